This design comes from an exercise in tuning for small area, a short achievable clock period and few clock cycles per item on the open sky130 flow, not from production work.
The RTL was checked by simulation tests, not by an equivalence proof against the original design.
The runs stand in the order in which they began. Some may have run side by side, so a run need not build on the results above it, and the first need not be the original design.
Not every run is shown, and edits may drop behaviour that the tests do not exercise.
Power is estimated from default activity; no workload was simulated.

**flow/design.v**
```verilog
package ufta_pkg;
  localparam int unsigned CfgIdxW = 2;
  localparam int unsigned EvW     = 2;
  typedef enum logic [CfgIdxW-1:0] {
    CFG_HALF_TIMEOUT  = 2'd0,
    CFG_FULL_TIMEOUT  = 2'd1,
    CFG_CHECK_INTERVAL = 2'd2
  } cfg_idx_t;
  typedef enum logic [EvW-1:0] {
    EV_DELETED   = 2'd0,
    EV_CREATED   = 2'd1,
    EV_PROCESSED = 2'd2,
    EV_TABLE_FULL = 2'd3
  } event_t;
  typedef struct packed {
    logic load;
    logic check;
    logic scan;
    logic match;
    logic rev;
    logic flush;
  } cmd_t;
  typedef struct packed {
    logic due;
    logic udp;
    logic scan_last;
    logic hit;
    logic free;
  } sts_t;
  typedef struct packed {
    logic [EvW-1:0] ev;
    logic [31:0]    sip;
    logic [15:0]    sp;
    logic [31:0]    dip;
    logic [15:0]    dp;
    logic           full;
    logic [31:0]    tm;
  } res_t;
endpackage
module ufta_ctrl (
  input  logic          clk,
  input  logic          rst_n,
  input  logic          start,
  input  ufta_pkg::sts_t sts,
  output ufta_pkg::cmd_t cmd,
  output logic          busy
);
  typedef enum logic [5:0] {
    S_IDLE  = 6'b000001,
    S_CHECK = 6'b000010,
    S_SCAN  = 6'b000100,
    S_MATCH = 6'b001000,
    S_REV   = 6'b010000,
    S_FLUSH = 6'b100000
  } state_t;
  state_t state_r, state_nxt;
  always_ff @(posedge clk) begin
    if (!rst_n) state_r <= S_IDLE;
    else        state_r <= state_nxt;
  end
  assign busy = (state_r != S_IDLE);
  always_comb begin
    cmd       = '0;
    state_nxt = state_r;
    unique case (state_r)
      S_IDLE: begin
        if (start) begin
          cmd.load  = 1'b1;
          state_nxt = S_CHECK;
        end
      end
      S_CHECK: begin
        cmd.check = 1'b1;
        if (sts.due)      state_nxt = S_SCAN;
        else if (sts.udp) state_nxt = S_MATCH;
        else              state_nxt = S_FLUSH;
      end
      S_SCAN: begin
        cmd.scan = 1'b1;
        if (sts.scan_last) state_nxt = sts.udp ? S_MATCH : S_FLUSH;
      end
      S_MATCH: begin
        cmd.match = 1'b1;
        state_nxt = (sts.hit || !sts.free) ? S_FLUSH : S_REV;
      end
      S_REV: begin
        cmd.rev   = 1'b1;
        state_nxt = S_FLUSH;
      end
      S_FLUSH: begin
        cmd.flush = 1'b1;
        state_nxt = S_IDLE;
      end
      default: state_nxt = S_IDLE;
    endcase
  end
endmodule
module ufta_dp #(
  parameter int unsigned TABLE_DEPTH = 16,
  parameter int unsigned TIME_BITS   = 32
) (
  input  logic                              clk,
  input  logic                              rst_n,
  input  ufta_pkg::cmd_t                    cmd,
  output ufta_pkg::sts_t                    sts,
  input  logic                              cfg_valid,
  input  logic [ufta_pkg::CfgIdxW-1:0]      cfg_index,
  input  logic [31:0]                       cfg_data,
  input  logic                              in_is_udp,
  input  logic [31:0]                       in_src_ip,
  input  logic [15:0]                       in_src_port,
  input  logic [31:0]                       in_dst_ip,
  input  logic [15:0]                       in_dst_port,
  input  logic [31:0]                       in_time_sec,
  output logic                              out_valid,
  output logic [ufta_pkg::EvW-1:0]          out_event_res,
  output logic [31:0]                       out_flow_src_ip,
  output logic [15:0]                       out_flow_src_port,
  output logic [31:0]                       out_flow_dst_ip,
  output logic [15:0]                       out_flow_dst_port,
  output logic                              out_flow_full,
  output logic [31:0]                       out_flow_time,
  output logic                              out_last
);
  localparam int unsigned IW = (TABLE_DEPTH > 1) ? $clog2(TABLE_DEPTH) : 1;
  localparam int unsigned CW = (TIME_BITS > 32) ? TIME_BITS : 32;
  localparam logic [IW-1:0] LastIdx = IW'(TABLE_DEPTH - 1);
  logic [31:0] half_to_r, full_to_r, chk_int_r;
  logic [TIME_BITS-1:0] last_chk_r;
  logic                 udp_r;
  logic [31:0]          sip_r, dip_r;
  logic [15:0]          sp_r, dp_r;
  logic [TIME_BITS-1:0] now_r;
  logic [TABLE_DEPTH-1:0] valid_r;
  logic [31:0]            e_sip [TABLE_DEPTH];
  logic [15:0]            e_sp  [TABLE_DEPTH];
  logic [31:0]            e_dip [TABLE_DEPTH];
  logic [15:0]            e_dp  [TABLE_DEPTH];
  logic                   e_full[TABLE_DEPTH];
  logic [TIME_BITS-1:0]   e_time[TABLE_DEPTH];
  logic [IW-1:0] idx_r, slot_r;
  logic          pend_v_r;
  ufta_pkg::res_t          pend_r;
  logic [TABLE_DEPTH-1:0] fwd_m, rev_m;
  logic [IW-1:0] hit_idx, free_idx, rev_idx;
  logic hit, free, rev_hit;
  always_comb begin
    for (int i = 0; i < TABLE_DEPTH; i++) begin
      fwd_m[i] = valid_r[i] && e_sip[i] == sip_r && e_sp[i] == sp_r &&
                 e_dip[i] == dip_r && e_dp[i] == dp_r;
      rev_m[i] = valid_r[i] && e_sip[i] == dip_r && e_sp[i] == dp_r &&
                 e_dip[i] == sip_r && e_dp[i] == sp_r;
    end
  end
  always_comb begin
    hit_idx  = '0;
    free_idx = '0;
    rev_idx  = '0;
    for (int i = TABLE_DEPTH - 1; i >= 0; i--) begin
      if (fwd_m[i])    hit_idx  = IW'(i);
      if (!valid_r[i]) free_idx = IW'(i);
      if (rev_m[i])    rev_idx  = IW'(i);
    end
  end
  assign hit     = |fwd_m;
  assign free    = ~&valid_r;
  assign rev_hit = |rev_m;
  logic [TIME_BITS-1:0] since_chk, idle;
  logic [31:0]          limit;
  logic                 due, expire;
  assign since_chk = now_r - last_chk_r;
  assign due       = (chk_int_r != '0) && (CW'(since_chk) >= CW'(chk_int_r));
  assign idle      = now_r - e_time[idx_r];
  assign limit     = e_full[idx_r] ? full_to_r : half_to_r;
  assign expire    = valid_r[idx_r] && (CW'(idle) >= CW'(limit));
  assign sts.due       = due;
  assign sts.udp       = udp_r;
  assign sts.scan_last = (idx_r == LastIdx);
  assign sts.hit       = hit;
  assign sts.free      = free;
  logic push;
  ufta_pkg::res_t push_d;
  always_comb begin
    push   = 1'b0;
    push_d.ev   = ufta_pkg::EV_PROCESSED;
    push_d.sip  = sip_r;
    push_d.sp   = sp_r;
    push_d.dip  = dip_r;
    push_d.dp   = dp_r;
    push_d.full = 1'b0;
    push_d.tm   = 32'(now_r);
    if (cmd.scan) begin
      push   = expire;
      push_d.ev   = ufta_pkg::EV_DELETED;
      push_d.sip  = e_sip[idx_r];
      push_d.sp   = e_sp[idx_r];
      push_d.dip  = e_dip[idx_r];
      push_d.dp   = e_dp[idx_r];
      push_d.full = e_full[idx_r];
      push_d.tm   = 32'(e_time[idx_r]);
    end else if (cmd.match) begin
      push = 1'b1;
      if (hit) begin
        push_d.ev   = ufta_pkg::EV_PROCESSED;
        push_d.full = e_full[hit_idx];
      end else if (free) begin
        push_d.ev = ufta_pkg::EV_CREATED;
      end else begin
        push_d.ev = ufta_pkg::EV_TABLE_FULL;
      end
    end else if (cmd.rev) begin
      push        = 1'b1;
      push_d.ev   = ufta_pkg::EV_PROCESSED;
      push_d.full = rev_hit;
    end
  end
  always_ff @(posedge clk) begin
    if (!rst_n) begin
      half_to_r  <= 32'd60;
      full_to_r  <= 32'd180;
      chk_int_r  <= 32'd1;
      last_chk_r <= '0;
      valid_r    <= '0;
      pend_v_r   <= 1'b0;
      out_valid  <= 1'b0;
    end else begin
      out_valid <= 1'b0;
      if (cfg_valid) begin
        unique case (cfg_index)
          ufta_pkg::CFG_HALF_TIMEOUT:   half_to_r <= cfg_data;
          ufta_pkg::CFG_FULL_TIMEOUT:   full_to_r <= cfg_data;
          ufta_pkg::CFG_CHECK_INTERVAL: chk_int_r <= cfg_data;
          default: ;
        endcase
      end
      if (cmd.scan) begin
        if (expire) valid_r[idx_r] <= 1'b0;
        if (idx_r == LastIdx) last_chk_r <= now_r;
      end
      if (cmd.match && !hit && free) valid_r[free_idx] <= 1'b1;
      if (push) begin
        pend_v_r <= 1'b1;
        if (pend_v_r) out_valid <= 1'b1;
      end
      if (cmd.flush) begin
        pend_v_r <= 1'b0;
        if (pend_v_r) out_valid <= 1'b1;
      end
    end
  end
  always_ff @(posedge clk) begin
    if (cmd.load) begin
      udp_r <= in_is_udp;
      sip_r <= in_src_ip;
      sp_r  <= in_src_port;
      dip_r <= in_dst_ip;
      dp_r  <= in_dst_port;
      now_r <= TIME_BITS'(in_time_sec);
    end
    if (cmd.check) idx_r <= '0;
    else if (cmd.scan) idx_r <= idx_r + IW'(1);
    if (cmd.match) begin
      slot_r <= free_idx;
      if (hit) begin
        e_time[hit_idx] <= now_r;
      end else if (free) begin
        e_sip[free_idx]  <= sip_r;
        e_sp[free_idx]   <= sp_r;
        e_dip[free_idx]  <= dip_r;
        e_dp[free_idx]   <= dp_r;
        e_full[free_idx] <= 1'b0;
        e_time[free_idx] <= now_r;
      end
    end
    if (cmd.rev && rev_hit) begin
      e_full[slot_r]  <= 1'b1;
      e_full[rev_idx] <= 1'b1;
    end
    if (push) pend_r <= push_d;
    if ((push || cmd.flush) && pend_v_r) begin
      out_event_res     <= pend_r.ev;
      out_flow_src_ip   <= pend_r.sip;
      out_flow_src_port <= pend_r.sp;
      out_flow_dst_ip   <= pend_r.dip;
      out_flow_dst_port <= pend_r.dp;
      out_flow_full     <= pend_r.full;
      out_flow_time     <= pend_r.tm;
      out_last          <= cmd.flush;
    end
  end
endmodule
module udp_flow_table_with_aging #(
  parameter int unsigned TABLE_DEPTH = 16,
  parameter int unsigned TIME_BITS   = 32
) (
  input  logic                         clk,
  input  logic                         rst_n,
  input  logic                         start,
  output logic                         busy,
  input  logic                         in_is_udp,
  input  logic [31:0]                  in_src_ip,
  input  logic [15:0]                  in_src_port,
  input  logic [31:0]                  in_dst_ip,
  input  logic [15:0]                  in_dst_port,
  input  logic [31:0]                  in_time_sec,
  input  logic                         cfg_valid,
  output logic                         cfg_ready,
  input  logic [ufta_pkg::CfgIdxW-1:0] cfg_index,
  input  logic [31:0]                  cfg_data,
  output logic                         out_valid,
  output logic [ufta_pkg::EvW-1:0]     out_event_res,
  output logic [31:0]                  out_flow_src_ip,
  output logic [15:0]                  out_flow_src_port,
  output logic [31:0]                  out_flow_dst_ip,
  output logic [15:0]                  out_flow_dst_port,
  output logic                         out_flow_full,
  output logic [31:0]                  out_flow_time,
  output logic                         out_last
);
  ufta_pkg::cmd_t cmd;
  ufta_pkg::sts_t sts;
  assign cfg_ready = 1'b1;
  ufta_ctrl u_ctrl (
    .clk   (clk),
    .rst_n (rst_n),
    .start (start),
    .sts   (sts),
    .cmd   (cmd),
    .busy  (busy)
  );
  ufta_dp #(
    .TABLE_DEPTH (TABLE_DEPTH),
    .TIME_BITS   (TIME_BITS)
  ) u_dp (
    .clk               (clk),
    .rst_n             (rst_n),
    .cmd               (cmd),
    .sts               (sts),
    .cfg_valid         (cfg_valid),
    .cfg_index         (cfg_index),
    .cfg_data          (cfg_data),
    .in_is_udp         (in_is_udp),
    .in_src_ip         (in_src_ip),
    .in_src_port       (in_src_port),
    .in_dst_ip         (in_dst_ip),
    .in_dst_port       (in_dst_port),
    .in_time_sec       (in_time_sec),
    .out_valid         (out_valid),
    .out_event_res     (out_event_res),
    .out_flow_src_ip   (out_flow_src_ip),
    .out_flow_src_port (out_flow_src_port),
    .out_flow_dst_ip   (out_flow_dst_ip),
    .out_flow_dst_port (out_flow_dst_port),
    .out_flow_full     (out_flow_full),
    .out_flow_time     (out_flow_time),
    .out_last          (out_last)
  );
endmodule
```
**flow/run.sh**
```bash
#!/bin/bash
# synth_recipe.tcl (not shown) runs the flow's synth.tcl, then flattens the netlist and writes it again
# the make line also repeats each setting of config.mk as NAME=value (left out here)
make -C /OpenROAD-flow-scripts/flow DESIGN_CONFIG=/design/flow/config.mk WORK_HOME=/design/flow/orfs CLKGATE_MAP_FILE= SYNTH_SCRIPT=/design/flow/synth_recipe.tcl finish
```
**flow/config.mk**
```make
export PLATFORM = sky130hd
export DESIGN_NAME = udp_flow_table_with_aging
export DESIGN_NICKNAME = udp_flow_table_with_aging
export VERILOG_FILES = /design/flow/design.v
export SDC_FILE = /design/flow/constraint.sdc
export NUM_CORES = 4
export LEC_CHECK = 0
export CAP_MARGIN = 20
export CORE_MARGIN = 2
export CORE_UTILIZATION = 25
export SLEW_MARGIN = 20
```
**flow/constraint.sdc**
```tcl
create_clock -name core_clock -period 10.0 [get_ports {clk}]
set_input_delay 2.0000 -clock core_clock [delete_from_list [all_inputs] [get_ports {clk}]]
set_output_delay 2.0000 -clock core_clock [all_outputs]
set_load 0.01 [all_outputs]
```
==> qor.csv, run 1 <==
metric,value,unit
"CP delay by family, top",compound AO/OA/AOI/OAI gates,
Top Ports,302,
Slew HR,0.0821,
FMAX,0.116,GHz
largest net degree at the start of global routing,103,
Place WS,1320,ps
final worst slack,1380,ps
Max-cap violations,0,
clock buffer depth,4,
DR vias/cell,6.74,
most frequent cells in the layout,"edfxtp_1, xnor2_1, nand2b_1",
crit path DAT,9350,ps
H-tree depth,5,
Die ar.,0.569,mm^2
final setup vio count,0,
Resized cells post-CTS,0,
VDD IR max,0.000148,V
Syn Std Cell Area,0.141,mm^2
CTS Buf Count,340,
fin crit share,0.862,
dpl cell area,0.158,mm^2
Synthesized Nets,10700,
height of the die,754,um
DRC Markers,0,
Worst-path clk slew,60,ps
Final #Nets,11500,
total negative setup slack,0,ps
slew of the pin with the lowest slew margin,1360,ps
Synth Flop Type,edfxtp_1,
cts hold-fix bufs,0,
crit path kind,register to register,
initial antenna violation count,525,
Cells after Synth,10400,
layout overhead on the synthesized area,21.0,%
core area,0.561,mm^2
DRT Wirelength,1330,mm
via count,131000,
Worst Path Max Fanout,29,
CP Launch Type,register,
CP Buf/Inv Count,3,
clock latency at the later pin of the worst-skew pair,1130,ps
reg2reg end,u_dp.out_flow_src_port[13],
Pleak,0.0515,uW
site row count,275,
GPL Wtd Cong,1.11,
Starting Density,0.251,
Period minus WS final,8620,ps
1st-pass router iterations,8,
Antenna Nets Post-Route,0,
"most common cell after layout, fill and taps aside",edfxtp_1,
CTS Root Cell,clkbuf_16,
WHS,376,ps
CP max stage delay,780,ps
vias in the first global route,111000,
outcome,"complete, no violations",
GR Overflow Total,0,
Clock Sinks,2620,
RSZ-0062 raised after global routing,no,
starting DRC count in detailed routing,26500,
power consumption,31000,uW
TritonCTS clock tree,done,
Finished Cell Area,0.170,mm^2
post-synth cell types,99,
R2R Setup Slk,1380,ps
Worst path slowest cell,dfxtp_4,
I/O Buffers,300,
Post-synth EDFFs,2444,
Reg2Reg Depth,29,
WL/cell,68.3,um
post-synthesis sequential area ratio,0.547,
global-route wire length before repair,1580,mm
setup bufs post-CTS,0,
Post-synth ARST share,0,
Worst Setup EP,u_dp.out_flow_src_port[13],
power per cell area,182,mW/mm^2
syn_area_per_cell,13.5,um^2
"Top cell by count, worst path",a21oi_1,
Worst Hold Class,register to register,
Crit. End Element,register,
warnings from Yosys,2,
Worst path depth,29,
hpwl dp,1010,mm
Max Slew Vio Count,0,
die width,754,um
Hold Fails Final Rpt,0,
Total Routing Usage GR,0.449,
fraction of layout cells with a size suffix above 1,0.188,
Worst Skew,102,ps
Synth Register Bits,2620,
CP required,10730,ps
-- stage by stage --
| stage | cells | util |
|---|---|---|
| 4_1_cts | 19000 | 0.301 |
| 6_report | 19400 | 0.304 |
| 3_5_place_dp | 18400 | 0.281 |
| 3_3_place_gp | 18300 | 0.281 |
| 2_1_floorplan | 10400 | - |
| 5_1_grt | 19000 | 0.302 |
-- worst min-delay path by stage --
stage / end / cells past startpoint / slack, ps / start
floorplan: u_dp.out_event_res[0] / 0 / 400 / u_dp.pend_r[129]
global placement: u_dp.out_flow_src_port[12] / 0 / 400 / u_dp.pend_r[93]
detailed placement: u_dp.out_flow_dst_ip[14] / 0 / 400 / u_dp.pend_r[63]
CTS: u_dp.out_flow_src_port[8] / 0 / 360 / u_dp.pend_r[89]
global route: u_dp.out_flow_src_port[11] / 0 / 390 / u_dp.pend_r[92]
finish: u_dp.out_flow_src_port[8] / 0 / 380 / u_dp.pend_r[89]
-- report_power, final --
| part | internal (uW) | switching, uW | total (uW) |
|---|---|---|---|
| clock | 7220 | 5800 | 13000 |
| combinational | 1530 | 4290 | 5820 |
| sequential | 12100 | 135 | 12200 |
| total | 20800 | 10200 | 31000 |
-- worst register-to-register path, delay by kind of cell (launching register included) --
| kind | cells | cell delay [ps] |
|---|---|---|
| compound gates | 16 | 3900 |
| mux | 2 | 1110 |
| buf+inv | 3 | 910 |
| flops | 1 | 780 |
| fa+ha+maj | 3 | 730 |
| simple gates | 4 | 640 |
| xor+xnor | 1 | 170 |
-- layout make-up --
cell class                      instances  area (um^2)
Inverter                              361         1410
Sequential cell                      2620        76900
Clock inverter                        205         2340
Clock buffer                          418         8910
Antenna cell                          440         1100
Multi-Input combinational cell       6797        59500
Timing Repair Buffer                 1099        10700
Tap cell                             7479         9360
Fill cell                           56600       391000
-- Yosys cell counts (all sizes together), types with 173 or more instances --
master	count	share of area
dfxtp	176	0.025
inv	343	0.0092
clkbuf	209	0.0056
mux4	645	0.10
edfxtp	2444	0.52
xnor2	1494	0.093
buf	435	0.020
nor4	365	0.016
o21ai	201	0.0072
xor2	446	0.028
nor2	173	0.0047
nand4	461	0.020
a21oi	199	0.0072
nand2b	668	0.030
nand2	507	0.014
o2111ai	221	0.014
o22ai	277	0.012
-- registers in the layout, indices dropped and copies added (netlist names), 131 cells and up, named ones only --
name         count
u_dp.e_dip     512
u_dp.e_sip     512
u_dp.e_time    512
u_dp.e_dp      256
u_dp.e_sp      256
u_dp.pend_r    131
-- per-layer routing --
metal,up-vias,GRT usage,routed length (um)
met2,14500,0.583,506000
li1,42500,-,-
met5,-,0.000337,868
met1,70200,0.569,523000
met4,124,0.309,107000
met3,3722,0.229,188000
-- logic make-up after synthesis --
| kind of cell | synth area share |
|---|---|
| DFF | 0.547 |
| and+or+nand+nor | 0.100 |
| xor gates and xnor gates | 0.121 |
| AOI/OAI and AO/OA | 0.0777 |
| buffers and inverters | 0.0348 |
| muxes | 0.108 |
| adders and majority gates | 0.0124 |
| other | 0.0000266 |
Testbench counts, summed over its fixed seeds: cycles 95,498, packets 16,000.
==> inputs of run 2 (changes only) <==
==> flow/design.v (replaced) <==
package ufta_pkg;
  localparam int unsigned CfgIdxW = 2;
  localparam int unsigned EvW     = 2;
  typedef enum logic [CfgIdxW-1:0] {
    CFG_HALF_TIMEOUT  = 2'd0,
    CFG_FULL_TIMEOUT  = 2'd1,
    CFG_CHECK_INTERVAL = 2'd2
  } cfg_idx_t;
  typedef enum logic [EvW-1:0] {
    EV_DELETED   = 2'd0,
    EV_CREATED   = 2'd1,
    EV_PROCESSED = 2'd2,
    EV_TABLE_FULL = 2'd3
  } event_t;
  typedef struct packed {
    logic load;
    logic check;
    logic scan;
    logic match;
    logic rev;
    logic flush;
  } cmd_t;
  typedef struct packed {
    logic due;
    logic udp;
    logic scan_last;
    logic hit;
    logic free;
  } sts_t;
  typedef struct packed {
    logic [EvW-1:0] ev;
    logic [31:0]    sip;
    logic [15:0]    sp;
    logic [31:0]    dip;
    logic [15:0]    dp;
    logic           full;
    logic [31:0]    tm;
  } res_t;
endpackage
module udp_flow_table_with_aging #(
  parameter int unsigned TABLE_DEPTH = 16,
  parameter int unsigned TIME_BITS   = 32
) (
  input  logic                         clk,
  input  logic                         rst_n,
  input  logic                         start,
  output logic                         busy,
  input  logic                         in_is_udp,
  input  logic [31:0]                  in_src_ip,
  input  logic [15:0]                  in_src_port,
  input  logic [31:0]                  in_dst_ip,
  input  logic [15:0]                  in_dst_port,
  input  logic [31:0]                  in_time_sec,
  input  logic                         cfg_valid,
  output logic                         cfg_ready,
  input  logic [ufta_pkg::CfgIdxW-1:0] cfg_index,
  input  logic [31:0]                  cfg_data,
  output logic                         out_valid,
  output logic [ufta_pkg::EvW-1:0]     out_event_res,
  output logic [31:0]                  out_flow_src_ip,
  output logic [15:0]                  out_flow_src_port,
  output logic [31:0]                  out_flow_dst_ip,
  output logic [15:0]                  out_flow_dst_port,
  output logic                         out_flow_full,
  output logic [31:0]                  out_flow_time,
  output logic                         out_last
);
  localparam int unsigned N = TABLE_DEPTH;
  function automatic logic gt32(input logic [31:0] x, input logic [31:0] y);
    logic r;
    begin
      r = 1'b0;
      for (int b = 0; b < 32; b++) r = (x[b] & ~y[b]) | (~(~x[b] & y[b]) & r);
      gt32 = r;
    end
  endfunction
  function automatic logic [31:0] add32(input logic [31:0] a, input logic [31:0] b,
                                        input logic cin);
    logic [31:0] p, g, gp, pp, ng, np;
    begin
      p = a ^ b;
      g = a & b;
      gp = g;
      gp[0] = g[0] | (p[0] & cin);
      pp = p;
      for (int d = 1; d < 32; d = d * 2) begin
        ng = gp;
        np = pp;
        for (int i = d; i < 32; i++) begin
          ng[i] = gp[i] | (pp[i] & gp[i-d]);
          np[i] = pp[i] & pp[i-d];
        end
        gp = ng;
        pp = np;
      end
      add32 = p ^ {gp[30:0], cin};
    end
  endfunction
  assign cfg_ready = 1'b1;
  logic [31:0] half_to_r, full_to_r, im1_r;
  logic        nz_r;
  logic [31:0] lchk_r, hi_r;
  logic [N-1:0] valid_r;
  logic [N-1:0] e_full;
  logic [31:0]  e_sip  [N];
  logic [15:0]  e_sp   [N];
  logic [31:0]  e_dip  [N];
  logic [15:0]  e_dp   [N];
  logic [31:0]  e_time [N];
  logic         busy_r;      
  logic         age_r;       
  logic         slow_r;      
  logic         rev_r;       
  logic         udp_r;
  logic [31:0]  k_sip, k_dip, k_tm;
  logic [15:0]  k_sp, k_dp;
  logic [31:0]  lo_h_r, lo_f_r;   
  logic [N-1:0] m_r;         
  logic [N-1:0] x_r;         
  logic [N-1:0] alloc_r;     
  logic [N-1:0] ref_r;       
  logic         ov_r, olast_r, full_r;
  logic [1:0]   ev_r;
  logic [31:0]  o_sip, o_dip, o_tm;
  logic [15:0]  o_sp, o_dp;
  assign busy              = busy_r;
  assign out_valid         = ov_r;
  assign out_event_res     = ev_r;
  assign out_flow_src_ip   = o_sip;
  assign out_flow_src_port = o_sp;
  assign out_flow_dst_ip   = o_dip;
  assign out_flow_dst_port = o_dp;
  assign out_flow_full     = full_r;
  assign out_flow_time     = o_tm;
  assign out_last          = olast_r;
  logic [31:0]  c_sip, c_dip;
  logic [15:0]  c_sp, c_dp;
  logic [N-1:0] cmp_m;
  always_comb begin
    if (rev_r) begin
      c_sip = k_dip; c_sp = k_dp; c_dip = k_sip; c_dp = k_sp;
    end else begin
      c_sip = in_src_ip; c_sp = in_src_port; c_dip = in_dst_ip; c_dp = in_dst_port;
    end
    for (int i = 0; i < N; i++)
      cmp_m[i] = (e_sip[i] == c_sip) && (e_sp[i] == c_sp) &&
                 (e_dip[i] == c_dip) && (e_dp[i] == c_dp);
  end
  logic         go, due_in, chk_wrap, t_ge_last, t_le_hi, s_hit, s_free, s_full;
  logic [N-1:0] s_m, s_alloc;
  assign go        = start && !busy_r;
  assign chk_wrap  = gt32(lchk_r, hi_r);
  assign t_ge_last = !gt32(lchk_r, in_time_sec);
  assign t_le_hi   = !gt32(in_time_sec, hi_r);
  assign due_in    = nz_r && !(chk_wrap ? (t_ge_last || t_le_hi) : (t_ge_last && t_le_hi));
  assign s_m     = cmp_m & valid_r;
  assign s_hit   = |s_m;
  assign s_full  = |(s_m & e_full);
  assign s_free  = ~&valid_r;
  assign s_alloc = ~valid_r & (valid_r + 1'b1);
  logic         wrap_h, wrap_f, zero_h, zero_f;
  logic [N-1:0] a_x;
  assign wrap_h = gt32(lo_h_r, k_tm);
  assign wrap_f = gt32(lo_f_r, k_tm);
  assign zero_h = half_to_r == 32'd0;
  assign zero_f = full_to_r == 32'd0;
  always_comb begin
    for (int i = 0; i < N; i++) begin
      logic above, below, wrap, zero;
      above  = gt32(e_time[i], e_full[i] ? lo_f_r : lo_h_r);
      below  = !gt32(e_time[i], k_tm);
      wrap   = e_full[i] ? wrap_f : wrap_h;
      zero   = e_full[i] ? zero_f : zero_h;
      a_x[i] = valid_r[i] && (zero || !(wrap ? (above || below) : (above && below)));
    end
  end
  logic [N-1:0] p_x, p_sel, w_m, w_alloc;
  logic         p_any, p_multi, w_hit, w_free, w_full;
  logic [31:0]  d_sip, d_dip, d_tm;
  logic [15:0]  d_sp, d_dp;
  logic         d_full;
  assign p_x     = age_r ? a_x : x_r;
  assign p_sel   = p_x & (~p_x + 1'b1);
  assign p_any   = |p_x;
  assign p_multi = |(p_x & (p_x - 1'b1));
  assign w_m     = m_r & valid_r;
  assign w_hit   = |w_m;
  assign w_full  = |(w_m & e_full);
  assign w_free  = ~&valid_r;
  assign w_alloc = ~valid_r & (valid_r + 1'b1);
  always_comb begin
    d_sip = '0; d_sp = '0; d_dip = '0; d_dp = '0; d_tm = '0; d_full = 1'b0;
    for (int i = 0; i < N; i++) begin
      if (p_sel[i]) begin
        d_sip  = d_sip  | e_sip[i];
        d_sp   = d_sp   | e_sp[i];
        d_dip  = d_dip  | e_dip[i];
        d_dp   = d_dp   | e_dp[i];
        d_tm   = d_tm   | e_time[i];
        d_full = d_full | e_full[i];
      end
    end
  end
  logic [N-1:0] r_m;
  logic         r_hit;
  assign r_m   = cmp_m & valid_r;
  assign r_hit = (|r_m) || ((k_sip == k_dip) && (k_sp == k_dp));
  always_ff @(posedge clk) begin
    if (!rst_n) begin
      half_to_r <= 32'd60;
      full_to_r <= 32'd180;
      nz_r      <= 1'b1;
      im1_r     <= 32'd0;
      lchk_r    <= 32'd0;
      hi_r      <= 32'd0;
      busy_r    <= 1'b0;
      age_r     <= 1'b0;
      slow_r    <= 1'b0;
      rev_r     <= 1'b0;
      ov_r      <= 1'b0;
    end else begin
      if (cfg_valid) begin
        case (cfg_index)
          2'd0: half_to_r <= cfg_data;
          2'd1: full_to_r <= cfg_data;
          2'd2: begin
            nz_r  <= cfg_data != 32'd0;
            im1_r <= add32(cfg_data, 32'hFFFF_FFFF, 1'b0);
            hi_r  <= add32(~(lchk_r ^ cfg_data), {(lchk_r[30:0] | cfg_data[30:0]), 1'b0}, 1'b0);
          end
          default: ;
        endcase
      end
      if (age_r) begin
        lchk_r <= k_tm;
        hi_r   <= add32(k_tm, im1_r, 1'b0);
      end
      ov_r   <= 1'b0;
      busy_r <= 1'b0;
      age_r  <= 1'b0;
      slow_r <= 1'b0;
      rev_r  <= 1'b0;
      if (rev_r) begin
        ov_r <= 1'b1;
      end else if (age_r || slow_r) begin
        if (p_any) begin
          ov_r   <= 1'b1;
          busy_r <= p_multi || udp_r;
          slow_r <= p_multi || udp_r;
        end else if (udp_r) begin
          ov_r   <= 1'b1;
          busy_r <= !w_hit && w_free;
          rev_r  <= !w_hit && w_free;
        end
      end else if (go) begin
        if (due_in) begin
          busy_r <= 1'b1;
          age_r  <= 1'b1;
        end else if (in_is_udp) begin
          ov_r   <= 1'b1;
          busy_r <= !s_hit && s_free;
          rev_r  <= !s_hit && s_free;
        end
      end
    end
  end
  always_ff @(posedge clk) begin
    ref_r <= '0;
    if (rev_r) begin
      ev_r   <= ufta_pkg::EV_PROCESSED;
      full_r <= r_hit;
      olast_r <= 1'b1;
    end else if (age_r || slow_r) begin
      if (p_any) begin
        ev_r   <= ufta_pkg::EV_DELETED;
        o_sip  <= d_sip;
        o_sp   <= d_sp;
        o_dip  <= d_dip;
        o_dp   <= d_dp;
        o_tm   <= d_tm;
        full_r <= d_full;
        olast_r <= !(p_multi || udp_r);
        x_r    <= p_x & ~p_sel;
      end else begin
        ev_r    <= w_hit ? ufta_pkg::EV_PROCESSED :
                   w_free ? ufta_pkg::EV_CREATED : ufta_pkg::EV_TABLE_FULL;
        o_sip   <= k_sip;
        o_sp    <= k_sp;
        o_dip   <= k_dip;
        o_dp    <= k_dp;
        o_tm    <= k_tm;
        full_r  <= w_hit && w_full;
        olast_r  <= w_hit || !w_free;
        alloc_r <= w_alloc;
        ref_r   <= udp_r ? w_m : '0;
      end
    end else if (go) begin
      udp_r   <= in_is_udp;
      k_sip   <= in_src_ip;
      k_sp    <= in_src_port;
      k_dip   <= in_dst_ip;
      k_dp    <= in_dst_port;
      k_tm    <= in_time_sec;
      lo_h_r  <= add32(in_time_sec, ~half_to_r, 1'b1);
      lo_f_r  <= add32(in_time_sec, ~full_to_r, 1'b1);
      m_r     <= cmp_m;
      ev_r    <= s_hit ? ufta_pkg::EV_PROCESSED :
                 s_free ? ufta_pkg::EV_CREATED : ufta_pkg::EV_TABLE_FULL;
      o_sip   <= in_src_ip;
      o_sp    <= in_src_port;
      o_dip   <= in_dst_ip;
      o_dp    <= in_dst_port;
      o_tm    <= in_time_sec;
      full_r  <= s_hit && s_full;
      olast_r  <= s_hit || !s_free;
      alloc_r <= s_alloc;
      ref_r   <= (in_is_udp && !due_in) ? s_m : '0;
    end
  end
  always_ff @(posedge clk) begin
    if (!rst_n) begin
      valid_r <= '0;
    end else begin
      if ((age_r || slow_r) && p_any) valid_r <= valid_r & ~p_x;
      if (rev_r) valid_r <= valid_r | alloc_r;
    end
  end
  always_ff @(posedge clk) begin
    for (int i = 0; i < N; i++) begin
      if (ref_r[i]) e_time[i] <= k_tm;
      if (rev_r && alloc_r[i]) begin
        e_sip[i]  <= k_sip;
        e_sp[i]   <= k_sp;
        e_dip[i]  <= k_dip;
        e_dp[i]   <= k_dp;
        e_time[i] <= k_tm;
        e_full[i] <= r_hit;
      end else if (rev_r && r_m[i]) begin
        e_full[i] <= 1'b1;
      end
    end
  end
endmodule
--- a/flow/config.mk
+++ b/flow/config.mk
@@ -8,4 +8,5 @@
 export CAP_MARGIN = 20
 export CORE_MARGIN = 2
-export CORE_UTILIZATION = 25
+export CORE_UTILIZATION = 45
+export SETUP_SLACK_MARGIN = 4
 export SLEW_MARGIN = 20
==> run 2 against run 1 <==
  * The run now fails in 5_1_grt
  * Synthesized area increased by 3.9%
  * Synthesized cell count increased by 25%
==> qor.csv, run 2 <==
metric,value,unit
outcome,stopped before the end,
Failed at,5_1_grt,
tool error,[ERROR GRT-0232] Routing congestion too high. Check the congestion heatmap in the GUI.,
largest net degree at the start of global routing,87,
syn_area_per_cell,11.3,um^2
top-count cell post-synth,edfxtp_1,
cts hold-fix bufs,0,
largest cells by area after synthesis,"edfxtp_1, xor2_1, mux2i_1",
main combinational cell family by area after synthesis,compound AO/OA/AOI/OAI gates,
Simple-Gate Fraction of Synth Area,0.110,
die width,574,um
CTS Root Cell,clkbuf_16,
post-synth cell types,111,
post-synth top area share,0.500,
leading area contributor after synthesis,edfxtp_1,
Post-synth EDFFs,2433,
CTS Buf Count,314,
Clock Sinks,2634,
XOR/XNOR Fraction of Synth Area,0.101,
Synth Flop Type,edfxtp_1,
post-synthesis sequential area ratio,0.527,
Synthesized Nets,13300,
clock buffer depth,4,
Top Ports,302,
I/O Buffers,300,
Cells after Synth,13000,
post-synthesis compound-gate area fraction,0.154,
"top cells by count, synth","edfxtp_1, xor2_1, nand2_1, xnor2_1, a21oi_1",
site row count,209,
H-tree depth,5,
hpwl dp,716,mm
warnings from Yosys,6,
Synth Register Bits,2634,
height of the die,574,um
dpl cell area,0.159,mm^2
Adder-Cell Fraction of Synth Area,0.0269,
Total Routing Usage GR,0.634,
Post-synth ARST share,0,
GR Overflow Total,1,
post-synthesis mux area share,0.0428,
Syn Std Cell Area,0.146,mm^2
Starting Density,0.452,
GPL Wtd Cong,1.23,
## run 2: cell count changes after synthesis, moves of 426 or more
cell / before / now
nor2_1: 172 / 615
mux4_2: 645 / 0
xor2_1: 446 / 990
mux2i_1: 60 / 605
xnor2_1: 1494 / 690
nand2b_1: 668 / 146
a21oi_1: 196 / 622
## run 2: per-layer routing
| metal | GRT overflow | global-route usage |
|---|---|---|
| met1 | 0 | 0.620 |
| met2 | 0 | 0.844 |
| met3 | 0 | 0.411 |
| met4 | 1 | 0.702 |
| met5 | 0 | 0.112 |
## run 2: how the worst max path moves through the flow
stage | depth (start not counted) | slack (ps) | endpoint
detailed placement | 20 | 1340 | ref_r[1]
CTS | 24 | 3970 | o_dip[3]
global placement | 21 | 1320 | ref_r[1]
floorplan | 2 | 2510 | k_dip[0]
## run 2: stage by stage
step	instances	setup WS [ps]	hold slack, ps
after floorplan	13000	2510	449
after global placement	17500	1320	434
after detailed placement	17500	1340	437
after CTS	18400	3970	452
## run 2: cell families after synthesis
| group | Yosys count |
|---|---|
| flip-flops | 2634 |
| other | 1 |
| AND/OR/NAND/NOR | 3124 |
| buffers and inverters | 1326 |
| XOR/XNOR | 1680 |
| AO/OA/AOI/OAI | 3246 |
| multiplexers | 623 |
| adder cells (fa/ha/maj) | 349 |
## run 2: timing repair
| item | 4_1_cts |
|---|---|
| gates cloned | 17 |
| setup endpoints to repair | 263 |
| setup buffers | 284 |
| pin swaps | 124 |
| resized for setup | 679 |
## run 2: power groups by stage
stage	Sequential [uW]	Clock, uW	Combinational [uW]
after floorplan	15900	0	9010
after global placement	16500	0	20500
after detailed placement	16500	0	20600
after CTS	16000	11800	22500
Testbench counts for the RTL of run 2, summed over its fixed seeds: cycles 20,848, packets 16,000.
==> inputs of run 3 (changes only) <==
--- a/flow/design.v
+++ b/flow/design.v
@@ -68,9 +68,15 @@
   localparam int unsigned N = TABLE_DEPTH;
   function automatic logic gt32(input logic [31:0] x, input logic [31:0] y);
-    logic r;
+    logic [31:0] g, l;
     begin
-      r = 1'b0;
-      for (int b = 0; b < 32; b++) r = (x[b] & ~y[b]) | (~(~x[b] & y[b]) & r);
-      gt32 = r;
+      g = x & ~y;
+      l = ~x & y;
+      for (int w = 16; w >= 1; w = w / 2) begin
+        for (int i = 0; i < w; i++) begin
+          g[i] = g[2*i+1] | (~l[2*i+1] & g[2*i]);
+          l[i] = l[2*i+1] | (~g[2*i+1] & l[2*i]);
+        end
+      end
+      gt32 = g[0];
     end
   endfunction
@@ -180,5 +186,7 @@
   logic [15:0]  d_sp, d_dp;
   logic         d_full;
-  assign p_x     = age_r ? a_x : x_r;
+  logic a_any;
+  assign a_any   = |a_x;
+  assign p_x     = x_r;
   assign p_sel   = p_x & (~p_x + 1'b1);
   assign p_any   = |p_x;
@@ -243,9 +251,12 @@
       if (rev_r) begin
         ov_r <= 1'b1;
+      end else if (slow_r && p_any) begin
+        ov_r   <= 1'b1;
+        busy_r <= p_multi || udp_r;
+        slow_r <= p_multi || udp_r;
       end else if (age_r || slow_r) begin
-        if (p_any) begin
-          ov_r   <= 1'b1;
-          busy_r <= p_multi || udp_r;
-          slow_r <= p_multi || udp_r;
+        if (age_r && a_any) begin
+          busy_r <= 1'b1;
+          slow_r <= 1'b1;
         end else if (udp_r) begin
           ov_r   <= 1'b1;
@@ -271,28 +282,27 @@
       full_r <= r_hit;
       olast_r <= 1'b1;
+    end else if (slow_r && p_any) begin
+      ev_r    <= ufta_pkg::EV_DELETED;
+      o_sip   <= d_sip;
+      o_sp    <= d_sp;
+      o_dip   <= d_dip;
+      o_dp    <= d_dp;
+      o_tm    <= d_tm;
+      full_r  <= d_full;
+      olast_r <= !(p_multi || udp_r);
+      x_r     <= p_x & ~p_sel;
     end else if (age_r || slow_r) begin
-      if (p_any) begin
-        ev_r   <= ufta_pkg::EV_DELETED;
-        o_sip  <= d_sip;
-        o_sp   <= d_sp;
-        o_dip  <= d_dip;
-        o_dp   <= d_dp;
-        o_tm   <= d_tm;
-        full_r <= d_full;
-        olast_r <= !(p_multi || udp_r);
-        x_r    <= p_x & ~p_sel;
-      end else begin
-        ev_r    <= w_hit ? ufta_pkg::EV_PROCESSED :
-                   w_free ? ufta_pkg::EV_CREATED : ufta_pkg::EV_TABLE_FULL;
-        o_sip   <= k_sip;
-        o_sp    <= k_sp;
-        o_dip   <= k_dip;
-        o_dp    <= k_dp;
-        o_tm    <= k_tm;
-        full_r  <= w_hit && w_full;
-        olast_r  <= w_hit || !w_free;
-        alloc_r <= w_alloc;
-        ref_r   <= udp_r ? w_m : '0;
-      end
+      if (age_r) x_r <= a_x;
+      ev_r    <= w_hit ? ufta_pkg::EV_PROCESSED :
+                 w_free ? ufta_pkg::EV_CREATED : ufta_pkg::EV_TABLE_FULL;
+      o_sip   <= k_sip;
+      o_sp    <= k_sp;
+      o_dip   <= k_dip;
+      o_dp    <= k_dp;
+      o_tm    <= k_tm;
+      full_r  <= w_hit && w_full;
+      olast_r  <= w_hit || !w_free;
+      alloc_r <= w_alloc;
+      ref_r   <= udp_r ? (w_m & ~(age_r ? a_x : '0)) : '0;
     end else if (go) begin
       udp_r   <= in_is_udp;
@@ -322,5 +332,5 @@
       valid_r <= '0;
     end else begin
-      if ((age_r || slow_r) && p_any) valid_r <= valid_r & ~p_x;
+      if (age_r) valid_r <= valid_r & ~a_x;
       if (rev_r) valid_r <= valid_r | alloc_r;
     end
--- a/flow/config.mk
+++ b/flow/config.mk
@@ -6,7 +6,7 @@
 export NUM_CORES = 4
 export LEC_CHECK = 0
-export CAP_MARGIN = 20
+export CAP_MARGIN = 40
 export CORE_MARGIN = 2
-export CORE_UTILIZATION = 45
-export SETUP_SLACK_MARGIN = 4
-export SLEW_MARGIN = 20
+export CORE_UTILIZATION = 30
+export SETUP_SLACK_MARGIN = 5
+export SLEW_MARGIN = 40
==> run 3 against run 2 <==
  * The run now finishes clean
  * Synthesized area grew 1.4%
  * Synthesized cell count grew 4.1%
==> qor.csv, run 3 <==
metric,value,unit
Post-synth ARST share,0,
Pleak,0.0649,uW
VDD IR max,0.000211,V
Worst Path Max Fanout,5,
clock latency at the later pin of the worst-skew pair,1080,ps
CTS Buf Count,332,
DRT Wirelength,1030,mm
Synth Register Bits,2635,
site row count,258,
hpwl dp,764,mm
area occupied by multi-input gates,0.0749,mm^2
Starting Density,0.301,
Final #Nets,14800,
CP required,10870,ps
vias in the first global route,122000,
GR Overflow Total,0,
global-route wire length before repair,1300,mm
Fill cells,47800,
Hold Fails Final Rpt,0,
Finished Cell Area,0.188,mm^2
CP Launch Type,register,
post-synth top area share,0.493,
Syn Std Cell Area,0.148,mm^2
power per cell area,284,mW/mm^2
TritonCTS clock tree,done,
FMAX,0.176,GHz
top-count cell post-synth,edfxtp_1,
most frequent cells in the layout,"edfxtp_1, nand2_1, buf_4",
largest net degree at the start of global routing,114,
starting DRC count in detailed routing,24500,
slew of the pin with the lowest slew margin,1060,ps
final setup vio count,0,
Slew HR,0.294,
largest cells by area after synthesis,"edfxtp_1, xor2_1, xnor2_1",
initial antenna violation count,167,
Antenna Nets Post-Route,0,
post-synthesis sequential area ratio,0.520,
Cells after Synth,13500,
Top Ports,302,
Max-cap violations,0,
Max Slew Vio Count,0,
warnings from Yosys,6,
core area,0.493,mm^2
clock buffer depth,4,
Clock Sinks,2635,
layout overhead on the synthesized area,26.5,%
Synth Flop Type,edfxtp_1,
GPL Wtd Cong,1.14,
1st-pass router iterations,15,
syn_area_per_cell,11.0,um^2
outcome,"complete, no violations",
final core occ,0.381,
fraction of layout cells with a size suffix above 1,0.183,
H-tree depth,5,
Die ar.,0.500,mm^2
FF+latch area,0.0771,mm^2
leading area contributor after synthesis,edfxtp_1,
Synthesized Nets,13800,
Total Routing Usage GR,0.397,
Crit. End Element,register,
CTS Root Cell,clkbuf_16,
"most common cell after layout, fill and taps aside",edfxtp_1,
cts hold-fix bufs,0,
Worst Skew,129,ps
DRC Markers,0,
Post-synth EDFFs,2434,
RSZ-0062 raised after global routing,yes,
Period minus WS final,5670,ps
I/O Buffers,300,
Worst-path clk slew,60,ps
total negative setup slack,0,ps
die width,707,um
fin crit share,0.567,
crit path DAT,6550,ps
"top cells by count, synth","edfxtp_1, nand2_1, xor2_1, xnor2_1, nor2_1",
DR vias/cell,6.43,
post-synth cell types,90,
Worst Hold Class,register to register,
WL/cell,48.2,um
crit path kind,register to register,
via count,137000,
dpl cell area,0.167,mm^2
Largest regs,"e_dip (512), e_sip (512), e_time (512)",
height of the die,707,um
[run 3: cell count changes after synthesis, sizes merged, moves of 84 or more]
| cell | previous run | this run |
|---|---|---|
| a211oi | 94 | 240 |
| a221o | 19 | 144 |
| a222oi | 180 | 264 |
| a22oi | 342 | 200 |
| and3 | 161 | 16 |
| buf | 320 | 142 |
| clkbuf | 496 | 675 |
| maj3 | 190 | 423 |
| nand2 | 783 | 1315 |
| nand4b | 132 | 0 |
| nor2 | 616 | 743 |
| o22ai | 367 | 163 |
[run 3: kinds of logic (layout without fill, tap and decap cells)]
family                     after synthesis  in the layout  share of synthesized area
and+or+nand+nor                       3444           3446                      0.108
adders and majority gates              582            582                     0.0423
DFF                                   2635           2635                      0.520
AOI/OAI and AO/OA                     3273           3273                      0.156
buffers and inverters                 1316           2561                     0.0338
muxes                                  602            602                     0.0407
other                                    1             76                  0.0000253
xor gates and xnor gates              1666           1666                     0.0984
[run 3: what timing repair did]
action | 4_1_cts | 5_1_grt
gates cloned | 8 | 3
gates resized for setup | 945 | 202
setup endpoints to repair | 266 | 188
pin swaps | 185 | 127
setup buffers | 328 | 59
[run 3: cell type report]
class / instances / share of cell area
diodes: 75 / 0.00100
flip-flops and latches: 2635 / 0.411
repair buffers: 1447 / 0.0766
repair inverters: 1 / 0.0000333
well taps: 6500 / 0.0434
multi-input cells: 9570 / 0.399
clock buffers: 411 / 0.0471
inverters: 499 / 0.0106
clock inverters: 203 / 0.0110
[run 3: per-layer routing]
layer | global-route usage | share of wire
met5 | 0 | 0.00035
met1 | 0.461 | 0.35
met4 | 0.382 | 0.12
met2 | 0.575 | 0.41
met3 | 0.126 | 0.12
[run 3: worst paths after layout]
kind	depth (start not counted)	from	end	slack (ps)
worst max-delay path	21	k_tm[8]	rev_r	4330
worst min-delay path	2	full_to_r[18]	full_to_r[18]	480
worst max register to register	21	k_tm[8]	rev_r	4330
worst min register to register	2	full_to_r[18]	full_to_r[18]	480
[run 3: report_power, final]
| group | switching (uW) | total (uW) | leakage (uW) | internal [uW] |
|---|---|---|---|---|
| Combinational | 17200 | 24200 | 0.0358 | 7050 |
| Sequential | 1760 | 16400 | 0.0238 | 14600 |
| Clock | 5510 | 12600 | 0.00530 | 7110 |
| Total | 24400 | 53200 | 0.0649 | 28800 |
[run 3: worst max-delay path: stages, from the launching register on]
cell and delay, ps:
edfxtp_1 390, buf_12 120, clkinvlp_4 90, buf_12 140
a21oi_2 100, or3_4 130, nand4_1 130, nor4bb_4 490
nand4_1 330, nand4_1 750, a31oi_1 210, maj3_2 340
a21o_1 190, maj3_2 310, maj3_2 420, o21ai_2 190
nand4_1 130, a211oi_2 220, nand4_1 120, o41a_1 410
a2bb2oi_2 200, nor3_2 110
[run 3: stage by stage]
step | power (uW) | hold WS, ps | cells | worst slack (ps)
6_report | 53200 | 476 | 21300 | 4330
3_5_place_dp | 37300 | 468 | 20200 | 2400
4_1_cts | 51300 | 476 | 21200 | 4390
2_1_floorplan | 24900 | 449 | 13500 | 4240
5_1_grt | 53400 | 493 | 21300 | 4290
3_3_place_gp | 36900 | 460 | 20200 | 1760
Testbench counts for the RTL of run 3, summed over its fixed seeds: cycles 21,783, packets 16,000.
==> inputs of run 4 (changes only) <==
--- a/flow/design.v
+++ b/flow/design.v
@@ -104,7 +104,7 @@
   endfunction
   assign cfg_ready = 1'b1;
-  logic [31:0] half_to_r, full_to_r, im1_r;
-  logic        nz_r;
-  logic [31:0] lchk_r, hi_r;
+  logic [31:0] half_to_r, full_to_r, chk_int_r;
+  logic        nz_r;         
+  logic [31:0] lchk_r, tp_r;
   logic [N-1:0] valid_r;
   logic [N-1:0] e_full;
@@ -121,5 +121,8 @@
   logic [31:0]  k_sip, k_dip, k_tm;
   logic [15:0]  k_sp, k_dp;
-  logic [31:0]  lo_h_r, lo_f_r;   
+  logic [31:0]  et_r, elo_h_r, elo_f_r;
+  logic         tpok_r;      
+  logic [N-1:0] spec_r;      
+  logic         spec_ok_r;   
   logic [N-1:0] m_r;         
   logic [N-1:0] x_r;         
@@ -153,11 +156,11 @@
                  (e_dip[i] == c_dip) && (e_dp[i] == c_dp);
   end
-  logic         go, due_in, chk_wrap, t_ge_last, t_le_hi, s_hit, s_free, s_full;
+  logic         go, due_in, chk_wrap, t_ge_last, t_lt_tp, s_hit, s_free, s_full;
   logic [N-1:0] s_m, s_alloc;
   assign go        = start && !busy_r;
-  assign chk_wrap  = gt32(lchk_r, hi_r);
+  assign chk_wrap  = gt32(lchk_r, tp_r);
   assign t_ge_last = !gt32(lchk_r, in_time_sec);
-  assign t_le_hi   = !gt32(in_time_sec, hi_r);
-  assign due_in    = nz_r && !(chk_wrap ? (t_ge_last || t_le_hi) : (t_ge_last && t_le_hi));
+  assign t_lt_tp   = gt32(tp_r, in_time_sec);
+  assign due_in    = nz_r && !(chk_wrap ? (t_ge_last || t_lt_tp) : (t_ge_last && t_lt_tp));
   assign s_m     = cmp_m & valid_r;
   assign s_hit   = |s_m;
@@ -167,18 +170,34 @@
   logic         wrap_h, wrap_f, zero_h, zero_f;
   logic [N-1:0] a_x;
-  assign wrap_h = gt32(lo_h_r, k_tm);
-  assign wrap_f = gt32(lo_f_r, k_tm);
+  function automatic logic expired(input logic [31:0] x, input logic [31:0] lo,
+                                   input logic [31:0] t, input logic wrap,
+                                   input logic zero);
+    logic above, below;
+    begin
+      above   = gt32(x, lo);
+      below   = !gt32(x, t);
+      expired = zero || !(wrap ? (above || below) : (above && below));
+    end
+  endfunction
+  assign wrap_h = gt32(elo_h_r, et_r);
+  assign wrap_f = gt32(elo_f_r, et_r);
   assign zero_h = half_to_r == 32'd0;
   assign zero_f = full_to_r == 32'd0;
   always_comb begin
-    for (int i = 0; i < N; i++) begin
-      logic above, below, wrap, zero;
-      above  = gt32(e_time[i], e_full[i] ? lo_f_r : lo_h_r);
-      below  = !gt32(e_time[i], k_tm);
-      wrap   = e_full[i] ? wrap_f : wrap_h;
-      zero   = e_full[i] ? zero_f : zero_h;
-      a_x[i] = valid_r[i] && (zero || !(wrap ? (above || below) : (above && below)));
-    end
+    for (int i = 0; i < N; i++)
+      a_x[i] = valid_r[i] && expired(e_time[i], e_full[i] ? elo_f_r : elo_h_r, et_r,
+                                     e_full[i] ? wrap_f : wrap_h,
+                                     e_full[i] ? zero_f : zero_h);
   end
+  logic         corr_h_r, corr_f_r, corr_ok_r;
+  logic [31:0]  k_tm_nx;
+  logic [N-1:0] corr_v, spec_nx, sx;
+  logic         use_spec, sx_any;
+  assign k_tm_nx = go ? in_time_sec : k_tm;
+  assign corr_v  = e_full & {N{corr_f_r}} | ~e_full & {N{corr_h_r}};
+  assign spec_nx = (a_x & ~ref_r) | (ref_r & corr_v);
+  assign sx       = ((spec_r & ~ref_r) | (ref_r & corr_v)) & valid_r;
+  assign sx_any   = |sx;
+  assign use_spec = spec_ok_r && corr_ok_r && (in_time_sec == tp_r);
   logic [N-1:0] p_x, p_sel, w_m, w_alloc;
   logic         p_any, p_multi, w_hit, w_free, w_full;
@@ -188,5 +207,5 @@
   logic a_any;
   assign a_any   = |a_x;
-  assign p_x     = x_r;
+  assign p_x     = slow_r ? x_r : sx;
   assign p_sel   = p_x & (~p_x + 1'b1);
   assign p_any   = |p_x;
@@ -209,4 +228,5 @@
       end
     end
+    if (|(p_sel & ref_r)) d_tm = k_tm;
   end
   logic [N-1:0] r_m;
@@ -214,12 +234,18 @@
   assign r_m   = cmp_m & valid_r;
   assign r_hit = (|r_m) || ((k_sip == k_dip) && (k_sp == k_dp));
+  logic [31:0] tp_sum;
+  assign tp_sum = add32(age_r ? k_tm : (cfg_valid ? lchk_r : tp_r),
+                        cfg_valid ? cfg_data : chk_int_r, 1'b0);
   always_ff @(posedge clk) begin
     if (!rst_n) begin
       half_to_r <= 32'd60;
       full_to_r <= 32'd180;
+      chk_int_r <= 32'd1;
       nz_r      <= 1'b1;
-      im1_r     <= 32'd0;
       lchk_r    <= 32'd0;
-      hi_r      <= 32'd0;
+      tp_r      <= 32'd1;
+      tpok_r    <= 1'b0;
+      corr_ok_r <= 1'b0;
+      spec_ok_r <= 1'b0;
       busy_r    <= 1'b0;
       age_r     <= 1'b0;
@@ -233,7 +259,7 @@
           2'd1: full_to_r <= cfg_data;
           2'd2: begin
-            nz_r  <= cfg_data != 32'd0;
-            im1_r <= add32(cfg_data, 32'hFFFF_FFFF, 1'b0);
-            hi_r  <= add32(~(lchk_r ^ cfg_data), {(lchk_r[30:0] | cfg_data[30:0]), 1'b0}, 1'b0);
+            chk_int_r <= cfg_data;
+            nz_r      <= cfg_data != 32'd0;
+            tp_r      <= tp_sum;
           end
           default: ;
@@ -242,6 +268,13 @@
       if (age_r) begin
         lchk_r <= k_tm;
-        hi_r   <= add32(k_tm, im1_r, 1'b0);
+        tp_r   <= tp_sum;
+      end
+      if (go && due_in && use_spec) begin
+        lchk_r <= tp_r;
+        tp_r   <= tp_sum;
       end
+      tpok_r    <= !(go && due_in) && !age_r && !cfg_valid;
+      corr_ok_r <= tpok_r && !(go && due_in) && !age_r && !cfg_valid;
+      spec_ok_r <= corr_ok_r && tpok_r && !(go && due_in) && !age_r && !cfg_valid && !rev_r;
       ov_r   <= 1'b0;
       busy_r <= 1'b0;
@@ -265,7 +298,11 @@
         end
       end else if (go) begin
-        if (due_in) begin
+        if (due_in && !use_spec) begin
           busy_r <= 1'b1;
           age_r  <= 1'b1;
+        end else if (due_in && sx_any) begin
+          ov_r   <= 1'b1;
+          busy_r <= p_multi || in_is_udp;
+          slow_r <= p_multi || in_is_udp;
         end else if (in_is_udp) begin
           ov_r   <= 1'b1;
@@ -312,7 +349,6 @@
       k_dp    <= in_dst_port;
       k_tm    <= in_time_sec;
-      lo_h_r  <= add32(in_time_sec, ~half_to_r, 1'b1);
-      lo_f_r  <= add32(in_time_sec, ~full_to_r, 1'b1);
       m_r     <= cmp_m;
+      x_r     <= sx;
       ev_r    <= s_hit ? ufta_pkg::EV_PROCESSED :
                  s_free ? ufta_pkg::EV_CREATED : ufta_pkg::EV_TABLE_FULL;
@@ -325,5 +361,30 @@
       olast_r  <= s_hit || !s_free;
       alloc_r <= s_alloc;
-      ref_r   <= (in_is_udp && !due_in) ? s_m : '0;
+      ref_r   <= (in_is_udp && !(due_in && !use_spec)) ? (s_m & ~(due_in ? sx : '0)) : '0;
+      if (due_in && use_spec && sx_any) begin
+        ev_r    <= ufta_pkg::EV_DELETED;
+        o_sip   <= d_sip;
+        o_sp    <= d_sp;
+        o_dip   <= d_dip;
+        o_dp    <= d_dp;
+        o_tm    <= d_tm;
+        full_r  <= d_full;
+        olast_r <= !(p_multi || in_is_udp);
+        x_r     <= sx & ~p_sel;
+      end
+    end
+  end
+  always_ff @(posedge clk) begin
+    spec_r   <= spec_nx;
+    corr_h_r <= expired(k_tm_nx, elo_h_r, et_r, wrap_h, zero_h);
+    corr_f_r <= expired(k_tm_nx, elo_f_r, et_r, wrap_f, zero_f);
+    if (go && due_in && !use_spec) begin
+      et_r    <= in_time_sec;
+      elo_h_r <= add32(in_time_sec, ~half_to_r, 1'b1);
+      elo_f_r <= add32(in_time_sec, ~full_to_r, 1'b1);
+    end else begin
+      et_r    <= tp_r;
+      elo_h_r <= add32(tp_r, ~half_to_r, 1'b1);
+      elo_f_r <= add32(tp_r, ~full_to_r, 1'b1);
     end
   end
@@ -333,4 +394,5 @@
     end else begin
       if (age_r) valid_r <= valid_r & ~a_x;
+      if (go && due_in && use_spec) valid_r <= valid_r & ~sx;
       if (rev_r) valid_r <= valid_r | alloc_r;
     end
--- a/flow/config.mk
+++ b/flow/config.mk
@@ -6,7 +6,7 @@
 export NUM_CORES = 4
 export LEC_CHECK = 0
-export CAP_MARGIN = 40
+export CAP_MARGIN = 35
 export CORE_MARGIN = 2
-export CORE_UTILIZATION = 30
+export CORE_UTILIZATION = 34
 export SETUP_SLACK_MARGIN = 5
-export SLEW_MARGIN = 40
+export SLEW_MARGIN = 35
==> run 4 against run 3 <==
  * First-iteration DRC count down 2.1%
  * Now fails the layout checks on max-slew violations
  * Power is 17% higher
  * Critical path depth down 6
  * Critical endpoint is now olast_r
  * Worst hold slack lost 25 ps
  * Largest cell class is now multi-input gates
  * Die area down 6.6%
  * Sequential power is 6% higher
==> qor.csv, run 4 <==
metric,value,unit
Clock Sinks,2688,
Cells after Synth,14700,
Finished Cell Area,0.195,mm^2
Top Ports,302,
Total Routing Usage GR,0.447,
crit path kind,input pin to register,
dpl cell area,0.173,mm^2
"top cells by count, synth","edfxtp_1, nand2_1, xor2_1, a21oi_1, xnor2_1",
GPL Wtd Cong,1.13,
DRC Markers,0,
I/O Buffers,300,
"CP delay by family, top",simple AND/OR/NAND/NOR gates,
Pleak,0.0680,uW
R2R Setup Slk,3990,ps
Synth Register Bits,2688,
TritonCTS clock tree,done,
CP Buf/Inv Count,2,
starting DRC count in detailed routing,24000,
Post-synth ARST share,0,
reg2reg end,olast_r,
Blocking Checks,max-slew violations,
"Top cell by count, worst path",nand4_1,
initial antenna violation count,148,
CP required,10960,ps
Period minus WS final,6040,ps
Fill cells,43600,
Die ar.,0.467,mm^2
core area,0.460,mm^2
CTS Buf Count,341,
total negative setup slack,0,ps
Starting Density,0.341,
crit path DAT,7000,ps
power per cell area,320,mW/mm^2
clock buffer depth,4,
Antenna Nets Post-Route,0,
hpwl dp,802,mm
Largest regs,"e_dip (512), e_sip (512), e_time (512)",
DR vias/cell,6.73,
1st-pass router iterations,9,
"critical path, cell by cell","buf_2, mux2i_4, xor2_2, nand4_1, nor4_4, nand4_1, nor3_4, buf_6, nand2_4, nand4_1, nor4_4, and3_4, o31ai_4, a21oi_2, a31oi_1",
layout overhead on the synthesized area,24.5,%
Hold Fails Final Rpt,0,
GR Overflow Total,0,
warnings from Yosys,6,
Max-cap violations,0,
Crit. End Element,register,
outcome,"complete, but fails checks",
CTS Root Cell,clkbuf_16,
Worst Hold Class,register to register,
DRT Wirelength,1100,mm
post-synth top area share,0.454,
fin crit share,0.604,
WL/cell,49.6,um
most frequent cells in the layout,"edfxtp_1, nand2_1, buf_4",
clock latency at the later pin of the worst-skew pair,1140,ps
Syn Std Cell Area,0.157,mm^2
vias in the first global route,134000,
H-tree depth,5,
largest cells by area after synthesis,"edfxtp_1, xor2_1, mux2i_1",
Worst path slowest cell,nand4_1,
slew of the pin with the lowest slew margin,1570,ps
hold endpoint,chk_int_r[12],
VDD IR max,0.000224,V
Post-synth EDFFs,2370,
top-count cell post-synth,edfxtp_1,
HP Start,chk_int_r[12],
global-route wire length before repair,1380,mm
die width,683,um
R2R Path Start,rev_r,
site row count,249,
Worst-path clk slew,60,ps
Max Slew Vio Count,1,
power consumption,62400,uW
via count,149000,
"most common cell after layout, fill and taps aside",edfxtp_1,
height of the die,683,um
Synthesized Nets,15100,
post-synthesis sequential area ratio,0.494,
Synth Flop Type,edfxtp_1,
hold depth,2,
RSZ-0062 raised after global routing,yes,
final core occ,0.425,
post-synth cell types,114,
Worst Skew,114,ps
Slew HR,-0.0448,
syn_area_per_cell,10.7,um^2
Final #Nets,16000,
CP max stage delay,810,ps
leading area contributor after synthesis,edfxtp_1,
fraction of layout cells with a size suffix above 1,0.184,
CP Launch Type,input pin,
Reg2Reg Depth,17,
largest net degree at the start of global routing,101,
final setup vio count,0,
Worst Path Max Fanout,3,
FMAX,0.166,GHz
[run 4: routing by layer]
metal	track usage	up-vias	wire (um)
li1	-	57600	-
met1	0.473	74800	360000
met2	0.688	12200	476000
met3	0.135	4124	112000
met4	0.472	44	147000
met5	0.00133	-	322
[run 4: layout make-up]
class	count	area [um^2]	area share
Multi-Input combinational cell	10600	82300	0.421
Sequential cell	2688	77600	0.397
Clock inverter	181	1490	0.00761
Inverter	469	1850	0.00946
Tap cell	6149	7690	0.0394
Clock buffer	435	9180	0.0470
Antenna cell	114	285	0.00146
Timing Repair Buffer	1430	14900	0.0763
[run 4: per-stage QoR]
| stage | setup slack, ps | std cells | hold slack [ps] |
|---|---|---|---|
| 3_5_place_dp | 2030 | 21000 | 442 |
| 4_1_cts | 4390 | 21800 | 452 |
| 3_3_place_gp | 1800 | 21000 | 431 |
| 5_1_grt | 4170 | 22000 | 470 |
| 6_report | 3960 | 22100 | 451 |
| 2_1_floorplan | 3390 | 14700 | 421 |
[run 4: worst max path at each step]
stage / start / endpoint / slack, ps / cells past startpoint
final: in_src_ip[2] / olast_r / 3960 / 15
after global routing: in_src_ip[4] / busy_r / 4170 / 16
after CTS: in_dst_port[10] / olast_r / 4390 / 17
after detailed placement: in_src_ip[15] / olast_r / 2030 / 16
after global placement: in_dst_port[1] / busy_r / 1800 / 18
after floorplan: rev_r / e_time[10][0] / 3390 / 6
[run 4: repair_timing]
| action | in CTS | in global routing |
|---|---|---|
| gates cloned | 21 | 47 |
| hold buffers | 0 | 0 |
| setup buffers | 168 | 120 |
| pin swaps | 124 | 282 |
| setup endpoints to repair | 417 | 391 |
| endpoints found under the hold margin | 0 | 0 |
| gates resized for setup | 849 | 675 |
[run 4: cells by family (layout without fill, tap and decap cells)]
group	count (synthesis)	in the layout	share of synthesized area
AO/OA/AOI/OAI	3592	3592	0.159
XOR/XNOR	1691	1691	0.0944
adder cells (fa/ha/maj)	793	793	0.0548
buffers and inverters	1348	2515	0.0355
flip-flops	2688	2688	0.494
multiplexers	697	697	0.0450
other	1	115	0.0000239
AND/OR/NAND/NOR	3854	3862	0.117
[run 4: worst reg2reg max path, stage by stage, from the launching register on]
cell and delay (ps):
dfxtp_4 420, buf_16 190, buf_16 250, buf_4 160, mux2i_4 380, xor2_2 290, nand4_1 780, nor4_4 750
nand4_1 810, nor3_4 740, buf_6 200, nand2_4 60, nand4_1 190, nor4_4 70, and3_4 210, o31ai_4 180
a21oi_2 90, a31oi_1 160
[run 4: report_power, final]
part | total (uW) | internal (uW) | switching (uW) | leakage, uW
logic | 32500 | 9510 | 23000 | 0.0386
clock network | 12500 | 6880 | 5610 | 0.00519
registers | 17400 | 15400 | 2060 | 0.0242
Testbench counts for the RTL of run 4, summed over its fixed seeds: cycles 19,719, packets 16,000.
==> inputs of run 5 (changes only) <==
--- a/flow/config.mk
+++ b/flow/config.mk
@@ -6,7 +6,7 @@
 export NUM_CORES = 4
 export LEC_CHECK = 0
-export CAP_MARGIN = 35
+export CAP_MARGIN = 45
 export CORE_MARGIN = 2
-export CORE_UTILIZATION = 34
+export CORE_UTILIZATION = 30
 export SETUP_SLACK_MARGIN = 5
-export SLEW_MARGIN = 35
+export SLEW_MARGIN = 45
==> run 5 against run 4 <==
  * Now clean on timing, DRC and antenna
  * Global-route usage decreased by 5.2 points
  * Combinational power up 2%
  * Clock power about the same
  * Critical path depth unchanged
  * Utilization fell by 3.7 points
  * Register-to-register slack improved by 600 ps
  * Final area is 3.4% higher
  * Worst hold slack about the same
  * Via count is 0.83% lower
  * Highest routed layer unchanged
==> qor.csv, run 5 <==
metric,value,unit
TritonCTS clock tree,done,
GPL Wtd Cong,1.15,
total negative setup slack,0,ps
final setup vio count,0,
DRT Wirelength,1080,mm
Total Routing Usage GR,0.395,
Post-synth ARST share,0,
clock latency at the later pin of the worst-skew pair,1120,ps
die width,727,um
Max-cap violations,0,
1st-pass router iterations,8,
DR vias/cell,6.40,
Switching Fraction,0.485,
largest net degree at the start of global routing,84,
global-route wire length before repair,1380,mm
post-synth cell types,114,
fraction of layout cells with a size suffix above 1,0.206,
slew of the pin with the lowest slew margin,1060,ps
R2R Setup Slk,4590,ps
reg2reg end,o_dp[15],
starting DRC count in detailed routing,23900,
"top cells by count, synth","edfxtp_1, nand2_1, xor2_1, a21oi_1, xnor2_1",
Crit. End Element,register,
Pleak,0.0701,uW
Synth Flop Type,edfxtp_1,
I/O Buffers,300,
Worst Skew,107,ps
Sw Pwr,30700,uW
"critical path, cell by cell","buf_4, mux2i_1, a211o_2, nand2_1, o21a_1, or2_2, nor2_4, nand2_1, nor2_4, buf_12, a22oi_1, nand3_1, a221o_1, a221oi_1, a32oi_1",
layout overhead on the synthesized area,28.7,%
CP max stage delay,730,ps
design internal power,32600,uW
Final #Nets,16100,
Syn Std Cell Area,0.157,mm^2
Slew HR,0.297,
cts hold-fix bufs,0,
crit path DAT,6240,ps
site row count,265,
Clock Sinks,2688,
Worst path slowest cell,a22oi_1,
Antenna Nets Post-Route,0,
hpwl dp,797,mm
via count,148000,
initial antenna violation count,165,
syn_area_per_cell,10.7,um^2
combinational power share,0.522,
Cells after Synth,14700,
Period minus WS final,5410,ps
largest cells by area after synthesis,"edfxtp_1, xor2_1, mux2i_1",
Synth Register Bits,2688,
HP Start,chk_int_r[9],
power per cell area,314,mW/mm^2
Finished Cell Area,0.202,mm^2
Die ar.,0.529,mm^2
CTS Buf Count,340,
post-synthesis sequential area ratio,0.494,
Synthesized Nets,15100,
Clk pwr share,0.202,
WL/cell,47.0,um
hold depth,2,
core area,0.521,mm^2
leading area contributor after synthesis,edfxtp_1,
Fill cells,50400,
power consumption,63300,uW
top-count cell post-synth,edfxtp_1,
CP Launch Type,register,
Worst Path Max Fanout,71,
Hold Fails Final Rpt,0,
CTS Root Cell,clkbuf_16,
H-tree depth,5,
CP required,10830,ps
Max Slew Vio Count,0,
dpl cell area,0.177,mm^2
Top Ports,302,
DRC Markers,0,
outcome,"complete, no violations",
vias in the first global route,133000,
warnings from Yosys,6,
Post-synth EDFFs,2370,
Worst-path clk slew,60,ps
Largest regs,"e_dip (512), e_sip (512), e_time (512)",
RSZ-0062 raised after global routing,yes,
R2R Path Start,corr_h_r,
Reg2Reg Depth,15,
height of the die,727,um
post-synth top area share,0.454,
GR Overflow Total,0,
fin crit share,0.541,
crit path kind,register to register,
Worst Hold Class,register to register,
VDD IR max,0.000199,V
share of power burned in registers,0.277,
"most common cell after layout, fill and taps aside",edfxtp_1,
clock buffer depth,4,
hold endpoint,chk_int_r[9],
FMAX,0.185,GHz
Starting Density,0.301,
most frequent cells in the layout,"edfxtp_1, nand2_1, buf_4",
## run 5: cell count changes in the layout (fill, tap and decap cells not counted), sizes merged, moves of 12 or more
cell / previous run / this run
dlygate4sd2: 28 / 59
bufinv: 15 / 27
diode: 114 / 99
clkbuf: 478 / 459
clkdlybuf4s50: 216 / 174
buf: 1113 / 1289
## run 5: power groups by stage
stage | sequential, uW | combinational (uW) | clock, uW
after floorplan | 17200 | 12500 | 0
after global placement | 17800 | 26700 | 0
after CTS | 17400 | 30200 | 12700
after global routing | 17600 | 32900 | 13100
final | 17500 | 33000 | 12800
after detailed placement | 17600 | 27500 | 0
## run 5: metal layers
layer  track usage  share of wire  vias up
met5       0.00508        0.00075        -
met4         0.376           0.12       54
met3         0.122           0.11     3535
met2         0.601           0.43    11900
met1         0.437           0.34    74300
li1              -              -    57800
## run 5: layout make-up
type	instances	area (um^2)	share of cell area
Timing Repair Buffer	1585	17200	0.0852
Antenna cell	99	248	0.00123
Clock buffer	426	9100	0.0451
Multi-Input combinational cell	10600	85400	0.423
Clock inverter	194	1800	0.00890
Inverter	469	1860	0.00923
Sequential cell	2688	77600	0.384
Tap cell	6942	8690	0.0430
## run 5: cell families after synthesis
logic type      after synthesis  synth area share
other cells                   1         0.0000239
simple gates               3854             0.117
flops                      2688             0.494
mux                         697            0.0450
compound gates             3592             0.159
fa+ha+maj                   793            0.0548
buf+inv                    1348            0.0355
xor+xnor                   1691            0.0944
## run 5: through the flow
step | cells | utilization | hold WS [ps] | setup slack (ps)
4_1_cts | 22800 | 0.379 | 455 | 4750
3_3_place_gp | 21700 | 0.331 | 440 | 1780
3_5_place_dp | 21800 | 0.339 | 443 | 2180
2_1_floorplan | 14700 | - | 421 | 3390
6_report | 23000 | 0.388 | 451 | 4590
5_1_grt | 22900 | 0.387 | 472 | 4640
## run 5: worst max-delay path, delay by kind of cell, from the launching register on
| family | cells | cell delay, ps |
|---|---|---|
| AO/OA/AOI/OAI | 6 | 2880 |
| buffers and inverters | 2 | 460 |
| flip-flops | 1 | 330 |
| multiplexers | 1 | 180 |
| AND/OR/NAND/NOR | 6 | 1070 |
## run 5: how the worst max path moves through the flow
stage,start,end,cells past startpoint,slack [ps]
after floorplan,rev_r,e_time[10][0],6,3390
after global placement,in_dst_ip[30],busy_r,17,1780
after detailed placement,in_time_sec[1],o_sip[19],21,2180
after CTS,in_time_sec[9],o_sip[27],23,4750
after global routing,in_time_sec[9],o_sip[4],23,4640
final,corr_h_r,o_dp[15],15,4590
## run 5: timing repair
| action | 4_1_cts | 5_1_grt |
|---|---|---|
| setup endpoints to repair | 416 | 357 |
| setup buffers | 315 | 93 |
| cloned | 39 | 13 |
| pin swaps | 244 | 244 |
| gates resized for setup | 1261 | 495 |
==> inputs of run 6 (changes only) <==
--- a/flow/config.mk
+++ b/flow/config.mk
@@ -6,7 +6,7 @@
 export NUM_CORES = 4
 export LEC_CHECK = 0
-export CAP_MARGIN = 45
+export CAP_MARGIN = 40
 export CORE_MARGIN = 2
-export CORE_UTILIZATION = 30
+export CORE_UTILIZATION = 32
 export SETUP_SLACK_MARGIN = 5
-export SLEW_MARGIN = 45
+export SLEW_MARGIN = 40
==> run 6 against run 5 <==
  * Still clean on timing, DRC and antenna
  * Clock power is essentially flat
  * Power fell by 0.60%
  * Die area decreased by 6.2%
  * Global-route usage rose by 1.4 points
  * Worst hold slack got worse by 18 ps
  * Utilization increased by 2.1 points
  * Cell count shrank 2.1%
  * Final area is 1.1% lower
  * First-iteration DRC count is 2.8% lower
  * Synthesized area stayed put
  * Non-clock buffer count decreased by 21
  * Count of clock-buffer cells in the layout is 7 lower
  * Critical endpoint is now o_dip[17]
  * Largest power group unchanged
==> qor.csv, run 6 <==
metric,value,unit
outcome,"complete, no violations",
"most common cell after layout, fill and taps aside",edfxtp_1,
WL/cell,47.0,um
GR Overflow Total,0,
Synthesized Nets,15100,
post-synth top area share,0.454,
height of the die,704,um
fraction of layout cells with a size suffix above 1,0.198,
post-synthesis sequential area ratio,0.494,
H-tree depth,5,
slew of the pin with the lowest slew margin,1080,ps
Synth Register Bits,2688,
Pleak,0.0698,uW
"critical path, cell by cell","buf_4, mux2i_2, a211o_2, nand2_1, o21a_1, or2_2, nor2_4, buf_4, inv_1, nor2_4, buf_12, a221oi_1, nand3_1, a221o_1, a221oi_2, a32oi_1",
die width,704,um
Worst Skew,128,ps
crit path DAT,6210,ps
I/O Buffers,300,
DRT Wirelength,1060,mm
Die ar.,0.496,mm^2
Synth Flop Type,edfxtp_1,
FMAX,0.184,GHz
Period minus WS final,5420,ps
RSZ-0062 raised after global routing,yes,
CP Buf/Inv Count,4,
syn_area_per_cell,10.7,um^2
Max Slew Vio Count,0,
"CP delay by family, top",compound AO/OA/AOI/OAI gates,
final setup vio count,0,
GPL Wtd Cong,1.14,
largest cells by area after synthesis,"edfxtp_1, xor2_1, mux2i_1",
warnings from Yosys,6,
Slew HR,0.282,
Worst path slowest cell,a221oi_1,
CTS Root Cell,clkbuf_16,
Starting Density,0.321,
Clock Sinks,2688,
DR vias/cell,6.51,
Total Routing Usage GR,0.408,
site row count,257,
CP max stage delay,930,ps
Post-synth EDFFs,2370,
CP required,10790,ps
Crit. End Element,register,
Worst-path clk slew,60,ps
core area,0.489,mm^2
Finished Cell Area,0.200,mm^2
Cells after Synth,14700,
Worst Path Max Fanout,75,
fin cells,22600,
Syn Std Cell Area,0.157,mm^2
VDD IR max,0.000207,V
Largest regs,"e_dip (512), e_sip (512), e_time (512)",
Post-synth ARST share,0,
CTS Buf Count,344,
starting DRC count in detailed routing,23200,
DRC Markers,0,
TritonCTS clock tree,done,
Worst Hold Class,register to register,
vias in the first global route,131000,
CP Launch Type,register,
final core occ,0.408,
1st-pass router iterations,10,
clock buffer depth,4,
post-synth cell types,114,
fin crit share,0.542,
dpl cell area,0.175,mm^2
leading area contributor after synthesis,edfxtp_1,
total negative setup slack,0,ps
hpwl dp,777,mm
initial antenna violation count,156,
Top Ports,302,
Final #Nets,16100,
crit path kind,register to register,
Max-cap violations,0,
most frequent cells in the layout,"edfxtp_1, nand2_1, buf_4",
global-route wire length before repair,1350,mm
largest net degree at the start of global routing,92,
Antenna Nets Post-Route,0,
via count,147000,
clock latency at the later pin of the worst-skew pair,1110,ps
Placed Cells incl. Taps,21400,
"top cells by count, synth","edfxtp_1, nand2_1, xor2_1, a21oi_1, xnor2_1",
Hold Fails Final Rpt,0,
top-count cell post-synth,edfxtp_1,
layout overhead on the synthesized area,27.3,%
power per cell area,315,mW/mm^2
-- run 6: cell counts after synthesis --
Identical to the previous run, type by type.
-- run 6: what timing repair did --
item | CTS | global route
setup buffers | 216 | 180
hold buffers | 0 | 0
setup endpoints to repair | 413 | 321
pin swaps | 191 | 291
cloned | 24 | 27
resized for setup | 1125 | 575
-- run 6: per-stage QoR --
| step | power [uW] | hold slack (ps) | setup slack [ps] |
|---|---|---|---|
| detailed placement | 44800 | 438 | 1910 |
| CTS | 59500 | 438 | 4890 |
| global placement | 44200 | 436 | 1980 |
| finish | 62900 | 433 | 4580 |
| floorplan | 29600 | 421 | 3390 |
| global route | 63300 | 467 | 4640 |
-- run 6: worst paths after layout --
| kind | start | to | slack (ps) | depth (start not counted) |
|---|---|---|---|---|
| worst min-delay path | tpok_r | corr_ok_r | 430 | 1 |
| worst max-delay path | corr_h_r | o_dip[17] | 4580 | 16 |
| worst max register to register | corr_h_r | o_dip[17] | 4580 | 16 |
| worst min register to register | tpok_r | corr_ok_r | 430 | 1 |
-- run 6: routing by layer --
layer  vias to the layer above  GRT usage  wire length [um]
li1                      57800          -                 -
met1                     73700      0.450            359000
met5                         -          0               368
met4                        52      0.390            130000
met3                      3567      0.122            111000
met2                     11600      0.628            460000
-- run 6: final cells by class --
| class | count | area [um^2] |
|---|---|---|
| Antenna cell | 102 | 255 |
| Tap cell | 6475 | 8100 |
| Clock buffer | 419 | 9280 |
| Timing Repair Buffer | 1564 | 16600 |
| Multi-Input combinational cell | 10600 | 84200 |
| Sequential cell | 2688 | 77600 |
| Inverter | 469 | 1840 |
| Clock inverter | 205 | 1750 |
| Fill cell | 46800 | 289000 |
-- run 6: worst reg2reg max path: cells and delay by family (launching register included) --
| family | cells | cell delay (ps) |
|---|---|---|
| AOI/OAI and AO/OA | 6 | 3080 |
| buffers and inverters | 4 | 860 |
| muxes | 1 | 170 |
| and+or+nand+nor | 5 | 770 |
| DFF | 1 | 310 |
-- run 6: report_power, final --
part | leakage, uW | total (uW) | switching [uW] | internal (uW)
Combinational | 0.0402 | 32800 | 22700 | 10000
Sequential | 0.0242 | 17400 | 2020 | 15400
Clock | 0.00542 | 12800 | 5620 | 7170
-- run 6: cells by family (layout without fill, tap and decap cells) --
family                   count (synthesis)  in the layout  synth area share
adder cells (fa/ha/maj)                793            793            0.0548
AND/OR/NAND/NOR                       3854           3858             0.117
other                                    1            103         0.0000239
XOR/XNOR                              1691           1691            0.0944
AO/OA/AOI/OAI                         3592           3592             0.159
flip-flops                            2688           2688             0.494
multiplexers                           697            697            0.0450
buffers and inverters                 1348           2657            0.0355
==> inputs of run 7 (changes only) <==
--- a/flow/config.mk
+++ b/flow/config.mk
@@ -6,7 +6,7 @@
 export NUM_CORES = 4
 export LEC_CHECK = 0
-export CAP_MARGIN = 40
+export CAP_MARGIN = 45
 export CORE_MARGIN = 2
-export CORE_UTILIZATION = 32
+export CORE_UTILIZATION = 34
 export SETUP_SLACK_MARGIN = 5
-export SLEW_MARGIN = 40
+export SLEW_MARGIN = 45
==> run 7 against run 6 <==
  * Fmax fell by 6.8%
  * Register-to-register slack got worse by 390 ps
  * Global-route usage up 4.0 points
  * Still clean
==> qor.csv, run 7 <==
metric,value,unit
CTS Root Cell,clkbuf_16,
post-synthesis sequential area ratio,0.494,
Antenna Nets Post-Route,0,
H-tree depth,5,
Top Ports,302,
Period minus WS final,5820,ps
reg2reg end,full_r,
Crit. End Element,register,
outcome,"complete, no violations",
"critical path, cell by cell","buf_16, buf_16, buf_16, buf_4, mux2i_4, buf_12, buf_4, xnor2_2, nor4_1, nand4_1, nor3_1, buf_4, nand2_1, o22ai_1, a311oi_1, nand3_1, a21oi_1, a2bb2oi_1, a21oi_1",
power per cell area,321,mW/mm^2
TritonCTS clock tree,done,
Pleak,0.0686,uW
crit path kind,register to register,
final core occ,0.427,
Worst path slowest cell,nor4_1,
slew of the pin with the lowest slew margin,1330,ps
CP required,10870,ps
largest cells by area after synthesis,"edfxtp_1, xor2_1, mux2i_1",
M2 GR Usage,0.690,
Post-synth EDFFs,2370,
site row count,249,
most frequent cells in the layout,"edfxtp_1, nand2_1, buf_4",
layout overhead on the synthesized area,25.2,%
Largest regs,"e_dip (512), e_sip (512), e_time (512)",
HP Start,k_dip[10],
Worst Hold Class,register to register,
height of the die,683,um
WL/cell,49.2,um
Syn Std Cell Area,0.157,mm^2
Synth Register Bits,2688,
Total Routing Usage GR,0.448,
FF+latch area,0.0776,mm^2
grt met1 use,0.474,
top-count cell post-synth,edfxtp_1,
via count,148000,
final setup vio count,0,
largest net degree at the start of global routing,101,
crit path DAT,6680,ps
Worst-path clk slew,60,ps
Reg2Reg Depth,19,
DR vias/cell,6.67,
Synth Flop Type,edfxtp_1,
die width,683,um
leading area contributor after synthesis,edfxtp_1,
routing layer with the top usage in global route,met2,
hold endpoint,e_dip[14][10],
clock latency at the later pin of the worst-skew pair,1170,ps
clock buffer depth,4,
Post-synth ARST share,0,
Worst Path Max Fanout,16,
GR Overflow Total,0,
Worst Skew,173,ps
R2R Path Start,rev_r,
DRT Wirelength,1090,mm
GPL Wtd Cong,1.13,
R2R Setup Slk,4180,ps
"most common cell after layout, fill and taps aside",edfxtp_1,
area occupied by multi-input gates,0.0826,mm^2
Max-cap violations,0,
Fill cells,43500,
initial antenna violation count,141,
post-synth top area share,0.454,
Slew HR,0.113,
core area,0.460,mm^2
CP Buf/Inv Count,7,
total negative setup slack,0,ps
Final #Nets,16000,
Hold Fails Final Rpt,0,
RSZ-0062 raised after global routing,yes,
hold depth,0,
starting DRC count in detailed routing,22400,
CP Launch Type,register,
Clock Sinks,2688,
Cells after Synth,14700,
"CP delay by family, top",simple AND/OR/NAND/NOR gates,
CTS Buf Count,343,
global-route wire length before repair,1380,mm
fin crit share,0.582,
vias in the first global route,134000,
post-synth cell types,114,
CP max stage delay,800,ps
DRC Markers,0,
Starting Density,0.341,
power consumption,62900,uW
syn_area_per_cell,10.7,um^2
fraction of layout cells with a size suffix above 1,0.186,
VDD IR max,0.000222,V
met3 Use GR,0.139,
warnings from Yosys,6,
FMAX,0.172,GHz
hpwl dp,805,mm
Die ar.,0.467,mm^2
Max Slew Vio Count,0,
1st-pass router iterations,10,
Synthesized Nets,15100,
I/O Buffers,300,
"top cells by count, synth","edfxtp_1, nand2_1, xor2_1, a21oi_1, xnor2_1",
run 7: cell counts after synthesis:
Identical to the previous run, type by type.
run 7: metrics by stage:
stage	setup WS [ps]	instances	hold slack, ps	cell area, um^2
floorplan	3390	14700	421	157000
finish	4180	22100	450	196000
global placement	1800	21000	431	172000
detailed placement	1990	21000	436	175000
CTS	4310	21800	449	191000
global route	4370	22100	469	196000
run 7: what timing repair did:
item / in CTS / in global routing
setup buffers: 141 / 149
resized for setup: 750 / 563
gates cloned: 24 / 21
setup endpoints to repair: 413 / 356
pin swaps: 109 / 298
hold buffers: 0 / 0
run 7: area by class of cell:
cell class                      instances  area share
Multi-Input combinational cell      10600       0.421
Sequential cell                      2688       0.395
Timing Repair Buffer                 1472      0.0769
Clock buffer                          424      0.0471
Tap cell                             6149      0.0392
Clock inverter                        201      0.0103
Inverter                              469     0.00937
Antenna cell                          104     0.00133
run 7: worst max path at each step:
stage	from	end	depth (start not counted)
global placement	in_dst_port[1]	busy_r	18
floorplan	rev_r	e_time[10][0]	6
CTS	in_dst_port[10]	olast_r	17
detailed placement	in_dst_port[8]	busy_r	17
global route	in_dst_ip[15]	olast_r	18
finish	rev_r	full_r	19
run 7: cell families (layout without fill, tap and decap cells):
family | after synthesis | in the layout | share of synthesized area
DFF | 2688 | 2688 | 0.494
other | 1 | 105 | 0.0000239
adders and majority gates | 793 | 793 | 0.0548
xor gates and xnor gates | 1691 | 1691 | 0.0944
and+or+nand+nor | 3854 | 3859 | 0.117
muxes | 697 | 697 | 0.0450
buffers and inverters | 1348 | 2566 | 0.0355
AOI/OAI and AO/OA | 3592 | 3592 | 0.159
run 7: layer usage:
layer,vias up,share of wire
li1,57700,-
met1,73800,0.33
met2,11900,0.44
met3,4180,0.10
met4,44,0.13
met5,-,0.00034
run 7: power breakdown:
part | internal [uW] | switching [uW]
clock network | 7440 | 5620
logic | 9520 | 22900
registers | 15400 | 2030
total | 32300 | 30600

==> re-timing with driven ports <==
The flow's constraints put no driver on any port. The routed layouts listed below were extracted and timed again, unchanged, in two steps. Step 1, drivers: a clkbuf_16 drives clk and a buf_2 each remaining input, both assumed. Step 2 also shifts input and output timing later by t, the mid clock arrival at the registers, as if the neighbouring blocks saw the same clock. a / b / c = ideal / step 1 / step 2; a / b = the first two.
| run | shift t [ns] | setup WS [ns] | cell pins on the clock port's net |
|---|---|---|---|
| run 1 | 1.167 | 1.377 / 1.377 / 1.377 | 1 |
| run 3 | 1.153 | 4.326 / 4.326 / 3.477 | 1 |
| run 4 | 1.220 | 3.960 / 3.992 / 2.848 | 1 |
| run 5 | 1.175 | 4.595 / 4.595 / 3.590 | 1 |
| run 6 | 1.181 | 4.578 / 4.578 / 3.559 | 1 |
| run 7 | 1.217 | 4.185 / 4.185 / 3.122 | 1 |
For run 4, which loses most, drivers alone change the setup slack by +0.032 ns; drivers and shift together by -1.112 ns.
